This design comes from an exercise in tuning for small area on the open sky130 flow, not from production work.
RTL that was checked went through simulation tests only; none was proved equivalent to the original.
Runs are listed by start time; runs that overlapped did not see each other's results, and the first one shown may already differ from the original design.
The series may have gaps, and a smaller design here may also do less where the tests do not look.
For runs 2, 4, 6 and 13, only the layout was checked, not whether the RTL still works.

==> design/flow/run.sh <==
#!/bin/bash
# synth_recipe.tcl (not shown) runs the flow's synth.tcl, then flattens the netlist and writes it again
# the make line also repeats each setting of config.mk as NAME=value (left out here)
make -C /OpenROAD-flow-scripts/flow DESIGN_CONFIG=/design/flow/config.mk WORK_HOME=/design/flow/orfs CLKGATE_MAP_FILE= SYNTH_SCRIPT=/design/flow/synth_recipe.tcl finish
==> design/flow/config.mk <==
export PLATFORM = sky130hd
export DESIGN_NAME = heater_standby_mode_controller_top
export DESIGN_NICKNAME = heater_standby_mode_controller_top
export VERILOG_FILES = /design/flow/design.v
export SDC_FILE = /design/flow/constraint.sdc
export NUM_CORES = 4
export LEC_CHECK = 0
export ABC_AREA = 1
export CAP_MARGIN = 20
export CORE_MARGIN = 2
export CORE_UTILIZATION = 40
export SLEW_MARGIN = 20
==> design/flow/constraint.sdc <==
create_clock -name core_clock -period 12.0 [get_ports {clk}]
set_input_delay 2.4000 -clock core_clock [delete_from_list [all_inputs] [get_ports {clk}]]
set_output_delay 2.4000 -clock core_clock [all_outputs]
set_load 0.01 [all_outputs]
==> design/flow/design.v <==
`default_nettype none
package hsmc_pkg;
    localparam int TIME_W  = 32;
    localparam int DEG_W   = 9;
    localparam int STEP_W  = 6;
    localparam int HOLD_W  = 16;
    localparam int COUNT_W = 23;
    localparam int CFG_W   = 32;
    localparam int ADDR_W  = 3;
    localparam logic [TIME_W-1:0] GATE_MS    = 32'd100;
    localparam logic [DEG_W-1:0]  START_DEG  = 9'd320;
    localparam logic [TIME_W-1:0] MS_PER_SEC = 32'd1000;
    localparam logic [TIME_W-1:0] RST_STANDBY_TIME = 32'd60000;
    localparam logic [TIME_W-1:0] RST_OFF_TIME     = 32'd600000;
    localparam logic [DEG_W-1:0]  RST_STANDBY_TEMP = 9'd150;
    localparam logic [DEG_W-1:0]  RST_MIN_TEMP     = 9'd100;
    localparam logic [DEG_W-1:0]  RST_MAX_TEMP     = 9'd450;
    localparam logic [STEP_W-1:0] RST_TEMP_STEP    = 6'd10;
    localparam logic [HOLD_W-1:0] RST_LONG_PRESS   = 16'd1000;
    localparam logic [HOLD_W-1:0] RST_MOTION_HOLD  = 16'd3000;
    typedef struct packed {
        logic [TIME_W-1:0] standby_time_ms;
        logic [TIME_W-1:0] off_time_ms;
        logic [DEG_W-1:0]  standby_temp;
        logic [DEG_W-1:0]  min_temp;
        logic [DEG_W-1:0]  max_temp;
        logic [STEP_W-1:0] temp_step;
        logic [HOLD_W-1:0] long_press_ms;
        logic [HOLD_W-1:0] motion_hold_ms;
    } cfg_t;
    function automatic logic [3:0] div5_step(input logic [2:0] r, input logic b);
        case ({r, b})
            4'd0:    div5_step = {1'b0, 3'd0};
            4'd1:    div5_step = {1'b0, 3'd1};
            4'd2:    div5_step = {1'b0, 3'd2};
            4'd3:    div5_step = {1'b0, 3'd3};
            4'd4:    div5_step = {1'b0, 3'd4};
            4'd5:    div5_step = {1'b1, 3'd0};
            4'd6:    div5_step = {1'b1, 3'd1};
            4'd7:    div5_step = {1'b1, 3'd2};
            4'd8:    div5_step = {1'b1, 3'd3};
            4'd9:    div5_step = {1'b1, 3'd4};
            default: div5_step = 4'bxxxx;
        endcase
    endfunction
    function automatic logic [TIME_W-4:0] div5(input logic [TIME_W-4:0] v);
        logic [2:0]        r;
        logic [3:0]        s;
        logic [TIME_W-4:0] q;
        r = '0;
        for (int i = TIME_W - 4; i >= 0; i = i - 1)
        begin
            s    = div5_step(r, v[i]);
            q[i] = s[3];
            r    = s[2:0];
        end
        div5 = q;
    endfunction
    function automatic logic [COUNT_W-1:0] ms_to_s(input logic [TIME_W-4:0] x);
        logic [TIME_W-4:0] q;
        q       = div5(div5(div5(x)));
        ms_to_s = q[COUNT_W-1:0];
    endfunction
endpackage
`default_nettype wire
`default_nettype none
module hsmc_core (
    input  wire logic                        clk,
    input  wire logic                        rst_n,
    input  wire hsmc_pkg::cfg_t              cfg,
    input  wire logic                        step,
    input  wire logic [hsmc_pkg::TIME_W-1:0] now_ms,
    input  wire logic                        set_level,
    input  wire logic                        set_pressed,
    input  wire logic                        minus_pressed,
    input  wire logic                        plus_pressed,
    input  wire logic                        motion_event,
    input  wire logic [hsmc_pkg::TIME_W-1:0] motion_time_ms,
    output logic                             has_result,
    output logic                             heat,
    output logic                             standby,
    output logic                             regulating,
    output logic [hsmc_pkg::DEG_W-1:0]       commanded,
    output logic [hsmc_pkg::DEG_W-1:0]       selected,
    output logic [hsmc_pkg::TIME_W-4:0]      remain
);
    localparam int TW = hsmc_pkg::TIME_W;
    localparam int DW = hsmc_pkg::DEG_W;
    logic [TW-1:0] last_update, idle, press_start, motion_at;
    logic          long_press, motion_active;
    logic [TW-1:0] elapsed;
    logic          gated;
    logic [TW:0]   idle_sum;
    logic [TW:0]   d_standby, d_off;
    logic          idle_inc;
    logic [TW-1:0] inc_ms;
    logic [TW:0]   x_standby, x_off, y_ms;
    logic [TW+1:0] r_standby, r_off;
    logic          br_standby, br_off;
    logic          press_held;
    logic          long_press_next;
    logic          motion_active_ev, motion_active_next;
    logic [TW-1:0] motion_at_next;
    logic          active;
    logic [DW:0]   floor_sum, minus_val, plus_sum;
    logic [DW-1:0] sel_minus, sel_next;
    logic          heat_act, standby_act, regulating_act;
    logic          drop_standby, drop_off;
    logic [TW-1:0] remain_ms;
    logic          heat_next, standby_next, regulating_next;
    logic [DW-1:0] commanded_next;
    logic [TW-1:0] idle_store;
    always_comb
    begin
        motion_active_ev = motion_active || motion_event;
        motion_at_next   = motion_event ? motion_time_ms : motion_at;
        elapsed = now_ms - last_update;
        gated   = (elapsed < hsmc_pkg::GATE_MS);
        d_standby = {1'b0, cfg.standby_time_ms} - {1'b0, idle};
        d_off     = {1'b0, cfg.off_time_ms} - {1'b0, idle};
        idle_inc = (heat && !d_standby[TW] && (d_standby != '0)) ||
                   (standby && !d_off[TW] && (d_off != '0));
        idle_sum = {1'b0, idle} + {1'b0, elapsed};
        inc_ms   = idle_inc ? elapsed : '0;
        press_held      = (press_start != '0);
        long_press_next = set_level && press_held &&
                          (long_press || ((now_ms - press_start) > TW'(cfg.long_press_ms)));
        floor_sum = {1'b0, cfg.min_temp} + (DW+1)'(cfg.temp_step);
        minus_val = {1'b0, selected} - (DW+1)'(cfg.temp_step);
        sel_minus = !minus_pressed ? selected :
                    ({1'b0, selected} < floor_sum) ? cfg.min_temp : minus_val[DW-1:0];
        plus_sum  = {1'b0, sel_minus} + (DW+1)'(cfg.temp_step);
        sel_next  = !plus_pressed ? sel_minus :
                    (plus_sum > {1'b0, cfg.max_temp}) ? cfg.max_temp : plus_sum[DW-1:0];
        active         = set_pressed || minus_pressed || plus_pressed || motion_active_ev;
        heat_act       = active || (heat && !long_press_next);
        standby_act    = standby && !long_press_next;
        regulating_act = active || (regulating && !long_press_next);
        motion_active_next = motion_active_ev &&
                             !((now_ms - motion_at_next) > TW'(cfg.motion_hold_ms));
        x_standby = active ? {1'b0, cfg.standby_time_ms} : d_standby;
        x_off     = active ? {1'b0, cfg.off_time_ms} : d_off;
        y_ms      = active ? '0 : {1'b0, inc_ms};
        r_standby = {x_standby[TW], x_standby} - {1'b0, y_ms};
        r_off     = {x_off[TW], x_off} - {1'b0, y_ms};
        br_standby = heat_act && !r_standby[TW+1] && (r_standby != '0);
        br_off     = !br_standby && standby_act && !r_off[TW+1] && (r_off != '0);
        remain_ms  = br_standby ? r_standby[TW-1:0] : br_off ? r_off[TW-1:0] : '0;
        drop_standby = br_standby && (r_standby[TW-1:0] < hsmc_pkg::MS_PER_SEC);
        drop_off     = br_off && (r_off[TW-1:0] < hsmc_pkg::MS_PER_SEC);
        heat_next       = heat_act && !drop_standby && !drop_off;
        standby_next    = drop_standby || (standby_act && !drop_off);
        regulating_next = drop_standby || (regulating_act && !drop_off);
        commanded_next  = drop_standby ? cfg.standby_temp : active ? sel_next : commanded;
        idle_store      = (active || drop_standby || drop_off) ? '0 :
                          !idle_inc ? idle : idle_sum[TW] ? '1 : idle_sum[TW-1:0];
    end
    assign has_result = !gated;
    always_ff @(posedge clk or negedge rst_n)
    begin
        if (!rst_n)
        begin
            motion_active <= 1'b0;
            motion_at     <= '0;
        end
        else if (step)
        begin
            motion_active <= gated ? motion_active_ev : motion_active_next;
            motion_at     <= motion_at_next;
        end
    end
    always_ff @(posedge clk or negedge rst_n)
    begin
        if (!rst_n)
        begin
            last_update <= '0;
            idle        <= '0;
            press_start <= '0;
            long_press  <= 1'b0;
            heat        <= 1'b0;
            standby     <= 1'b1;
            selected    <= hsmc_pkg::START_DEG;
            commanded   <= hsmc_pkg::RST_STANDBY_TEMP;
            regulating  <= 1'b1;
        end
        else if (step && !gated)
        begin
            last_update <= now_ms;
            idle        <= idle_store;
            press_start <= !set_level ? '0 : press_held ? press_start : now_ms;
            long_press  <= long_press_next;
            heat        <= heat_next;
            standby     <= standby_next;
            selected    <= sel_next;
            commanded   <= commanded_next;
            regulating  <= regulating_next;
        end
    end
    always_ff @(posedge clk)
    begin
        if (step)
            remain <= remain_ms[TW-1:3];
    end
endmodule
`default_nettype wire
`default_nettype none
module heater_standby_mode_controller_top (
    input  wire logic                         clk,
    input  wire logic                         rst_n,
    input  wire logic                         cfg_we,
    input  wire logic [hsmc_pkg::ADDR_W-1:0]  cfg_addr,
    input  wire logic [hsmc_pkg::CFG_W-1:0]   cfg_wdata,
    input  wire logic                         pass_valid,
    output      logic                         pass_ready,
    input  wire logic [hsmc_pkg::TIME_W-1:0]  pass_now_ms,
    input  wire logic                         pass_set_level,
    input  wire logic                         pass_set_pressed,
    input  wire logic                         pass_minus_pressed,
    input  wire logic                         pass_plus_pressed,
    input  wire logic                         pass_motion_event,
    input  wire logic [hsmc_pkg::TIME_W-1:0]  pass_motion_time_ms,
    output      logic                         result_valid,
    input  wire logic                         result_ready,
    output      logic                         result_heat_on,
    output      logic                         result_standby,
    output      logic                         result_drive_mode,
    output      logic [hsmc_pkg::DEG_W-1:0]   result_target_temp,
    output      logic [hsmc_pkg::DEG_W-1:0]   result_selected_temp,
    output      logic [hsmc_pkg::COUNT_W-1:0] result_countdown_s
);
    hsmc_pkg::cfg_t cfg_reg;
    logic            valid_reg;
    logic            step;
    logic            has_result;
    logic [hsmc_pkg::TIME_W-4:0] remain;
    always_ff @(posedge clk or negedge rst_n)
    begin
        if (!rst_n)
        begin
            cfg_reg.standby_time_ms <= hsmc_pkg::RST_STANDBY_TIME;
            cfg_reg.off_time_ms     <= hsmc_pkg::RST_OFF_TIME;
            cfg_reg.standby_temp    <= hsmc_pkg::RST_STANDBY_TEMP;
            cfg_reg.min_temp        <= hsmc_pkg::RST_MIN_TEMP;
            cfg_reg.max_temp        <= hsmc_pkg::RST_MAX_TEMP;
            cfg_reg.temp_step       <= hsmc_pkg::RST_TEMP_STEP;
            cfg_reg.long_press_ms   <= hsmc_pkg::RST_LONG_PRESS;
            cfg_reg.motion_hold_ms  <= hsmc_pkg::RST_MOTION_HOLD;
        end
        else if (cfg_we)
        begin
            case (cfg_addr)
                3'd0: cfg_reg.standby_time_ms <= cfg_wdata;
                3'd1: cfg_reg.off_time_ms     <= cfg_wdata;
                3'd2: cfg_reg.standby_temp    <= cfg_wdata[hsmc_pkg::DEG_W-1:0];
                3'd3: cfg_reg.min_temp        <= cfg_wdata[hsmc_pkg::DEG_W-1:0];
                3'd4: cfg_reg.max_temp        <= cfg_wdata[hsmc_pkg::DEG_W-1:0];
                3'd5: cfg_reg.temp_step       <= cfg_wdata[hsmc_pkg::STEP_W-1:0];
                3'd6: cfg_reg.long_press_ms   <= cfg_wdata[hsmc_pkg::HOLD_W-1:0];
                default: cfg_reg.motion_hold_ms <= cfg_wdata[hsmc_pkg::HOLD_W-1:0];
            endcase
        end
    end
    assign pass_ready = !valid_reg || result_ready;
    assign step       = pass_valid && pass_ready;
    hsmc_core u_core (
        .clk            (clk),
        .rst_n          (rst_n),
        .cfg            (cfg_reg),
        .step           (step),
        .now_ms         (pass_now_ms),
        .set_level      (pass_set_level),
        .set_pressed    (pass_set_pressed),
        .minus_pressed  (pass_minus_pressed),
        .plus_pressed   (pass_plus_pressed),
        .motion_event   (pass_motion_event),
        .motion_time_ms (pass_motion_time_ms),
        .has_result     (has_result),
        .heat           (result_heat_on),
        .standby        (result_standby),
        .regulating     (result_drive_mode),
        .commanded      (result_target_temp),
        .selected       (result_selected_temp),
        .remain         (remain)
    );
    always_ff @(posedge clk or negedge rst_n)
    begin
        if (!rst_n)
            valid_reg <= 1'b0;
        else if (pass_ready)
            valid_reg <= step && has_result;
    end
    assign result_valid       = valid_reg;
    assign result_countdown_s = hsmc_pkg::ms_to_s(remain);
endmodule
`default_nettype wire
==> results.cfg, run 1 <==
[timing]
maxSlewViolCount = 0
slew_headroom_pct = 29.5
worst_slew_pin_slew_ns = 1.06
fin_crit_sh_pct = 92.5
fin_skew_ns = 0.0234
tns_ns = 0
rsz0062_at_grt = yes
timing.fmax_mhz = 90.1
setup_viol = 0
hold_viol_final = 0
min_period_ns = 11.10

[job]
maxCapViolCount = 0

[clocking]
clkLatencyLatePin_ns = 0.58
cts.clk_slew.worst_paths_ns = 0.06
hold_buffers = 0
root_buffer = clkbuf_16
numClockSinks = 310
cts_made_buffers = 38
h-tree-depth = 2
cts_tree = built
cts.path.max_buffers = 3

[worst_hold_path]
min_to = cfg_reg[64]
worstHoldPathCells = 2
hp-start = cfg_reg[64]
min_path_type = reg -> reg

[critical_path]
cp_slowest_cell = fa_1
end_kind = register
rrSetupSlack_ns = 0.90
critical_path_class = reg -> reg
worstPathArrival_ns = 11.53
rr_startpoint = u_core.idle[1]
r2r_end = u_core.idle[31]
crit_family = compound AO/OA/AOI/OAI gates
required_ns = 12.43
reg2reg_depth = 84
cp_slowest_stage_delay_ns = 0.40
cp_common_cell = nand2_1
worst-path-buf-inv = 9
path_max_fanout = 31
start_kind = register

[layout]
diodes = 0
postLayoutCellArea_um2 = 36800
layout-drive-gt1-share_pct = 12.5
synthToLayoutAreaGrowth_pct = 15.0
nets = 5261
fillCellCount = 8184
largest_register_ff_count = 129

[floorplanning]
die_y_um = 287
start_util_pct = 40.5
die_w_um = 287
ioPinCount = 155
die_area_um2 = 82400
core_area_um2 = 79100
fp-row-count = 103

[detailed_routing]
postRouteAntennaNets = 0
wl_per_cell_um = 14.9
avgViaCountPerCell = 5.13
routed_wl_um = 88000
drtPass1Iterations = 6
drt-initial-drc-count = 1571
vias = 30300
drcViolationCount = 0

[grt]
grt_pass1_vias = 28400
antenna_found_initial = 0
globalRouteTotalUtil_pct = 20.9
overflow = 0
grt_pass1_wl_um = 142000
grt_max_degree = 108

[logic_synthesis]
syn_avg_cell_area_um2 = 6.89
synthFlopType = dfrtp_1
ys_warn_count = 2
synthArstFlopShare_pct = 90.6
netlist-cell-type-count = 67
netlist_area_um2 = 32100
syn_nets = 5094
synth-seq-cells = 310
yosysSeqAreaShare_pct = 24.8
syn_inst = 4654
synth_edf_count = 29

[outcome]
status = no timing/DRC/antenna violations

[placed_design]
port_buffers = 154
gp_congestion = 0.952
dp_hpwl_um = 70700
place_area_um2 = 34900
-- worst max-delay path by stage --
| stage | start | end | cells after the start |
|---|---|---|---|
| 3_5_place_dp | u_core.idle[1] | u_core.idle[13] | 79 |
| 2_1_floorplan | u_core.idle[1] | u_core.idle[29] | 78 |
| 6_report | u_core.idle[1] | u_core.idle[31] | 84 |
| 4_1_cts | u_core.idle[1] | u_core.idle[13] | 79 |
| 5_1_grt | u_core.idle[2] | u_core.idle[14] | 84 |
| 3_3_place_gp | u_core.idle[1] | u_core.idle[28] | 76 |
-- layout by cell type, fill, tap and decap left out, drive strengths merged, types with 9 or more instances in the layout --
cell / synthesis / layout
a21oi: 421 / 421
and2: 10 / 10
nand2: 1254 / 1254
o21bai: 42 / 42
inv: 610 / 613
o311ai: 18 / 18
edfxtp: 29 / 29
xnor2: 66 / 66
a211oi: 16 / 16
xor2: 162 / 162
clkbuf: 78 / 46
nand3: 244 / 244
clkdlybuf4s50: 0 / 149
dfrtp: 232 / 232
nand4: 71 / 71
nor4: 20 / 20
a31oi: 9 / 9
dfstp: 49 / 49
nor3: 26 / 26
o22ai: 46 / 46
o21ai: 377 / 377
fa: 11 / 11
a21o: 14 / 14
buf: 12 / 64
mux2i: 38 / 38
clkinv: 5 / 21
ha: 320 / 320
o211ai: 27 / 27
o31ai: 10 / 10
nor2: 381 / 381
-- cell type report --
class,instances,area [um^2],share of cell area [%]
well taps,1050,1310,3.57
flip-flops and latches,310,7960,21.6
clock buffers,45,1040,2.81
multi-input cells,3639,21800,59.2
inverters,615,2330,6.31
clock inverters,25,320,0.869
repair buffers,217,2070,5.61
-- Yosys cell counts (5+ instances only) --
cell	instances	area share, %
a21oi_2	22	0.60
buf_1	12	0.14
inv_1	536	6.3
ha_1	320	12
dfstp_2	49	4.0
nand3_2	23	0.72
nor3_1	25	0.39
edfxtp_1	29	2.7
o211ai_1	27	0.63
a21o_1	14	0.33
and3_1	6	0.12
o221ai_1	5	0.14
a21oi_1	396	6.2
nand2_4	14	0.49
nor2_4	14	0.49
nand2_1	1118	13
a31oi_1	9	0.18
inv_2	69	0.81
nor3b_1	5	0.12
and2_1	8	0.16
xnor2_1	66	1.8
o21bai_1	40	0.94
o21ai_2	10	0.27
nor2_1	332	3.9
xor2_1	162	4.4
fa_1	11	0.69
a21boi_0	5	0.12
o311ai_0	18	0.49
o22ai_1	46	0.90
o21ai_0	351	5.5
mux2i_1	38	1.2
o31ai_1	10	0.23
clkbuf_1	78	0.91
nand4_1	71	1.4
nand3_1	220	3.4
nor4_1	20	0.39
nor2_2	33	0.64
or2_2	8	0.16
nand2_2	122	2.4
o21ai_1	13	0.20
dfrtp_1	232	18
a211oi_1	16	0.37
-- per-layer routing --
| metal | vias up | wire [um] | track usage [%] |
|---|---|---|---|
| met5 | - | 0 | 0 |
| li1 | 15900 | - | - |
| met2 | 537 | 41200 | 35.7 |
| met1 | 13800 | 41400 | 28.3 |
| met3 | 109 | 3560 | 2.37 |
| met4 | 0 | 1880 | 4.82 |
-- through the flow --
stage / util, % / setup slack [ns] / instances / hold WS [ns]
5_1_grt: 46.6 / -0.227 / 5901 / 0.500
2_1_floorplan: - / 1.45 / 4654 / 0.448
3_5_place_dp: 44.1 / 0.136 / 5808 / 0.473
4_1_cts: 45.8 / 0.0985 / 5878 / 0.488
3_3_place_gp: 44.1 / 0.416 / 5808 / 0.465
6_report: 46.6 / 0.896 / 5901 / 0.484
-- cells by family after synthesis --
family,after synthesis,share of synthesized area [%]
buf+inv,705,8.31
simple gates,2034,28.3
compound gates,1007,17.9
xor+xnor,228,6.23
flops,310,24.8
fa+ha+maj,331,13.2
mux,39,1.22
-- timing repair --
action | in CTS | in global routing
setup buffers | 0 | 22
endpoints found under the setup margin | 0 | 77
resized for setup | 0 | 121
-- worst reg2reg max path, delay by kind of cell, from the launching register on --
family / cells / cell delay, ns
compound gates: 33 / 4.87
xor+xnor: 2 / 0.36
fa+ha+maj: 3 / 0.87
buf+inv: 9 / 0.79
flops: 1 / 0.35
simple gates: 37 / 3.71
Power of run 1 is left out: the tool's default activity adds up to more than one toggle a clock period on the data nets, which glitch-free logic cannot reach.
==> inputs of run 2 (changes only) <==
--- a/design/flow/design.v
+++ b/design/flow/design.v
@@ -89,20 +89,29 @@
     logic [TW-1:0] last_update, idle, press_start, motion_at;
     logic          long_press, motion_active;
     logic [TW-1:0] elapsed;
+    logic          not_before;
     logic          gated;
-    logic [TW:0]   idle_sum;
-    logic [TW:0]   d_standby, d_off;
+    logic [TW-1:0] idle_sum;
+    logic          idle_ovf;
+    logic [TW-1:0] d_standby_s, d_off_s;
+    logic          d_standby_c, d_off_c;
+    logic          standby_ahead, off_ahead;
     logic          idle_inc;
     logic [TW-1:0] inc_ms;
-    logic [TW:0]   x_standby, x_off, y_ms;
     logic [TW+1:0] r_standby, r_off;
+    logic          r_standby_c, r_off_c;
+    logic          pos_standby, pos_off, short_standby, short_off;
+    logic          act_pos_standby, act_pos_off, act_short_standby, act_short_off;
     logic          br_standby, br_off;
+    logic [TW-1:0] press_ms, motion_ms;
+    logic          press_long, motion_long;
     logic          press_held;
     logic          long_press_next;
     logic          motion_active_ev, motion_active_next;
     logic [TW-1:0] motion_at_next;
     logic          active;
     logic [DW:0]   floor_sum, minus_val, plus_sum;
+    logic          below_floor, above_max;
     logic [DW-1:0] sel_minus, sel_next;
     logic          heat_act, standby_act, regulating_act;
     logic          drop_standby, drop_off;
@@ -110,50 +119,77 @@
     logic          heat_next, standby_next, regulating_next;
     logic [DW-1:0] commanded_next;
     logic [TW-1:0] idle_store;
+    logic          unused;
+    hsmc_add #(TW) u_elapsed (.a(now_ms), .b(~last_update), .ci(1'b1),
+                              .s(elapsed), .co(not_before));
+    assign gated = (elapsed[TW-1:7] == '0) && (elapsed[6:0] < 7'd100);
+    hsmc_add #(TW) u_idle_sum (.a(idle), .b(elapsed), .ci(1'b0),
+                               .s(idle_sum), .co(idle_ovf));
+    hsmc_add #(TW) u_d_standby (.a(cfg.standby_time_ms), .b(~idle), .ci(1'b1),
+                                .s(d_standby_s), .co(d_standby_c));
+    hsmc_add #(TW) u_d_off (.a(cfg.off_time_ms), .b(~idle), .ci(1'b1),
+                            .s(d_off_s), .co(d_off_c));
+    assign standby_ahead = d_standby_c && (d_standby_s != '0);
+    assign off_ahead     = d_off_c && (d_off_s != '0);
+    assign idle_inc      = (heat && standby_ahead) || (standby && off_ahead);
+    assign inc_ms        = idle_inc ? elapsed : '0;
+    hsmc_add #(TW+2) u_r_standby (.a({{2{!d_standby_c}}, d_standby_s}), .b(~{2'b00, inc_ms}),
+                                  .ci(1'b1), .s(r_standby), .co(r_standby_c));
+    hsmc_add #(TW+2) u_r_off (.a({{2{!d_off_c}}, d_off_s}), .b(~{2'b00, inc_ms}),
+                              .ci(1'b1), .s(r_off), .co(r_off_c));
+    assign pos_standby   = !r_standby[TW+1] && (r_standby != '0);
+    assign pos_off       = !r_off[TW+1] && (r_off != '0);
+    assign short_standby = (r_standby[TW+1:10] == '0) && (r_standby[9:0] < 10'd1000);
+    assign short_off     = (r_off[TW+1:10] == '0) && (r_off[9:0] < 10'd1000);
+    assign act_pos_standby   = (cfg.standby_time_ms != '0);
+    assign act_pos_off       = (cfg.off_time_ms != '0);
+    assign act_short_standby = (cfg.standby_time_ms[TW-1:10] == '0) &&
+                               (cfg.standby_time_ms[9:0] < 10'd1000);
+    assign act_short_off     = (cfg.off_time_ms[TW-1:10] == '0) &&
+                               (cfg.off_time_ms[9:0] < 10'd1000);
+    hsmc_add #(TW) u_press (.a(now_ms), .b(~press_start), .ci(1'b1), .s(press_ms), .co(unused));
+    hsmc_add #(hsmc_pkg::HOLD_W) u_press_cmp (.a(cfg.long_press_ms), .b(~press_ms[hsmc_pkg::HOLD_W-1:0]),
+                                              .ci(1'b1), .s(), .co(press_long));
+    hsmc_add #(TW) u_motion (.a(now_ms), .b(~motion_at_next), .ci(1'b1), .s(motion_ms), .co());
+    hsmc_add #(hsmc_pkg::HOLD_W) u_motion_cmp (.a(cfg.motion_hold_ms), .b(~motion_ms[hsmc_pkg::HOLD_W-1:0]),
+                                               .ci(1'b1), .s(), .co(motion_long));
+    hsmc_add #(DW+1) u_floor (.a({1'b0, cfg.min_temp}), .b((DW+1)'(cfg.temp_step)), .ci(1'b0),
+                              .s(floor_sum), .co());
+    hsmc_add #(DW+1) u_floor_cmp (.a({1'b0, selected}), .b(~floor_sum), .ci(1'b1),
+                                  .s(), .co(below_floor));
+    hsmc_add #(DW+1) u_minus (.a({1'b0, selected}), .b(~((DW+1)'(cfg.temp_step))), .ci(1'b1),
+                              .s(minus_val), .co());
+    hsmc_add #(DW+1) u_plus (.a({1'b0, sel_minus}), .b((DW+1)'(cfg.temp_step)), .ci(1'b0),
+                             .s(plus_sum), .co());
+    hsmc_add #(DW+1) u_max_cmp (.a({1'b0, cfg.max_temp}), .b(~plus_sum), .ci(1'b1),
+                                .s(), .co(above_max));
     always_comb
     begin
         motion_active_ev = motion_active || motion_event;
         motion_at_next   = motion_event ? motion_time_ms : motion_at;
-        elapsed = now_ms - last_update;
-        gated   = (elapsed < hsmc_pkg::GATE_MS);
-        d_standby = {1'b0, cfg.standby_time_ms} - {1'b0, idle};
-        d_off     = {1'b0, cfg.off_time_ms} - {1'b0, idle};
-        idle_inc = (heat && !d_standby[TW] && (d_standby != '0)) ||
-                   (standby && !d_off[TW] && (d_off != '0));
-        idle_sum = {1'b0, idle} + {1'b0, elapsed};
-        inc_ms   = idle_inc ? elapsed : '0;
         press_held      = (press_start != '0);
         long_press_next = set_level && press_held &&
-                          (long_press || ((now_ms - press_start) > TW'(cfg.long_press_ms)));
-        floor_sum = {1'b0, cfg.min_temp} + (DW+1)'(cfg.temp_step);
-        minus_val = {1'b0, selected} - (DW+1)'(cfg.temp_step);
-        sel_minus = !minus_pressed ? selected :
-                    ({1'b0, selected} < floor_sum) ? cfg.min_temp : minus_val[DW-1:0];
-        plus_sum  = {1'b0, sel_minus} + (DW+1)'(cfg.temp_step);
-        sel_next  = !plus_pressed ? sel_minus :
-                    (plus_sum > {1'b0, cfg.max_temp}) ? cfg.max_temp : plus_sum[DW-1:0];
+                          (long_press || (press_ms[TW-1:hsmc_pkg::HOLD_W] != '0) || !press_long);
+        sel_minus = !minus_pressed ? selected : !below_floor ? cfg.min_temp : minus_val[DW-1:0];
+        sel_next  = !plus_pressed ? sel_minus : !above_max ? cfg.max_temp : plus_sum[DW-1:0];
         active         = set_pressed || minus_pressed || plus_pressed || motion_active_ev;
         heat_act       = active || (heat && !long_press_next);
         standby_act    = standby && !long_press_next;
         regulating_act = active || (regulating && !long_press_next);
         motion_active_next = motion_active_ev &&
-                             !((now_ms - motion_at_next) > TW'(cfg.motion_hold_ms));
-        x_standby = active ? {1'b0, cfg.standby_time_ms} : d_standby;
-        x_off     = active ? {1'b0, cfg.off_time_ms} : d_off;
-        y_ms      = active ? '0 : {1'b0, inc_ms};
-        r_standby = {x_standby[TW], x_standby} - {1'b0, y_ms};
-        r_off     = {x_off[TW], x_off} - {1'b0, y_ms};
-        br_standby = heat_act && !r_standby[TW+1] && (r_standby != '0);
-        br_off     = !br_standby && standby_act && !r_off[TW+1] && (r_off != '0);
-        remain_ms  = br_standby ? r_standby[TW-1:0] : br_off ? r_off[TW-1:0] : '0;
-        drop_standby = br_standby && (r_standby[TW-1:0] < hsmc_pkg::MS_PER_SEC);
-        drop_off     = br_off && (r_off[TW-1:0] < hsmc_pkg::MS_PER_SEC);
+                             !((motion_ms[TW-1:hsmc_pkg::HOLD_W] != '0) || !motion_long);
+        br_standby   = heat_act && (active ? act_pos_standby : pos_standby);
+        br_off       = !br_standby && standby_act && (active ? act_pos_off : pos_off);
+        remain_ms    = br_standby ? (active ? cfg.standby_time_ms : r_standby[TW-1:0]) :
+                       br_off     ? (active ? cfg.off_time_ms : r_off[TW-1:0]) : '0;
+        drop_standby = br_standby && (active ? act_short_standby : short_standby);
+        drop_off     = br_off && (active ? act_short_off : short_off);
         heat_next       = heat_act && !drop_standby && !drop_off;
         standby_next    = drop_standby || (standby_act && !drop_off);
         regulating_next = drop_standby || (regulating_act && !drop_off);
         commanded_next  = drop_standby ? cfg.standby_temp : active ? sel_next : commanded;
         idle_store      = (active || drop_standby || drop_off) ? '0 :
-                          !idle_inc ? idle : idle_sum[TW] ? '1 : idle_sum[TW-1:0];
+                          !idle_inc ? idle : idle_ovf ? '1 : idle_sum;
     end
     assign has_result = !gated;
     always_ff @(posedge clk or negedge rst_n)
@@ -203,6 +239,39 @@
     end
 endmodule
 `default_nettype wire
+module hsmc_add #(
+    parameter int W = 32
+) (
+    input  wire logic [W-1:0] a,
+    input  wire logic [W-1:0] b,
+    input  wire logic         ci,
+    output logic [W-1:0]      s,
+    output logic              co
+);
+    always_comb
+    begin
+        logic [W-1:0] p, g, gp, gg;
+        p  = a ^ b;
+        g  = a & b;
+        gp = p;
+        gg = g;
+        gg[0] = g[0] | (p[0] & ci);
+        for (int l = 1; l < W; l = l * 2)
+            for (int i = 2 * l - 1; i < W; i = i + 2 * l)
+            begin
+                gg[i] = gg[i] | (gp[i] & gg[i-l]);
+                gp[i] = gp[i] & gp[i-l];
+            end
+        for (int l = 1 << ($clog2(W) - 1); l >= 1; l = l / 2)
+            for (int i = 3 * l - 1; i < W; i = i + 2 * l)
+            begin
+                gg[i] = gg[i] | (gp[i] & gg[i-l]);
+                gp[i] = gp[i] & gp[i-l];
+            end
+        s  = p ^ {gg[W-2:0], ci};
+        co = gg[W-1];
+    end
+endmodule
 `default_nettype none
 module heater_standby_mode_controller_top (
     input  wire logic                         clk,
--- a/design/flow/config.mk
+++ b/design/flow/config.mk
@@ -8,5 +8,5 @@
 export ABC_AREA = 1
 export CAP_MARGIN = 20
 export CORE_MARGIN = 2
-export CORE_UTILIZATION = 40
+export CORE_UTILIZATION = 65
 export SLEW_MARGIN = 20
==> run 2 against run 1 <==
- still clean on timing, DRC and antenna
- utilization increased by 29 points
- area after synthesis decreased by 4.0%
- critical path depth is 3 lower
- die area decreased by 40%
- clock-buffer cell count grew 10
- hold slack about the same
- setup slack lost 0.17 ns
- global-route usage increased by 14 points
- sequential cell count unchanged
- largest cell class unchanged
==> results.cfg, run 2 <==
[outcome]
status = no timing/DRC/antenna violations

[detailed_routing]
routed_wl_um = 86100
vias = 28700
avgViaCountPerCell = 5.86
drt-initial-drc-count = 2085
drtPass1Iterations = 19
drcViolationCount = 0
postRouteAntennaNets = 0
wl_per_cell_um = 17.6

[layout]
final_cell_mix = nand2_1, inv_1, ha_1
diodes = 0
stdcell_count = 4892
final_common_cell = nand2_1
nets = 4812
layout-drive-gt1-share_pct = 14.2
synthToLayoutAreaGrowth_pct = 14.4
largest_register_ff_count = 129

[logic_synthesis]
synth_compound_area_share_pct = 15.1
syn_inst = 4089
synth_commonest_cells = nand2_1, inv_1, o21ai_0, ha_1, nor2_1
ys_warn_count = 6
synth_comb_area_leader = simple AND/OR/NAND/NOR gates
synth_edf_count = 29
netlist-cell-type-count = 60
synth_area_leaders = dfrtp_1, ha_1, nand2_1
yosysSeqAreaShare_pct = 25.9
syn_nets = 4643
syn_avg_cell_area_um2 = 7.53
synth_top_area_share_pct = 18.9
yosysMostFrequentCell = nand2_1
synthMuxAreaShare_pct = 0.943
synthArstFlopShare_pct = 90.6
synthSimpleGateAreaFrac_pct = 24.9
yosys.area.top_type = dfrtp_1
synth-adder-area-share_pct = 21.4
synthXorXnorAreaFrac_pct = 3.56
netlist_area_um2 = 30800
synth-seq-cells = 310
synthFlopType = dfrtp_1

[floorplanning]
die_w_um = 222
core_area_um2 = 46700
die_area_um2 = 49100
start_util_pct = 66.0
die_y_um = 222
ioPinCount = 155
fp-row-count = 79

[critical_path]
required_ns = 12.43
path_max_fanout = 15
worst-path-buf-inv = 10
cp_slowest_stage_delay_ns = 0.41
cp_slowest_cell = fa_2
worstPathArrival_ns = 11.70
crit_family = simple AND/OR/NAND/NOR gates
reg2reg_depth = 81
end_kind = register
cp_common_cell = nand2_1
start_kind = register
cp.depth = 81
critical_path_class = reg -> reg

[placed_design]
gp_congestion = 0.981
port_buffers = 154
placed_cells = 4789
dp_hpwl_um = 66100
dp_slack_ns = -0.164

[grt]
grt_pass1_wl_um = 138000
globalRouteMet1Util_pct = 44.5
grtUsageMet3_pct = 5.01
antenna_found_initial = 0
grt_pass1_vias = 27500
grt_max_degree = 162
globalRouteTotalUtil_pct = 34.7
grt.met2_usage_pct = 57.9
busiest_layer = met2
overflow = 0

[timing]
fin_crit_sh_pct = 94.0
min_period_ns = 11.28
timing.fmax_mhz = 88.7
setup_viol = 0
hold_viol_final = 0
slew_headroom_pct = 30.3
maxSlewViolCount = 0
worst_slew_pin_slew_ns = 1.05
hold_slack_ns = 0.484
fin_skew_ns = 0.0149
fin_ws_ns = 0.723

[clocking]
hold_buffers = 0
h-tree-depth = 2
cts.path.max_buffers = 3
clkLatencyLatePin_ns = 0.56
cts_tree = built
numClockSinks = 310
cts.clk_slew.worst_paths_ns = 0.06
cts_made_buffers = 36
root_buffer = clkbuf_16

[worst_hold_path]
min_path_type = reg -> reg
worstHoldPathCells = 2

[job]
maxCapViolCount = 0
[run 2: cell types whose count changed after synthesis, moves of 40 or more]
cell | before | now
a21oi_1 | 396 | 221
fa_1 | 11 | 137
nand2_1 | 1118 | 895
nand2_2 | 122 | 82
nor2_1 | 332 | 262
o21ai_0 | 351 | 311
xor2_1 | 162 | 65
[run 2: stage by stage]
step                TNS [ns]  utilization (%)  instance area (um^2)
finish                     0             75.5                 35200
global placement           0             70.8                 33000
floorplan                  0                -                 30800
CTS                        0             73.3                 34200
detailed placement     -4.22             70.8                 33000
global route           -2.49             75.5                 35200
[run 2: path summary, 6_finish.rpt]
path / startpoint / slack (ns) / to
max: cfg_reg[65] / 0.72 / u_core.idle[10]
min in group asynchronous: rst_n / 1.93 / cfg_reg[47]
max reg2reg: cfg_reg[65] / 0.72 / u_core.idle[10]
min: cfg_reg[16] / 0.48 / cfg_reg[16]
min reg2reg: cfg_reg[16] / 0.48 / cfg_reg[16]
max in group asynchronous: rst_n / 8.70 / u_core.last_update[22]
[run 2: what timing repair did]
| item | CTS | global route |
|---|---|---|
| gates cloned | 0 | 2 |
| resized for setup | 4 | 212 |
| setup buffers | 0 | 36 |
| pin swaps | 0 | 74 |
| endpoints found under the setup margin | 32 | 77 |
[run 2: cells by family (layout without fill, tap and decap cells)]
kind of cell | count (synthesis) | in the layout
AND/OR/NAND/NOR | 1706 | 1706
AO/OA/AOI/OAI | 805 | 805
buffers and inverters | 669 | 865
adder cells (fa/ha/maj) | 445 | 445
flip-flops | 310 | 310
XOR/XNOR | 125 | 125
multiplexers | 29 | 29
[run 2: routing by layer]
layer / vias to the layer above / routed length, um
li1: 14000 / -
met3: 249 / 5710
met5: - / 0
met2: 1025 / 40400
met4: 0 / 4500
met1: 13400 / 35500
[run 2: cell type report]
type / count / area, um^2
clock buffers: 55 / 1050
clock inverters: 10 / 76.3
fillers: 3683 / 11400
inverters: 579 / 2180
multi-input cells: 3110 / 21100
flip-flops and latches: 310 / 7960
well taps: 607 / 759
repair buffers: 221 / 2130
[run 2: worst min-delay path, cell delays in order (launching register included)]
cell     delay (ns)
dfrtp_1        0.34
nand2_1        0.05
o21ai_0        0.06
Power of run 2 is left out for the same reason.
==> inputs of run 3 (changes only) <==
--- a/design/flow/design.v
+++ b/design/flow/design.v
@@ -28,31 +28,20 @@
         logic [HOLD_W-1:0] long_press_ms;
         logic [HOLD_W-1:0] motion_hold_ms;
     } cfg_t;
-    function automatic logic [3:0] div5_step(input logic [2:0] r, input logic b);
-        case ({r, b})
-            4'd0:    div5_step = {1'b0, 3'd0};
-            4'd1:    div5_step = {1'b0, 3'd1};
-            4'd2:    div5_step = {1'b0, 3'd2};
-            4'd3:    div5_step = {1'b0, 3'd3};
-            4'd4:    div5_step = {1'b0, 3'd4};
-            4'd5:    div5_step = {1'b1, 3'd0};
-            4'd6:    div5_step = {1'b1, 3'd1};
-            4'd7:    div5_step = {1'b1, 3'd2};
-            4'd8:    div5_step = {1'b1, 3'd3};
-            4'd9:    div5_step = {1'b1, 3'd4};
-            default: div5_step = 4'bxxxx;
-        endcase
-    endfunction
     function automatic logic [TIME_W-4:0] div5(input logic [TIME_W-4:0] v);
-        logic [2:0]        r;
-        logic [3:0]        s;
+        logic [2:0]        r, n;
+        logic              b, qb;
         logic [TIME_W-4:0] q;
         r = '0;
         for (int i = TIME_W - 4; i >= 0; i = i - 1)
         begin
-            s    = div5_step(r, v[i]);
-            q[i] = s[3];
-            r    = s[2:0];
+            b    = v[i];
+            qb   = r[2] | (r[1] & (r[0] | b));
+            n[0] = b ^ qb;
+            n[1] = qb ? (r[2] ? !b : (r[0] & b)) : r[0];
+            n[2] = qb ? (r[2] & b) : r[1];
+            q[i] = qb;
+            r    = n;
         end
         div5 = q;
     endfunction
@@ -110,13 +99,13 @@
     logic          motion_active_ev, motion_active_next;
     logic [TW-1:0] motion_at_next;
     logic          active;
-    logic [DW:0]   floor_sum, minus_val, plus_sum;
-    logic          below_floor, above_max;
+    logic [DW:0]   minus_val, plus_sum;
+    logic          minus_ok, minus_above, above_max;
     logic [DW-1:0] sel_minus, sel_next;
-    logic          heat_act, standby_act, regulating_act;
+    logic          heat_act, standby_act;
     logic          drop_standby, drop_off;
     logic [TW-1:0] remain_ms;
-    logic          heat_next, standby_next, regulating_next;
+    logic          heat_next, standby_next;
     logic [DW-1:0] commanded_next;
     logic [TW-1:0] idle_store;
     logic          unused;
@@ -153,12 +142,10 @@
     hsmc_add #(TW) u_motion (.a(now_ms), .b(~motion_at_next), .ci(1'b1), .s(motion_ms), .co());
     hsmc_add #(hsmc_pkg::HOLD_W) u_motion_cmp (.a(cfg.motion_hold_ms), .b(~motion_ms[hsmc_pkg::HOLD_W-1:0]),
                                                .ci(1'b1), .s(), .co(motion_long));
-    hsmc_add #(DW+1) u_floor (.a({1'b0, cfg.min_temp}), .b((DW+1)'(cfg.temp_step)), .ci(1'b0),
-                              .s(floor_sum), .co());
-    hsmc_add #(DW+1) u_floor_cmp (.a({1'b0, selected}), .b(~floor_sum), .ci(1'b1),
-                                  .s(), .co(below_floor));
     hsmc_add #(DW+1) u_minus (.a({1'b0, selected}), .b(~((DW+1)'(cfg.temp_step))), .ci(1'b1),
-                              .s(minus_val), .co());
+                              .s(minus_val), .co(minus_ok));
+    hsmc_add #(DW) u_floor_cmp (.a(minus_val[DW-1:0]), .b(~cfg.min_temp), .ci(1'b1),
+                                .s(), .co(minus_above));
     hsmc_add #(DW+1) u_plus (.a({1'b0, sel_minus}), .b((DW+1)'(cfg.temp_step)), .ci(1'b0),
                              .s(plus_sum), .co());
     hsmc_add #(DW+1) u_max_cmp (.a({1'b0, cfg.max_temp}), .b(~plus_sum), .ci(1'b1),
@@ -170,12 +157,12 @@
         press_held      = (press_start != '0);
         long_press_next = set_level && press_held &&
                           (long_press || (press_ms[TW-1:hsmc_pkg::HOLD_W] != '0) || !press_long);
-        sel_minus = !minus_pressed ? selected : !below_floor ? cfg.min_temp : minus_val[DW-1:0];
+        sel_minus = !minus_pressed ? selected :
+                    (minus_ok && minus_above) ? minus_val[DW-1:0] : cfg.min_temp;
         sel_next  = !plus_pressed ? sel_minus : !above_max ? cfg.max_temp : plus_sum[DW-1:0];
         active         = set_pressed || minus_pressed || plus_pressed || motion_active_ev;
         heat_act       = active || (heat && !long_press_next);
         standby_act    = standby && !long_press_next;
-        regulating_act = active || (regulating && !long_press_next);
         motion_active_next = motion_active_ev &&
                              !((motion_ms[TW-1:hsmc_pkg::HOLD_W] != '0) || !motion_long);
         br_standby   = heat_act && (active ? act_pos_standby : pos_standby);
@@ -186,12 +173,12 @@
         drop_off     = br_off && (active ? act_short_off : short_off);
         heat_next       = heat_act && !drop_standby && !drop_off;
         standby_next    = drop_standby || (standby_act && !drop_off);
-        regulating_next = drop_standby || (regulating_act && !drop_off);
         commanded_next  = drop_standby ? cfg.standby_temp : active ? sel_next : commanded;
         idle_store      = (active || drop_standby || drop_off) ? '0 :
                           !idle_inc ? idle : idle_ovf ? '1 : idle_sum;
     end
     assign has_result = !gated;
+    assign regulating = heat || standby;
     always_ff @(posedge clk or negedge rst_n)
     begin
         if (!rst_n)
@@ -217,7 +204,6 @@
             standby     <= 1'b1;
             selected    <= hsmc_pkg::START_DEG;
             commanded   <= hsmc_pkg::RST_STANDBY_TEMP;
-            regulating  <= 1'b1;
         end
         else if (step && !gated)
         begin
@@ -229,7 +215,6 @@
             standby     <= standby_next;
             selected    <= sel_next;
             commanded   <= commanded_next;
-            regulating  <= regulating_next;
         end
     end
     always_ff @(posedge clk)
@@ -262,7 +247,7 @@
                 gg[i] = gg[i] | (gp[i] & gg[i-l]);
                 gp[i] = gp[i] & gp[i-l];
             end
-        for (int l = 1 << ($clog2(W) - 1); l >= 1; l = l / 2)
+        for (int l = 32; l >= 1; l = l / 2)
             for (int i = 3 * l - 1; i < W; i = i + 2 * l)
             begin
                 gg[i] = gg[i] | (gp[i] & gg[i-l]);
==> run 3 against run 2 <==
- now fails the layout checks on negative setup slack
- clock skew grew 0.0023 ns
- die area shrank 4.7%
- setup slack lost 3.2 ns
- sequential cell count shrank 1
- area after synthesis shrank 4.8%
- first-iteration DRC count grew 90%
- highest routed layer is now met5
- register-to-register slack lost 0.40 ns
- global-route usage grew 3.5 points
- sequential share of layout area shrank 1.3 points
- design area grew 5.7%
- synthesized cell count shrank 8.4%
- non-clock buffer count grew 220
==> results.cfg, run 3 <==
[outcome]
status = complete, but fails checks
so_faults = negative setup slack

[clocking]
cts_tree = built
numClockSinks = 309
h-tree-depth = 2
cts.path.max_buffers = 3
clkLatencyLatePin_ns = 0.57
cts_made_buffers = 35
root_buffer = clkbuf_16
cts.clk_slew.worst_paths_ns = 0.06

[layout]
synthToLayoutAreaGrowth_pct = 27.0
nets = 4678
fillCellCount = 2522
largest_register_ff_count = 129
final_cell_mix = nand2_1, inv_1, ha_1
final_common_cell = nand2_1
layout-drive-gt1-share_pct = 25.9
multiInputGateArea_um2 = 21600
final-seq-area_um2 = 7940

[grt]
grt_pass1_vias = 29200
grt_pass1_wl_um = 145000
grt_max_degree = 92
grtUsageMet3_pct = 5.04
globalRouteMet1Util_pct = 45.8
busiest_layer = met2
overflow = 0
antenna_found_initial = 2
grt.met2_usage_pct = 66.5
globalRouteTotalUtil_pct = 38.2

[timing]
hold_viol_final = 0
fin_ws_ns = -2.46
tns_ns = -12.70
worst_slew_pin_slew_ns = 1.13
min_period_ns = 14.46
rsz0062_at_grt = yes
slew_headroom_pct = 24.2
maxSlewViolCount = 0
setup_viol = 9
timing.fmax_mhz = 69.1
fin_skew_ns = 0.0173
fin_crit_sh_pct = 121

[logic_synthesis]
ys_warn_count = 7
syn_nets = 4292
synthArstFlopShare_pct = 90.6
yosysSeqAreaShare_pct = 27.1
synthXorXnorAreaFrac_pct = 3.65
synth-adder-area-share_pct = 22.0
synthMuxAreaShare_pct = 0.990
yosysMostFrequentCell = nand2_1
synth-seq-cells = 309
netlist-cell-type-count = 61
yosys.area.top_type = dfrtp_1
synth_top_area_share_pct = 19.8
netlist_area_um2 = 29300
synth_commonest_cells = nand2_1, inv_1, o21ai_0, ha_1, dfrtp_1
synth_area_leaders = dfrtp_1, ha_1, nand2_1
synthSimpleGateAreaFrac_pct = 22.3
synthFlopType = dfrtp_1
syn_avg_cell_area_um2 = 7.82
synth_compound_area_share_pct = 16.4
synth_edf_count = 29
synth_comb_area_leader = simple AND/OR/NAND/NOR gates
syn_inst = 3747

[placed_design]
gp_congestion = 1.01
port_buffers = 154
dp_hpwl_um = 67600

[floorplanning]
die_w_um = 216
core_area_um2 = 44300
ioPinCount = 155
die_y_um = 216
start_util_pct = 66.1
fp-row-count = 77
die_area_um2 = 46800

[detailed_routing]
postRouteAntennaNets = 0
drtPass1Iterations = 8
vias = 30800
drt-initial-drc-count = 3952
routed_wl_um = 106000
wl_per_cell_um = 22.2
avgViaCountPerCell = 6.47
drcViolationCount = 0

[critical_path]
critical_path_class = reg -> out
end_kind = output pin
cp_slowest_cell = edfxtp_1
path_max_fanout = 5
cp_common_cell = nand2_2
cp_slowest_stage_delay_ns = 0.38
worstPathArrival_ns = 12.06
start_kind = register
required_ns = 9.60

[job]
maxCapViolCount = 0

[worst_hold_path]
min_path_type = reg -> reg
run 3: worst paths after layout:
path / startpoint / to / cells past startpoint / slack [ns]
max in group asynchronous: rst_n / u_core.last_update[19] / 3 / 7.87
worst max register to register: u_core.idle[0] / u_core.idle[20] / 75 / 0.32
worst max-delay path: u_core.remain[25] / result_countdown_s[0] / 99 / -2.46
worst min register to register: cfg_reg[56] / cfg_reg[56] / 2 / 0.49
worst min-delay path: cfg_reg[56] / cfg_reg[56] / 2 / 0.49
min in group asynchronous: rst_n / u_core.selected[5] / 1 / 1.83
run 3: cells by family after synthesis:
logic type      count (synthesis)
compound gates                788
xor+xnor                      122
fa+ha+maj                     436
buf+inv                       585
flops                         309
mux                            29
simple gates                 1478
run 3: timing repair:
item	CTS	global route
setup buffers	46	52
pin swaps	67	154
setup endpoints to repair	62	81
resized for setup	209	434
cloned	0	4
hold buffers	0	0
run 3: routing by layer:
metal	vias up	wire length [um]
met5	-	16
met2	2084	49300
met4	2	8360
met1	14600	38000
li1	13300	-
met3	707	9940
run 3: critical path, delay by kind of cell, from the launching register on:
| kind | cells | cell delay [ns] |
|---|---|---|
| flops | 1 | 0.38 |
| simple gates | 75 | 7.42 |
| buf+inv | 12 | 1.24 |
| compound gates | 12 | 2.39 |
run 3: through the flow:
step / util, % / setup slack (ns) / std cells / cell area, um^2 / hold WS [ns]
6_report: 84.0 / -2.46 / 4754 / 37200 / 0.489
5_1_grt: 84.0 / -3.24 / 4753 / 37200 / 0.511
4_1_cts: 79.0 / -0.451 / 4696 / 35000 / 0.489
3_5_place_dp: 73.8 / -0.635 / 4586 / 32700 / 0.474
3_3_place_gp: 73.8 / -0.255 / 4586 / 32700 / 0.467
2_1_floorplan: - / 0.306 / 3747 / 29300 / 0.448
run 3: final cells by class:
cell class                      instances  share of cell area (%)
Clock buffer                           46                    2.71
Tap cell                              592                    1.99
Inverter                              493                    5.17
Clock inverter                         18                   0.524
Multi-Input combinational cell       2853                    57.9
Sequential cell                       309                    21.3
Timing Repair Buffer                  441                    10.3
Antenna cell                            2                  0.0134
Power of run 3 is left out for the same reason.
==> inputs of run 4 (changes only) <==
--- a/design/flow/design.v
+++ b/design/flow/design.v
@@ -28,20 +28,31 @@
         logic [HOLD_W-1:0] long_press_ms;
         logic [HOLD_W-1:0] motion_hold_ms;
     } cfg_t;
+    function automatic logic [3:0] div5_step(input logic [2:0] r, input logic b);
+        case ({r, b})
+            4'd0:    div5_step = {1'b0, 3'd0};
+            4'd1:    div5_step = {1'b0, 3'd1};
+            4'd2:    div5_step = {1'b0, 3'd2};
+            4'd3:    div5_step = {1'b0, 3'd3};
+            4'd4:    div5_step = {1'b0, 3'd4};
+            4'd5:    div5_step = {1'b1, 3'd0};
+            4'd6:    div5_step = {1'b1, 3'd1};
+            4'd7:    div5_step = {1'b1, 3'd2};
+            4'd8:    div5_step = {1'b1, 3'd3};
+            4'd9:    div5_step = {1'b1, 3'd4};
+            default: div5_step = 4'bxxxx;
+        endcase
+    endfunction
     function automatic logic [TIME_W-4:0] div5(input logic [TIME_W-4:0] v);
-        logic [2:0]        r, n;
-        logic              b, qb;
+        logic [2:0]        r;
+        logic [3:0]        s;
         logic [TIME_W-4:0] q;
         r = '0;
         for (int i = TIME_W - 4; i >= 0; i = i - 1)
         begin
-            b    = v[i];
-            qb   = r[2] | (r[1] & (r[0] | b));
-            n[0] = b ^ qb;
-            n[1] = qb ? (r[2] ? !b : (r[0] & b)) : r[0];
-            n[2] = qb ? (r[2] & b) : r[1];
-            q[i] = qb;
-            r    = n;
+            s    = div5_step(r, v[i]);
+            q[i] = s[3];
+            r    = s[2:0];
         end
         div5 = q;
     endfunction
@@ -99,13 +110,13 @@
     logic          motion_active_ev, motion_active_next;
     logic [TW-1:0] motion_at_next;
     logic          active;
-    logic [DW:0]   minus_val, plus_sum;
-    logic          minus_ok, minus_above, above_max;
+    logic [DW:0]   floor_sum, minus_val, plus_sum;
+    logic          below_floor, above_max;
     logic [DW-1:0] sel_minus, sel_next;
-    logic          heat_act, standby_act;
+    logic          heat_act, standby_act, regulating_act;
     logic          drop_standby, drop_off;
     logic [TW-1:0] remain_ms;
-    logic          heat_next, standby_next;
+    logic          heat_next, standby_next, regulating_next;
     logic [DW-1:0] commanded_next;
     logic [TW-1:0] idle_store;
     logic          unused;
@@ -142,10 +153,12 @@
     hsmc_add #(TW) u_motion (.a(now_ms), .b(~motion_at_next), .ci(1'b1), .s(motion_ms), .co());
     hsmc_add #(hsmc_pkg::HOLD_W) u_motion_cmp (.a(cfg.motion_hold_ms), .b(~motion_ms[hsmc_pkg::HOLD_W-1:0]),
                                                .ci(1'b1), .s(), .co(motion_long));
+    hsmc_add #(DW+1) u_floor (.a({1'b0, cfg.min_temp}), .b((DW+1)'(cfg.temp_step)), .ci(1'b0),
+                              .s(floor_sum), .co());
+    hsmc_add #(DW+1) u_floor_cmp (.a({1'b0, selected}), .b(~floor_sum), .ci(1'b1),
+                                  .s(), .co(below_floor));
     hsmc_add #(DW+1) u_minus (.a({1'b0, selected}), .b(~((DW+1)'(cfg.temp_step))), .ci(1'b1),
-                              .s(minus_val), .co(minus_ok));
-    hsmc_add #(DW) u_floor_cmp (.a(minus_val[DW-1:0]), .b(~cfg.min_temp), .ci(1'b1),
-                                .s(), .co(minus_above));
+                              .s(minus_val), .co());
     hsmc_add #(DW+1) u_plus (.a({1'b0, sel_minus}), .b((DW+1)'(cfg.temp_step)), .ci(1'b0),
                              .s(plus_sum), .co());
     hsmc_add #(DW+1) u_max_cmp (.a({1'b0, cfg.max_temp}), .b(~plus_sum), .ci(1'b1),
@@ -157,12 +170,12 @@
         press_held      = (press_start != '0);
         long_press_next = set_level && press_held &&
                           (long_press || (press_ms[TW-1:hsmc_pkg::HOLD_W] != '0) || !press_long);
-        sel_minus = !minus_pressed ? selected :
-                    (minus_ok && minus_above) ? minus_val[DW-1:0] : cfg.min_temp;
+        sel_minus = !minus_pressed ? selected : !below_floor ? cfg.min_temp : minus_val[DW-1:0];
         sel_next  = !plus_pressed ? sel_minus : !above_max ? cfg.max_temp : plus_sum[DW-1:0];
         active         = set_pressed || minus_pressed || plus_pressed || motion_active_ev;
         heat_act       = active || (heat && !long_press_next);
         standby_act    = standby && !long_press_next;
+        regulating_act = active || (regulating && !long_press_next);
         motion_active_next = motion_active_ev &&
                              !((motion_ms[TW-1:hsmc_pkg::HOLD_W] != '0) || !motion_long);
         br_standby   = heat_act && (active ? act_pos_standby : pos_standby);
@@ -173,12 +186,12 @@
         drop_off     = br_off && (active ? act_short_off : short_off);
         heat_next       = heat_act && !drop_standby && !drop_off;
         standby_next    = drop_standby || (standby_act && !drop_off);
+        regulating_next = drop_standby || (regulating_act && !drop_off);
         commanded_next  = drop_standby ? cfg.standby_temp : active ? sel_next : commanded;
         idle_store      = (active || drop_standby || drop_off) ? '0 :
                           !idle_inc ? idle : idle_ovf ? '1 : idle_sum;
     end
     assign has_result = !gated;
-    assign regulating = heat || standby;
     always_ff @(posedge clk or negedge rst_n)
     begin
         if (!rst_n)
@@ -204,6 +217,7 @@
             standby     <= 1'b1;
             selected    <= hsmc_pkg::START_DEG;
             commanded   <= hsmc_pkg::RST_STANDBY_TEMP;
+            regulating  <= 1'b1;
         end
         else if (step && !gated)
         begin
@@ -215,6 +229,7 @@
             standby     <= standby_next;
             selected    <= sel_next;
             commanded   <= commanded_next;
+            regulating  <= regulating_next;
         end
     end
     always_ff @(posedge clk)
--- a/design/flow/config.mk
+++ b/design/flow/config.mk
@@ -8,5 +8,6 @@
 export ABC_AREA = 1
 export CAP_MARGIN = 20
 export CORE_MARGIN = 2
-export CORE_UTILIZATION = 65
+export CORE_UTILIZATION = 55
+export CTS_BUF_LIST = sky130_fd_sc_hd__clkbuf_4
 export SLEW_MARGIN = 20
==> run 4 against run 3 <==
- the run now finishes clean
- setup slack gained 2.8 ns
- via count shrank 6.6%
- design area is essentially flat
- fmax grew 24%
- critical path depth shrank 24
- largest cell class unchanged
==> results.cfg, run 4 <==
[outcome]
status = no timing/DRC/antenna violations

[logic_synthesis]
synth_edf_count = 29
syn_nets = 4667
synth_top_area_share_pct = 18.7
synth_area_leaders = dfrtp_1, ha_1, nand2_1
synthArstFlopShare_pct = 90.6
synth-seq-cells = 310
syn_inst = 4113
syn_avg_cell_area_um2 = 7.55
yosysMostFrequentCell = nand2_1
netlist-cell-type-count = 68
synth_commonest_cells = nand2_1, inv_1, o21ai_0, ha_1, nor2_1
yosysSeqAreaShare_pct = 25.7
ys_warn_count = 6
yosys.area.top_type = dfrtp_1
netlist_area_um2 = 31000
synthFlopType = dfrtp_1

[worst_hold_path]
hp-start = u_core.last_update[0]
min_path_type = reg -> reg
min_to = u_core.last_update[0]
worstHoldPathCells = 2

[layout]
nets = 4940
synthToLayoutAreaGrowth_pct = 19.9
layout-drive-gt1-share_pct = 21.9
fillCellCount = 4992
final_common_cell = nand2_1
postLayoutCellArea_um2 = 37200
utilization_pct = 66.4
largest_register_ff_count = 129
final_cell_mix = nand2_1, inv_1, ha_1

[timing]
timing.fmax_mhz = 86.0
fin_ws_ns = 0.373
maxSlewViolCount = 0
worst_slew_pin_slew_ns = 1.04
fin_skew_ns = 0.0815
fin_crit_sh_pct = 96.9
slew_headroom_pct = 29.7
rsz0062_at_grt = yes
setup_viol = 0
min_period_ns = 11.63
hold_viol_final = 0

[placed_design]
place_area_um2 = 33600
dp_hpwl_um = 68600
dp_slack_ns = -0.500
gp_congestion = 0.983
port_buffers = 154

[critical_path]
r2r_end = u_core.idle[30]
start_kind = register
cp_common_cell = nand2_2
rrSetupSlack_ns = 0.81
cp_slowest_cell = edfxtp_1
worstPathArrival_ns = 9.23
required_ns = 9.60
cp_slowest_stage_delay_ns = 0.49
rr_startpoint = u_core.idle[0]
end_kind = output pin
critPathLaunch = u_core.remain[26]
reg2reg_depth = 67
critical_path_class = reg -> out
path_max_fanout = 5

[grt]
antenna_found_initial = 1
grt_pass1_wl_um = 141000
grt_pass1_vias = 27300
grt_max_degree = 107
overflow = 0
globalRouteTotalUtil_pct = 29.8

[detailed_routing]
postRouteAntennaNets = 0
avgViaCountPerCell = 5.51
routed_wl_um = 89900
vias = 28700
wl_per_cell_um = 17.2
drcViolationCount = 0
drtPass1Iterations = 6
drt-initial-drc-count = 1721

[job]
maxCapViolCount = 0

[clocking]
hold_buffers = 0
root_buffer = clkbuf_4
cts.clk_slew.worst_paths_ns = 0.07
numClockSinks = 310
cts_tree = built
clkLatencyLatePin_ns = 0.89
cts_made_buffers = 87
h-tree-depth = 3
cts.path.max_buffers = 3

[floorplanning]
die_area_um2 = 58300
die_w_um = 242
core_area_um2 = 56100
ioPinCount = 155
fp-row-count = 87
start_util_pct = 55.4
die_y_um = 242
run 4: cell count changes in the layout (fill, tap and decap cells not counted), moves of 39 or more:
cell / delta
nor2_2: +48
nand3_1: +49
inv_1: +73
clkbuf_4: +126
nor2_1: +92
a21oi_1: +39
clkbuf_16: -39
buf_4: -163
nor2_4: +43
run 4: stage by stage:
stage	hold slack [ns]	std cells	TNS (ns)
CTS	0.485	5144	0
floorplan	0.448	4113	0
detailed placement	0.470	4983	-22.95
finish	0.483	5215	0
global route	0.510	5215	-2.58
global placement	0.468	4983	-0.0827
run 4: what timing repair did:
item	4_1_cts	5_1_grt
endpoints found under the setup margin	61	78
cloned	0	1
setup buffers	0	68
resized for setup	8	487
pin swaps	0	201
run 4: how the worst max path moves through the flow:
| stage | endpoint | cells after the start | slack (ns) |
|---|---|---|---|
| 3_5_place_dp | u_core.remain[0] | 77 | -0.50 |
| 4_1_cts | u_core.idle[30] | 82 | 0.04 |
| 5_1_grt | result_countdown_s[0] | 78 | -0.43 |
| 6_report | result_countdown_s[0] | 75 | 0.37 |
| 2_1_floorplan | u_core.commanded[7] | 78 | 1.00 |
| 3_3_place_gp | u_core.remain[0] | 77 | -0.08 |
run 4: layout make-up:
cell class / count / area (um^2) / share of cell area [%]
multi-input cells: 3132 / 22400 / 60.2
flip-flops and latches: 310 / 7960 / 21.4
repair buffers: 273 / 2520 / 6.78
inverters: 582 / 2220 / 5.96
clock buffers: 126 / 946 / 2.54
well taps: 756 / 946 / 2.54
clock inverters: 35 / 228 / 0.612
diodes: 1 / 2.50 / 0.00673
run 4: metal layers:
layer  vias up  GRT usage (%)  wire length, um
met1     13500           38.8            38500
met2       747           50.2            43100
li1      14300              -                -
met4         0           13.0             3860
met5         -              0                0
met3       200           3.56             4430
run 4: critical path, delay by kind of cell (launching register included):
family / cells / cell delay, ns
flops: 1 / 0.49
buf+inv: 11 / 1.05
compound gates: 4 / 0.72
simple gates: 60 / 6.09
run 4: logic make-up (layout without fill, tap and decap cells):
group | count (synthesis) | count (layout) | synth area share [%]
AOI/OAI and AO/OA | 807 | 807 | 15.1
xor gates and xnor gates | 124 | 124 | 3.50
adders and majority gates | 445 | 445 | 21.3
buffers and inverters | 671 | 1016 | 8.15
DFF | 310 | 310 | 25.7
muxes | 31 | 31 | 1.00
other | 0 | 1 | 0
and+or+nand+nor | 1725 | 1725 | 25.3
Power of run 4 is left out for the same reason.
==> inputs of run 5 (changes only) <==
--- a/design/flow/design.v
+++ b/design/flow/design.v
@@ -79,7 +79,6 @@
     output logic                             has_result,
     output logic                             heat,
     output logic                             standby,
-    output logic                             regulating,
     output logic [hsmc_pkg::DEG_W-1:0]       commanded,
     output logic [hsmc_pkg::DEG_W-1:0]       selected,
     output logic [hsmc_pkg::TIME_W-4:0]      remain
@@ -97,7 +96,6 @@
     logic          d_standby_c, d_off_c;
     logic          standby_ahead, off_ahead;
     logic          idle_inc;
-    logic [TW-1:0] inc_ms;
     logic [TW+1:0] r_standby, r_off;
     logic          r_standby_c, r_off_c;
     logic          pos_standby, pos_off, short_standby, short_off;
@@ -110,13 +108,13 @@
     logic          motion_active_ev, motion_active_next;
     logic [TW-1:0] motion_at_next;
     logic          active;
-    logic [DW:0]   floor_sum, minus_val, plus_sum;
-    logic          below_floor, above_max;
+    logic [DW:0]   minus_val, plus_sum;
+    logic          minus_ok, minus_above, above_max;
     logic [DW-1:0] sel_minus, sel_next;
-    logic          heat_act, standby_act, regulating_act;
+    logic          heat_act, standby_act;
     logic          drop_standby, drop_off;
     logic [TW-1:0] remain_ms;
-    logic          heat_next, standby_next, regulating_next;
+    logic          heat_next, standby_next;
     logic [DW-1:0] commanded_next;
     logic [TW-1:0] idle_store;
     logic          unused;
@@ -132,13 +130,14 @@
     assign standby_ahead = d_standby_c && (d_standby_s != '0);
     assign off_ahead     = d_off_c && (d_off_s != '0);
     assign idle_inc      = (heat && standby_ahead) || (standby && off_ahead);
-    assign inc_ms        = idle_inc ? elapsed : '0;
-    hsmc_add #(TW+2) u_r_standby (.a({{2{!d_standby_c}}, d_standby_s}), .b(~{2'b00, inc_ms}),
+    hsmc_add #(TW+2) u_r_standby (.a({{2{!d_standby_c}}, d_standby_s}), .b(~{2'b00, elapsed}),
                                   .ci(1'b1), .s(r_standby), .co(r_standby_c));
-    hsmc_add #(TW+2) u_r_off (.a({{2{!d_off_c}}, d_off_s}), .b(~{2'b00, inc_ms}),
+    hsmc_add #(TW+2) u_r_off (.a({{2{!d_off_c}}, d_off_s}), .b(~{2'b00, elapsed}),
                               .ci(1'b1), .s(r_off), .co(r_off_c));
-    assign pos_standby   = !r_standby[TW+1] && (r_standby != '0);
-    assign pos_off       = !r_off[TW+1] && (r_off != '0);
+    assign pos_standby   = idle_inc && !r_standby[TW+1] &&
+                           !(d_standby_c && (d_standby_s == elapsed));
+    assign pos_off       = idle_inc && !r_off[TW+1] &&
+                           !(d_off_c && (d_off_s == elapsed));
     assign short_standby = (r_standby[TW+1:10] == '0) && (r_standby[9:0] < 10'd1000);
     assign short_off     = (r_off[TW+1:10] == '0) && (r_off[9:0] < 10'd1000);
     assign act_pos_standby   = (cfg.standby_time_ms != '0);
@@ -153,12 +152,10 @@
     hsmc_add #(TW) u_motion (.a(now_ms), .b(~motion_at_next), .ci(1'b1), .s(motion_ms), .co());
     hsmc_add #(hsmc_pkg::HOLD_W) u_motion_cmp (.a(cfg.motion_hold_ms), .b(~motion_ms[hsmc_pkg::HOLD_W-1:0]),
                                                .ci(1'b1), .s(), .co(motion_long));
-    hsmc_add #(DW+1) u_floor (.a({1'b0, cfg.min_temp}), .b((DW+1)'(cfg.temp_step)), .ci(1'b0),
-                              .s(floor_sum), .co());
-    hsmc_add #(DW+1) u_floor_cmp (.a({1'b0, selected}), .b(~floor_sum), .ci(1'b1),
-                                  .s(), .co(below_floor));
     hsmc_add #(DW+1) u_minus (.a({1'b0, selected}), .b(~((DW+1)'(cfg.temp_step))), .ci(1'b1),
-                              .s(minus_val), .co());
+                              .s(minus_val), .co(minus_ok));
+    hsmc_add #(DW) u_floor_cmp (.a(minus_val[DW-1:0]), .b(~cfg.min_temp), .ci(1'b1),
+                                .s(), .co(minus_above));
     hsmc_add #(DW+1) u_plus (.a({1'b0, sel_minus}), .b((DW+1)'(cfg.temp_step)), .ci(1'b0),
                              .s(plus_sum), .co());
     hsmc_add #(DW+1) u_max_cmp (.a({1'b0, cfg.max_temp}), .b(~plus_sum), .ci(1'b1),
@@ -170,12 +167,12 @@
         press_held      = (press_start != '0);
         long_press_next = set_level && press_held &&
                           (long_press || (press_ms[TW-1:hsmc_pkg::HOLD_W] != '0) || !press_long);
-        sel_minus = !minus_pressed ? selected : !below_floor ? cfg.min_temp : minus_val[DW-1:0];
+        sel_minus = !minus_pressed ? selected :
+                    (minus_ok && minus_above) ? minus_val[DW-1:0] : cfg.min_temp;
         sel_next  = !plus_pressed ? sel_minus : !above_max ? cfg.max_temp : plus_sum[DW-1:0];
         active         = set_pressed || minus_pressed || plus_pressed || motion_active_ev;
         heat_act       = active || (heat && !long_press_next);
         standby_act    = standby && !long_press_next;
-        regulating_act = active || (regulating && !long_press_next);
         motion_active_next = motion_active_ev &&
                              !((motion_ms[TW-1:hsmc_pkg::HOLD_W] != '0) || !motion_long);
         br_standby   = heat_act && (active ? act_pos_standby : pos_standby);
@@ -186,7 +183,6 @@
         drop_off     = br_off && (active ? act_short_off : short_off);
         heat_next       = heat_act && !drop_standby && !drop_off;
         standby_next    = drop_standby || (standby_act && !drop_off);
-        regulating_next = drop_standby || (regulating_act && !drop_off);
         commanded_next  = drop_standby ? cfg.standby_temp : active ? sel_next : commanded;
         idle_store      = (active || drop_standby || drop_off) ? '0 :
                           !idle_inc ? idle : idle_ovf ? '1 : idle_sum;
@@ -217,7 +213,6 @@
             standby     <= 1'b1;
             selected    <= hsmc_pkg::START_DEG;
             commanded   <= hsmc_pkg::RST_STANDBY_TEMP;
-            regulating  <= 1'b1;
         end
         else if (step && !gated)
         begin
@@ -229,7 +224,6 @@
             standby     <= standby_next;
             selected    <= sel_next;
             commanded   <= commanded_next;
-            regulating  <= regulating_next;
         end
     end
     always_ff @(posedge clk)
@@ -346,7 +340,6 @@
         .has_result     (has_result),
         .heat           (result_heat_on),
         .standby        (result_standby),
-        .regulating     (result_drive_mode),
         .commanded      (result_target_temp),
         .selected       (result_selected_temp),
         .remain         (remain)
@@ -358,6 +351,7 @@
         else if (pass_ready)
             valid_reg <= step && has_result;
     end
+    assign result_drive_mode  = result_heat_on || result_standby;
     assign result_valid       = valid_reg;
     assign result_countdown_s = hsmc_pkg::ms_to_s(remain);
 endmodule
==> run 5 against run 4 <==
- area after synthesis decreased by 1.9%
- die area decreased by 1.9%
- critical path depth increased by 4
==> results.cfg, run 5 <==
[critical_path]
path_max_fanout = 7
cp_slowest_cell = edfxtp_1
start_kind = register
required_ns = 9.60
critical_path_class = reg -> out
worstPathArrival_ns = 8.85
cp_slowest_stage_delay_ns = 0.48
cp_common_cell = nand2_1
end_kind = output pin

[layout]
final_cell_mix = nand2_1, inv_1, o21ai_0
nets = 4841
synthToLayoutAreaGrowth_pct = 14.7
largest_register_ff_count = 129
fillCellCount = 5043
layout-drive-gt1-share_pct = 15.5
final_common_cell = nand2_1

[floorplanning]
die_y_um = 239
die_area_um2 = 57200
ioPinCount = 155
fp-row-count = 86
die_w_um = 239
core_area_um2 = 54900
start_util_pct = 55.5

[logic_synthesis]
netlist-cell-type-count = 67
synth_commonest_cells = nand2_1, inv_1, o21ai_0, ha_1, nor2_1
synth_top_area_share_pct = 19.1
synth_area_leaders = dfrtp_1, ha_1, nand2_1
synthFlopType = dfrtp_1
syn_inst = 4075
synth_edf_count = 29
yosys.area.top_type = dfrtp_1
yosysSeqAreaShare_pct = 26.1
netlist_area_um2 = 30400
syn_nets = 4618
synth-seq-cells = 309
synthArstFlopShare_pct = 90.6
yosysMostFrequentCell = nand2_1
syn_avg_cell_area_um2 = 7.47
ys_warn_count = 7

[worst_hold_path]
min_path_type = reg -> reg

[timing]
setup_viol = 0
fin_skew_ns = 0.0570
hold_slack_ns = 0.490
timing.fmax_mhz = 88.9
hold_viol_final = 0
slew_headroom_pct = 29.5
worst_slew_pin_slew_ns = 1.06
min_period_ns = 11.25
tns_ns = 0
rsz0062_at_grt = yes
maxSlewViolCount = 0
fin_crit_sh_pct = 93.8

[detailed_routing]
avgViaCountPerCell = 5.50
dr_wl_met2_um = 41200
vias = 27900
wl_per_cell_um = 17.2
postRouteAntennaNets = 0
drt-met1-wl_um = 37700
drt-initial-drc-count = 1576
routed.top_layer = met4
drtPass1Iterations = 6
drcViolationCount = 0
routed_wl_um = 87200
dr_wl_met3_um = 4090

[grt]
grt_pass1_wl_um = 138000
grt_max_degree = 97
antenna_found_initial = 2
overflow = 0
grt_pass1_vias = 26300
globalRouteTotalUtil_pct = 30.6

[placed_design]
port_buffers = 154
gp_congestion = 1.02
dp_hpwl_um = 69300

[clocking]
h-tree-depth = 3
cts.clk_slew.worst_paths_ns = 0.06
cts_tree = built
numClockSinks = 309
root_buffer = clkbuf_4
hold_buffers = 0
cts_made_buffers = 86
clkLatencyLatePin_ns = 0.87
cts.path.max_buffers = 3

[outcome]
status = no timing/DRC/antenna violations

[job]
maxCapViolCount = 0
## run 5: path summary, 6_finish.rpt
path	cells past startpoint	endpoint	slack, ns	from
min	2	cfg_reg[54]	0.49	cfg_reg[54]
max in group asynchronous	3	u_core.motion_at[26]	8.19	rst_n
max reg2reg	43	u_core.idle[15]	3.11	u_core.idle[0]
min reg2reg	2	cfg_reg[54]	0.49	cfg_reg[54]
max	79	result_countdown_s[0]	0.75	u_core.remain[28]
min in group asynchronous	1	u_core.last_update[0]	1.51	rst_n
## run 5: worst max-delay path: cells and delay by family, from the launching register on
kind	cells	cell delay [ns]
AND/OR/NAND/NOR	64	5.82
AO/OA/AOI/OAI	4	0.71
buffers and inverters	11	0.98
flip-flops	1	0.48
## run 5: layout make-up
type,count,area [um^2],area share [%]
clock inverter,27,191,0.548
inverter,615,2320,6.63
timing repair buffer,220,2040,5.84
antenna,1,2.50,0.00717
multi-input combinational,3066,20500,58.9
sequential,309,7940,22.7
clock buffer,133,998,2.86
tap,704,881,2.52
## run 5: repair_timing
action                     CTS  global route
gates resized for setup      0           182
setup buffers                0            23
setup endpoints to repair    0             6
## run 5: logic make-up (layout without fill, tap and decap cells)
kind of cell / after synthesis / count (layout) / synth area share, %
compound gates: 809 / 809 / 15.5
xor+xnor: 106 / 106 / 3.05
fa+ha+maj: 434 / 434 / 21.0
buf+inv: 700 / 995 / 8.64
flops: 309 / 309 / 26.1
mux: 30 / 30 / 0.986
other cells: 0 / 1 / 0
simple gates: 1687 / 1687 / 24.7
## run 5: layer usage
metal	vias to the layer above	GRT usage, %
met5	-	0
met4	0	15.5
met3	178	4.13
met2	611	51.1
met1	13100	38.9
li1	14100	-
## run 5: through the flow
| step | setup slack, ns | cells | instance area (um^2) | util [%] |
|---|---|---|---|---|
| after global placement | 0.675 | 4891 | 32900 | 59.9 |
| after floorplan | 2.40 | 4075 | 30400 | - |
| after detailed placement | 0.428 | 4891 | 32900 | 59.9 |
| after CTS | 0.159 | 5051 | 34100 | 62.1 |
| final | 0.749 | 5075 | 34900 | 63.6 |
| after global routing | -0.248 | 5075 | 34900 | 63.6 |
Power of run 5 is left out for the same reason.
==> inputs of run 6 (changes only) <==
--- a/design/flow/design.v
+++ b/design/flow/design.v
@@ -28,31 +28,20 @@
         logic [HOLD_W-1:0] long_press_ms;
         logic [HOLD_W-1:0] motion_hold_ms;
     } cfg_t;
-    function automatic logic [3:0] div5_step(input logic [2:0] r, input logic b);
-        case ({r, b})
-            4'd0:    div5_step = {1'b0, 3'd0};
-            4'd1:    div5_step = {1'b0, 3'd1};
-            4'd2:    div5_step = {1'b0, 3'd2};
-            4'd3:    div5_step = {1'b0, 3'd3};
-            4'd4:    div5_step = {1'b0, 3'd4};
-            4'd5:    div5_step = {1'b1, 3'd0};
-            4'd6:    div5_step = {1'b1, 3'd1};
-            4'd7:    div5_step = {1'b1, 3'd2};
-            4'd8:    div5_step = {1'b1, 3'd3};
-            4'd9:    div5_step = {1'b1, 3'd4};
-            default: div5_step = 4'bxxxx;
-        endcase
-    endfunction
     function automatic logic [TIME_W-4:0] div5(input logic [TIME_W-4:0] v);
-        logic [2:0]        r;
-        logic [3:0]        s;
+        logic [2:0]        r, n;
+        logic              b, qb;
         logic [TIME_W-4:0] q;
         r = '0;
         for (int i = TIME_W - 4; i >= 0; i = i - 1)
         begin
-            s    = div5_step(r, v[i]);
-            q[i] = s[3];
-            r    = s[2:0];
+            b    = v[i];
+            qb   = r[2] | (r[1] & (r[0] | b));
+            n[0] = r[2] | (b ^ r[1]);
+            n[1] = r[0] & ((!b & !r[1]) | (b & !r[2]));
+            n[2] = (!b & !r[0] & r[1]) | (b & r[2]);
+            q[i] = qb;
+            r    = n;
         end
         div5 = q;
     endfunction
@@ -293,6 +282,13 @@
 );
     hsmc_pkg::cfg_t cfg_reg;
     logic            valid_reg;
+    logic            out_free;
+    logic            out_valid_reg;
+    logic            heat, standby;
+    logic [hsmc_pkg::DEG_W-1:0]   commanded, selected;
+    logic            out_heat_reg, out_standby_reg;
+    logic [hsmc_pkg::DEG_W-1:0]   out_commanded_reg, out_selected_reg;
+    logic [hsmc_pkg::COUNT_W-1:0] out_count_reg;
     logic            step;
     logic            has_result;
     logic [hsmc_pkg::TIME_W-4:0] remain;
@@ -323,7 +319,8 @@
             endcase
         end
     end
-    assign pass_ready = !valid_reg || result_ready;
+    assign out_free   = !out_valid_reg || result_ready;
+    assign pass_ready = !valid_reg || out_free;
     assign step       = pass_valid && pass_ready;
     hsmc_core u_core (
         .clk            (clk),
@@ -338,21 +335,44 @@
         .motion_event   (pass_motion_event),
         .motion_time_ms (pass_motion_time_ms),
         .has_result     (has_result),
-        .heat           (result_heat_on),
-        .standby        (result_standby),
-        .commanded      (result_target_temp),
-        .selected       (result_selected_temp),
+        .heat           (heat),
+        .standby        (standby),
+        .commanded      (commanded),
+        .selected       (selected),
         .remain         (remain)
     );
     always_ff @(posedge clk or negedge rst_n)
     begin
         if (!rst_n)
-            valid_reg <= 1'b0;
-        else if (pass_ready)
-            valid_reg <= step && has_result;
+        begin
+            valid_reg     <= 1'b0;
+            out_valid_reg <= 1'b0;
+        end
+        else
+        begin
+            if (pass_ready)
+                valid_reg <= step && has_result;
+            if (out_free)
+                out_valid_reg <= valid_reg;
+        end
+    end
+    always_ff @(posedge clk)
+    begin
+        if (out_free && valid_reg)
+        begin
+            out_heat_reg      <= heat;
+            out_standby_reg   <= standby;
+            out_commanded_reg <= commanded;
+            out_selected_reg  <= selected;
+            out_count_reg     <= hsmc_pkg::ms_to_s(remain);
+        end
     end
-    assign result_drive_mode  = result_heat_on || result_standby;
-    assign result_valid       = valid_reg;
-    assign result_countdown_s = hsmc_pkg::ms_to_s(remain);
+    assign result_valid         = out_valid_reg;
+    assign result_heat_on       = out_heat_reg;
+    assign result_standby       = out_standby_reg;
+    assign result_drive_mode    = out_heat_reg || out_standby_reg;
+    assign result_target_temp   = out_commanded_reg;
+    assign result_selected_temp = out_selected_reg;
+    assign result_countdown_s   = out_count_reg;
 endmodule
 `default_nettype wire
--- a/design/flow/config.mk
+++ b/design/flow/config.mk
@@ -9,5 +9,4 @@
 export CAP_MARGIN = 20
 export CORE_MARGIN = 2
 export CORE_UTILIZATION = 55
-export CTS_BUF_LIST = sky130_fd_sc_hd__clkbuf_4
 export SLEW_MARGIN = 20
==> run 6 against run 5 <==
- sequential share of layout area rose by 3.8 points
- synthesized cell count fell by 4.0%
- die area rose by 1.6%
- utilization fell by 0.48 points
==> results.cfg, run 6 <==
[critical_path]
start_kind = input pin
r2r_end = u_core.idle[15]
required_ns = 12.44
cp.depth = 48
worstPathArrival_ns = 11.43
critical_path_class = in -> reg
rrSetupSlack_ns = 2.59
end_kind = register
reg2reg_depth = 42
crit_family = compound AO/OA/AOI/OAI gates
cp_slowest_cell = fa_1
rr_startpoint = u_core.idle[0]
path_max_fanout = 18
worst-path-buf-inv = 10
cp_slowest_stage_delay_ns = 0.66
cp_common_cell = inv_1

[floorplanning]
ioPinCount = 155
fp-row-count = 86
core_area_um2 = 55300
die_w_um = 241
die_y_um = 241
start_util_pct = 55.9
die_area_um2 = 58100

[clocking]
h-tree-depth = 2
post_cts_buffers = 0
cts.clk_slew.worst_paths_ns = 0.06
cts_made_buffers = 43
root_buffer = clkbuf_16
cts.path.max_buffers = 3
numClockSinks = 353
hold_buffers = 0
cts-resized-gates = 0
cts_tree = built
clkLatencyLatePin_ns = 0.59

[logic_synthesis]
syn_inst = 3910
yosysSeqAreaShare_pct = 29.9
synth_compound_area_share_pct = 14.2
synthMuxAreaShare_pct = 1.17
netlist-cell-type-count = 64
synth_area_leaders = dfrtp_1, ha_1, nand2_1
synthFlopType = dfrtp_1
synth_edf_count = 72
yosysMostFrequentCell = nand2_1
synthSimpleGateAreaFrac_pct = 22.8
syn_avg_cell_area_um2 = 7.91
synth-adder-area-share_pct = 20.8
ys_warn_count = 7
syn_nets = 4456
synth_top_area_share_pct = 18.9
yosys.area.top_type = dfrtp_1
synth_comb_area_leader = simple AND/OR/NAND/NOR gates
synthXorXnorAreaFrac_pct = 3.03
synthArstFlopShare_pct = 79.6
synth_commonest_cells = nand2_1, inv_1, o21ai_0, ha_1, nor2_1
synth-seq-cells = 353
netlist_area_um2 = 30900

[grt]
grt_pass1_vias = 25100
globalRouteTotalUtil_pct = 29.3
grt_max_degree = 110
overflow = 0
antenna_found_initial = 0
grt_pass1_wl_um = 134000

[timing]
min_period_ns = 10.99
maxSlewViolCount = 0
fin_crit_sh_pct = 91.6
slew_headroom_pct = 30.1
timing.fmax_mhz = 91.0
hold_viol_final = 0
rsz0062_at_grt = no
worst_slew_pin_slew_ns = 1.04
fin_skew_ns = 0.0254
setup_viol = 0
tns_ns = 0

[worst_hold_path]
hp-start = u_core.commanded[5]
worstHoldPathCells = 0
min_path_type = reg -> reg
min_to = out_commanded_reg[5]

[detailed_routing]
avgViaCountPerCell = 5.55
drt-initial-drc-count = 1904
wl_per_cell_um = 17.2
routed_wl_um = 83600
postRouteAntennaNets = 0
drtPass1Iterations = 5
drcViolationCount = 0
vias = 26900

[layout]
multiInputGateArea_um2 = 19200
final_cell_mix = nand2_1, inv_1, o21ai_0
fillCellCount = 4997
final_common_cell = nand2_1
final-seq-area_um2 = 9250
synthToLayoutAreaGrowth_pct = 12.9
largest_register_ff_count = 129
nets = 4608
layout-drive-gt1-share_pct = 8.60

[placed_design]
gp_congestion = 0.998
dp_hpwl_um = 66300
port_buffers = 154

[job]
maxCapViolCount = 0

[outcome]
status = no timing/DRC/antenna violations
## run 6: changes by cell type in the layout (fill, tap and decap cells not counted), moves of 30 or more
| cell | previous run | this run |
|---|---|---|
| buf_4 | 66 | 36 |
| clkbuf_16 | 0 | 46 |
| clkbuf_4 | 133 | 0 |
| edfxtp_1 | 29 | 72 |
| inv_1 | 522 | 557 |
| inv_2 | 86 | 22 |
| nand2_1 | 828 | 779 |
| nand2_2 | 136 | 56 |
## run 6: through the flow
stage               utilization [%]  instance area, um^2  instances  setup WS [ns]  hold slack (ns)
finish                         63.1                34900       4844           1.01            0.457
global route                   63.1                34900       4843          0.315            0.473
CTS                            63.1                34900       4843           1.02            0.458
detailed placement             60.4                33400       4765          0.454            0.443
global placement               60.4                33400       4765          0.616            0.441
floorplan                         -                30900       3910           2.48            0.426
## run 6: worst max path at each step
stage	endpoint	from	slack, ns
floorplan	u_core.idle[27]	pass_now_ms[0]	2.48
global placement	u_core.idle[25]	pass_now_ms[0]	0.62
detailed placement	u_core.idle[15]	pass_now_ms[0]	0.45
CTS	u_core.idle[7]	pass_now_ms[0]	1.02
global route	u_core.idle[7]	pass_now_ms[0]	0.31
finish	u_core.idle[15]	pass_now_ms[0]	1.01
## run 6: final cells by class
type / instances / share of cell area [%]
clock inverter: 16 / 0.609
timing repair buffer: 191 / 5.25
multi-input combinational: 2890 / 55.0
antenna: 1 / 0.00717
clock buffer: 62 / 3.70
inverter: 583 / 6.27
tap: 748 / 2.68
sequential: 353 / 26.5
## run 6: cell families (layout without fill, tap and decap cells)
| kind of cell | count (synthesis) | count (layout) |
|---|---|---|
| and+or+nand+nor | 1544 | 1544 |
| DFF | 353 | 353 |
| other | 0 | 1 |
| adders and majority gates | 437 | 437 |
| xor gates and xnor gates | 107 | 107 |
| muxes | 36 | 36 |
| buffers and inverters | 667 | 852 |
| AOI/OAI and AO/OA | 766 | 766 |
## run 6: per-layer routing
metal  track usage (%)  wire length [um]  vias up
met5                 0                 0        -
met4              8.38              2360        0
met3              3.02              4400      124
met2              47.1             37500      659
met1              41.9             39300    12600
li1                  -                 -    13500
Power of run 6 is left out for the same reason.
==> inputs of run 7 (changes only) <==
--- a/design/flow/design.v
+++ b/design/flow/design.v
@@ -37,9 +37,9 @@
         begin
             b    = v[i];
             qb   = r[2] | (r[1] & (r[0] | b));
-            n[0] = r[2] | (b ^ r[1]);
-            n[1] = r[0] & ((!b & !r[1]) | (b & !r[2]));
-            n[2] = (!b & !r[0] & r[1]) | (b & r[2]);
+            n[0] = b ^ qb;
+            n[1] = qb ? (r[2] ? !b : (r[0] & b)) : r[0];
+            n[2] = qb ? (r[2] & b) : r[1];
             q[i] = qb;
             r    = n;
         end
==> run 7 against run 6 <==
- fmax is 0.92% higher
- clock skew is 0.013 ns higher
- critical endpoint is now u_core.idle[7]
- largest cell class unchanged
- sequential cell count stayed put
- global-route usage is 2.8 points higher
- area after synthesis is 0.23% lower
- setup slack better by 0.10 ns
- non-clock buffer count is 3 lower
- highest routed layer unchanged
==> results.cfg, run 7 <==
[critical_path]
reg2reg_depth = 103
path_max_fanout = 62
r2r_end = out_count_reg[1]
worst-path-buf-inv = 9
critPathLaunch = pass_now_ms[0]
cp.depth = 49
required_ns = 12.52
cp_common_cell = a21oi_1
worstPathArrival_ns = 11.41
end_kind = register
critical_path_class = in -> reg
rrSetupSlack_ns = 1.25
cp_slowest_stage_delay_ns = 0.49
rr_startpoint = u_core.remain[28]
start_kind = input pin
crit_family = compound AO/OA/AOI/OAI gates
cp_slowest_cell = clkdlybuf4s50_1

[layout]
postLayoutCellArea_um2 = 35100
layout-drive-gt1-share_pct = 10.6
nets = 4567
final_common_cell = nand2_1
largest_register_ff_count = 129
synthToLayoutAreaGrowth_pct = 13.7
diodes = 0
stdcell_count = 4809
final_cell_mix = nand2_1, inv_1, o21ai_0

[clocking]
cts.clk_slew.worst_paths_ns = 0.06
cts.path.max_buffers = 3
cts_tree = built
root_buffer = clkbuf_16
clkLatencyLatePin_ns = 0.61
hold_buffers = 0
h-tree-depth = 2
numClockSinks = 353
cts_made_buffers = 45

[logic_synthesis]
ys_warn_count = 7
synth-seq-cells = 353
synthArstFlopShare_pct = 79.6
syn_nets = 4415
netlist_area_um2 = 30800
synth_top_area_share_pct = 18.9
syn_inst = 3872
synthFlopType = dfrtp_1
synth_commonest_cells = nand2_1, inv_1, o21ai_0, ha_1, dfrtp_1
yosys.area.top_type = dfrtp_1
yosysMostFrequentCell = nand2_1
synth_area_leaders = dfrtp_1, ha_1, nand2_1
netlist-cell-type-count = 58
syn_avg_cell_area_um2 = 7.97
synth_edf_count = 72
yosysSeqAreaShare_pct = 30.0

[job]
maxCapViolCount = 0

[timing]
hold_viol_final = 0
tns_ns = 0
fin_skew_ns = 0.0382
maxSlewViolCount = 0
setup_viol = 0
fin_crit_sh_pct = 90.7
min_period_ns = 10.89
worst_slew_pin_slew_ns = 1.01
timing.fmax_mhz = 91.8
slew_headroom_pct = 32.5

[grt]
antenna_found_initial = 0
grt_pass1_wl_um = 144000
overflow = 0
grt_pass1_vias = 27100
grt_max_degree = 119
globalRouteTotalUtil_pct = 32.0

[detailed_routing]
avgViaCountPerCell = 5.78
drt-initial-drc-count = 2258
wl_per_cell_um = 19.1
routed_wl_um = 91600
vias = 27800
postRouteAntennaNets = 0
drtPass1Iterations = 8
drcViolationCount = 0

[floorplanning]
core_area_um2 = 55300
fp-row-count = 86
start_util_pct = 55.8
die_area_um2 = 58000
die_y_um = 241
ioPinCount = 155
die_w_um = 241

[placed_design]
gp_congestion = 1.09
dp_hpwl_um = 73500
port_buffers = 154
place_area_um2 = 33300
placed_cells = 4722

[worst_hold_path]
worstHoldPathCells = 0
min_path_type = reg -> reg
min_to = out_commanded_reg[8]
hp-start = u_core.commanded[8]

[outcome]
status = no timing/DRC/antenna violations
[run 7: cell type report]
cell class	instances	area, um^2
flip-flops and latches	353	9250
repair buffers	188	1800
clock inverters	18	200
inverters	520	1960
well taps	748	936
clock buffers	66	1370
fillers	4776	20200
multi-input cells	2916	19600
[run 7: logic make-up after synthesis]
family          count (synthesis)  share of synthesized area [%]
xor+xnor                      108                           3.07
simple gates                 1536                           21.8
fa+ha+maj                     434                           20.8
mux                            23                          0.746
compound gates                815                           16.3
flops                         353                           30.0
buf+inv                       603                           7.36
[run 7: worst max path at each step]
stage / endpoint
final: u_core.idle[7]
after global placement: u_core.idle[19]
after CTS: u_core.idle[23]
after detailed placement: u_core.idle[7]
after floorplan: u_core.idle[29]
after global routing: out_count_reg[0]
[run 7: metal layers]
metal	track usage [%]	vias to the layer above	wire (um)
li1	-	13400	-
met4	11.5	0	3580
met2	53.3	895	42500
met5	0	-	0
met1	42.9	13300	39900
met3	4.24	172	5640
[run 7: repair_timing]
item	CTS	global route
gates resized for setup	0	31
setup buffers	0	3
setup endpoints to repair	0	1
hold endpoints to repair	0	0
[run 7: metrics by stage]
step / hold slack, ns / setup WS (ns) / util [%]
3_3_place_gp: 0.439 / 0.830 / 60.2
6_report: 0.456 / 1.11 / 63.4
4_1_cts: 0.451 / 1.26 / 63.0
5_1_grt: 0.456 / -0.0577 / 63.4
2_1_floorplan: 0.426 / 2.01 / -
3_5_place_dp: 0.434 / 0.675 / 60.2
Power of run 7 is left out for the same reason.
==> inputs of run 8 (changes only) <==
--- a/design/flow/design.v
+++ b/design/flow/design.v
@@ -123,10 +123,8 @@
                                   .ci(1'b1), .s(r_standby), .co(r_standby_c));
     hsmc_add #(TW+2) u_r_off (.a({{2{!d_off_c}}, d_off_s}), .b(~{2'b00, elapsed}),
                               .ci(1'b1), .s(r_off), .co(r_off_c));
-    assign pos_standby   = idle_inc && !r_standby[TW+1] &&
-                           !(d_standby_c && (d_standby_s == elapsed));
-    assign pos_off       = idle_inc && !r_off[TW+1] &&
-                           !(d_off_c && (d_off_s == elapsed));
+    assign pos_standby   = idle_inc && !r_standby[TW+1] && (r_standby != '0);
+    assign pos_off       = idle_inc && !r_off[TW+1] && (r_off != '0);
     assign short_standby = (r_standby[TW+1:10] == '0) && (r_standby[9:0] < 10'd1000);
     assign short_off     = (r_off[TW+1:10] == '0) && (r_off[9:0] < 10'd1000);
     assign act_pos_standby   = (cfg.standby_time_ms != '0);
==> run 8 against run 7 <==
- still clean
- die area fell by 1.4%
- clock-buffer cell count fell by 11
- routed wire length fell by 0.55%
- setup slack got worse by 0.21 ns
- critical path type is now reg -> reg
- highest routed layer is now met5
==> results.cfg, run 8 <==
[outcome]
status = no timing/DRC/antenna violations

[detailed_routing]
routed_wl_um = 91100
avgViaCountPerCell = 5.86
vias = 27400
postRouteAntennaNets = 0
drcViolationCount = 0
wl_per_cell_um = 19.5
drt-initial-drc-count = 2045
drtPass1Iterations = 7

[timing]
slew_headroom_pct = 32.0
fin_ws_ns = 0.904
hold_viol_final = 0
min_period_ns = 11.10
fin_crit_sh_pct = 92.5
maxSlewViolCount = 0
rsz0062_at_grt = yes
fin_skew_ns = 0.0274
setup_viol = 0
timing.fmax_mhz = 90.1
worst_slew_pin_slew_ns = 1.01

[logic_synthesis]
synthXorXnorAreaFrac_pct = 3.05
synth_top_area_share_pct = 19.2
synthArstFlopShare_pct = 79.6
synthMuxAreaShare_pct = 1.32
netlist_area_um2 = 30400
syn_avg_cell_area_um2 = 8.05
netlist-cell-type-count = 58
synth_edf_count = 72
synthFlopType = dfrtp_1
syn_inst = 3778
synth_comb_area_leader = adder cells
syn_nets = 4323
ys_warn_count = 7
yosysSeqAreaShare_pct = 30.4
synth_area_leaders = dfrtp_1, ha_1, nand2_1
synth_compound_area_share_pct = 15.9
synthSimpleGateAreaFrac_pct = 20.9
yosysMostFrequentCell = nand2_1
yosys.area.top_type = dfrtp_1
synth-adder-area-share_pct = 21.2
synth_commonest_cells = nand2_1, inv_1, o21ai_0, ha_1, dfrtp_1
synth-seq-cells = 353

[clocking]
root_buffer = clkbuf_16
h-tree-depth = 2
cts_made_buffers = 42
cts_tree = built
clkLatencyLatePin_ns = 0.60
cts.path.max_buffers = 3
numClockSinks = 353
cts.clk_slew.worst_paths_ns = 0.06
hold_buffers = 0

[layout]
diodes = 0
nets = 4488
fillCellCount = 4770
layout-drive-gt1-share_pct = 11.1
final_cell_mix = nand2_1, inv_1, o21ai_0
final_common_cell = nand2_1
synthToLayoutAreaGrowth_pct = 13.7
largest_register_ff_count = 129

[critical_path]
required_ns = 12.35
cp_common_cell = nand2_1
worstPathArrival_ns = 11.44
path_max_fanout = 5
end_kind = register
cp_slowest_cell = edfxtp_1
critical_path_class = reg -> reg
cp_slowest_stage_delay_ns = 0.45
start_kind = register

[placed_design]
dp_slack_ns = 0.274
dp_hpwl_um = 72800
port_buffers = 154
gp_congestion = 1.01

[floorplanning]
die_area_um2 = 57200
start_util_pct = 55.4
core_area_um2 = 54900
fp-row-count = 86
die_w_um = 239
die_y_um = 239
ioPinCount = 155

[grt]
globalRouteMet1Util_pct = 42.8
grtUsageMet3_pct = 3.88
antenna_found_initial = 2
busiest_layer = met2
grt_pass1_wl_um = 142000
grt.met2_usage_pct = 53.7
grt_pass1_vias = 26500
globalRouteTotalUtil_pct = 31.9
grt_max_degree = 187
overflow = 0

[worst_hold_path]
min_path_type = reg -> reg

[job]
maxCapViolCount = 0
## run 8: worst paths after layout
path | from | end | slack [ns] | cells after the start
setup / recovery | u_core.remain[28] | out_count_reg[0] | 0.90 | 101
hold / removal | u_core.commanded[5] | out_commanded_reg[5] | 0.45 | 0
setup reg to reg | u_core.remain[28] | out_count_reg[0] | 0.90 | 101
hold reg to reg | u_core.commanded[5] | out_commanded_reg[5] | 0.45 | 0
max in group asynchronous | rst_n | cfg_reg[57] | 8.62 | 3
min in group asynchronous | rst_n | cfg_reg[85] | 1.84 | 1
## run 8: cell families after synthesis
logic type / after synthesis
multiplexers: 40
XOR/XNOR: 106
flip-flops: 353
AO/OA/AOI/OAI: 793
buffers and inverters: 584
AND/OR/NAND/NOR: 1466
adder cells (fa/ha/maj): 436
## run 8: timing repair
item / 4_1_cts / 5_1_grt
setup buffers: 0 / 7
gates resized for setup: 0 / 58
setup endpoints to repair: 0 / 17
## run 8: final cells by class
class                   instances  area (um^2)  area share, %
clock buffers                  55         1160           3.35
clock inverters                23          219          0.633
inverters                     502         1880           5.45
multi-input cells            2841        19200           55.6
flip-flops and latches        353         9250           26.7
well taps                     704          881           2.55
repair buffers                203         1950           5.65
## run 8: metal layers
layer	up-vias	wire, um
met2	892	43500
li1	13100	-
met3	181	5280
met5	-	9
met4	2	2940
met1	13300	39400
## run 8: stage by stage
step | util [%] | hold slack, ns | cells | TNS (ns) | area [um^2]
2_1_floorplan | - | 0.426 | 3778 | 0 | 30400
3_3_place_gp | 59.9 | 0.440 | 4595 | 0 | 32900
3_5_place_dp | 59.9 | 0.439 | 4595 | 0 | 32900
4_1_cts | 62.5 | 0.452 | 4673 | 0 | 34300
5_1_grt | 63.0 | 0.469 | 4681 | -0.386 | 34600
6_report | 63.0 | 0.451 | 4681 | 0 | 34600
## run 8: critical path: cells and delay by family, from the launching register on
family / cells / cell delay, ns
and+or+nand+nor: 85 / 8.18
DFF: 1 / 0.45
AOI/OAI and AO/OA: 7 / 1.50
buffers and inverters: 9 / 0.71
Power of run 8 is left out for the same reason.
==> inputs of run 9 (changes only) <==
--- a/design/flow/design.v
+++ b/design/flow/design.v
@@ -123,8 +123,10 @@
                                   .ci(1'b1), .s(r_standby), .co(r_standby_c));
     hsmc_add #(TW+2) u_r_off (.a({{2{!d_off_c}}, d_off_s}), .b(~{2'b00, elapsed}),
                               .ci(1'b1), .s(r_off), .co(r_off_c));
-    assign pos_standby   = idle_inc && !r_standby[TW+1] && (r_standby != '0);
-    assign pos_off       = idle_inc && !r_off[TW+1] && (r_off != '0);
+    assign pos_standby   = idle_inc && !r_standby[TW+1] &&
+                           !(d_standby_c && (d_standby_s == elapsed));
+    assign pos_off       = idle_inc && !r_off[TW+1] &&
+                           !(d_off_c && (d_off_s == elapsed));
     assign short_standby = (r_standby[TW+1:10] == '0) && (r_standby[9:0] < 10'd1000);
     assign short_off     = (r_off[TW+1:10] == '0) && (r_off[9:0] < 10'd1000);
     assign act_pos_standby   = (cfg.standby_time_ms != '0);
==> design/flow/flow/run.sh (new file) <==
#!/bin/bash
# The standard layout, with the port buffers made of the smallest buffer cell.
set -euo pipefail
export BUFFER_PORTS_ARGS="-buffer_cell sky130_fd_sc_hd__buf_1"
bash standard.sh > standard_flow.log 2>&1
==> design/flow/standard.sh (new file) <==
#!/bin/bash
# synth_recipe.tcl (not shown) runs the flow's synth.tcl, then flattens the netlist and writes it again
# the make line also repeats each setting of config.mk as NAME=value (left out here)
make -C /OpenROAD-flow-scripts/flow DESIGN_CONFIG=/design/flow/config.mk WORK_HOME=/design/flow/orfs CLKGATE_MAP_FILE= SYNTH_SCRIPT=/design/flow/synth_recipe.tcl "${@:-finish}"
removed: design/flow/run.sh
==> run 9 against run 8 <==
- setup slack better by 0.15 ns
- still clean
- critical path depth down 49
- sequential cell count unchanged
- utilization down 1.5 points
- critical endpoint is now u_core.idle[29]
- design area down 1.6%
==> results.cfg, run 9 <==
[outcome]
status = no timing/DRC/antenna violations

[placed_design]
dp_hpwl_um = 74000
port_buffers = 154
gp_congestion = 0.987

[logic_synthesis]
synthArstFlopShare_pct = 79.6
yosysMostFrequentCell = nand2_1
syn_nets = 4415
synth_edf_count = 72
ys_warn_count = 7
synthFlopType = dfrtp_1
syn_inst = 3872
synth_commonest_cells = nand2_1, inv_1, o21ai_0, ha_1, dfrtp_1
synth_top_area_share_pct = 18.9
synth-seq-cells = 353
synth_area_leaders = dfrtp_1, ha_1, nand2_1
yosysSeqAreaShare_pct = 30.0
netlist-cell-type-count = 58
yosys.area.top_type = dfrtp_1
netlist_area_um2 = 30800
syn_avg_cell_area_um2 = 7.97

[clocking]
cts.path.max_buffers = 3
root_buffer = clkbuf_16
cts_tree = built
cts_made_buffers = 43
numClockSinks = 353
h-tree-depth = 2
cts.clk_slew.worst_paths_ns = 0.06
clkLatencyLatePin_ns = 0.59

[worst_hold_path]
min_path_type = reg -> reg
min_to = out_commanded_reg[6]
worstHoldPathCells = 0
hp-start = u_core.commanded[6]

[layout]
layout-drive-gt1-share_pct = 10.7
fillCellCount = 4887
final-seq-area_um2 = 9250
nets = 4567
largest_register_ff_count = 129
synthToLayoutAreaGrowth_pct = 10.4
final_cell_mix = nand2_1, inv_1, o21ai_0
multiInputGateArea_um2 = 19500
final_common_cell = nand2_1

[grt]
globalRouteTotalUtil_pct = 32.2
grt_pass1_wl_um = 145000
antenna_found_initial = 2
grt_pass1_vias = 27100
grt_max_degree = 84
overflow = 0

[critical_path]
cp_slowest_stage_delay_ns = 0.50
rr_startpoint = u_core.remain[28]
cp_slowest_cell = xnor2_1
critical_path_class = in -> reg
path_max_fanout = 62
rrSetupSlack_ns = 1.11
worst-path-buf-inv = 10
r2r_end = out_count_reg[0]
required_ns = 12.49
end_kind = register
start_kind = input pin
reg2reg_depth = 106
cp_common_cell = nand2_1
crit_family = compound AO/OA/AOI/OAI gates
worstPathArrival_ns = 11.43

[detailed_routing]
routed_wl_um = 92600
drcViolationCount = 0
vias = 27700
postRouteAntennaNets = 0
wl_per_cell_um = 19.3
drt-initial-drc-count = 1994
avgViaCountPerCell = 5.77
drtPass1Iterations = 6

[timing]
hold_slack_ns = 0.454
fin_crit_sh_pct = 91.2
maxSlewViolCount = 0
fin_skew_ns = 0.0306
worst_slew_pin_slew_ns = 0.950
slew_headroom_pct = 36.5
setup_viol = 0
min_period_ns = 10.94
hold_viol_final = 0
timing.fmax_mhz = 91.4

[floorplanning]
ioPinCount = 155
die_w_um = 241
die_area_um2 = 58000
die_y_um = 241
core_area_um2 = 55300
start_util_pct = 55.8
fp-row-count = 86

[job]
maxCapViolCount = 0
[run 9: cell types whose count changed in the layout (fill, tap and decap cells not counted), sizes merged, moves of 8 or more]
cell	delta
buf	+137
a31o	+12
nand4	+19
o22ai	-25
a22o	+8
a21oi	+14
mux2i	-17
nor4	+10
nand2	+45
nor2	+15
clkdlybuf4s50	-152
inv	+16
[run 9: worst max path at each step]
stage | slack (ns) | startpoint | cells after the start | endpoint
final | 1.06 | pass_now_ms[0] | 52 | u_core.idle[29]
after CTS | 1.12 | pass_now_ms[0] | 52 | u_core.idle[27]
after global placement | 0.80 | pass_now_ms[0] | 53 | u_core.idle[0]
after detailed placement | 0.53 | pass_now_ms[0] | 52 | u_core.idle[29]
after global routing | -0.07 | u_core.remain[28] | 106 | out_count_reg[1]
after floorplan | 2.01 | pass_now_ms[0] | 49 | u_core.idle[29]
[run 9: layout make-up]
class | instances | share of cell area, %
repair buffers | 190 | 2.51
clock inverters | 19 | 0.665
clock buffers | 60 | 3.83
inverters | 520 | 5.75
diodes | 3 | 0.0220
flip-flops and latches | 353 | 27.2
well taps | 748 | 2.75
multi-input cells | 2916 | 57.3
[run 9: worst reg2reg max path, delay by kind of cell (launching register included)]
family	cells	cell delay [ns]
AND/OR/NAND/NOR	96	8.82
AO/OA/AOI/OAI	4	0.81
buffers and inverters	6	0.48
flip-flops	1	0.47
[run 9: logic make-up (layout without fill, tap and decap cells)]
kind of cell / Yosys count / after routing / share of synthesized area [%]
compound gates: 815 / 815 / 16.3
xor+xnor: 108 / 108 / 3.07
fa+ha+maj: 434 / 434 / 20.8
buf+inv: 603 / 789 / 7.36
flops: 353 / 353 / 30.0
mux: 23 / 23 / 0.746
other cells: 0 / 3 / 0
simple gates: 1536 / 1536 / 21.8
[run 9: timing repair]
item	4_1_cts	5_1_grt
setup buffers	0	4
gates resized for setup	0	27
hold buffers	0	0
setup endpoints to repair	0	2
[run 9: routing by layer]
layer	global-route usage [%]	vias up	part of all wire (%)
li1	-	13400	-
met2	53.3	831	46
met4	11.1	0	3.4
met5	0	-	0
met1	43.8	13400	44
met3	4.08	154	5.8
[run 9: stage by stage]
stage	util, %	std cells	TNS [ns]	instance area [um^2]	setup WS, ns
2_1_floorplan	-	3872	0	30800	2.01
3_3_place_gp	58.4	4723	0	32300	0.796
3_5_place_dp	58.4	4723	0	32300	0.531
4_1_cts	61.2	4802	0	33900	1.12
5_1_grt	61.6	4807	-0.118	34000	-0.0652
6_report	61.6	4809	0	34100	1.06
Power of run 9 is left out for the same reason.
==> inputs of run 10 (changes only) <==
--- a/design/flow/config.mk
+++ b/design/flow/config.mk
@@ -9,4 +9,7 @@
 export CAP_MARGIN = 20
 export CORE_MARGIN = 2
 export CORE_UTILIZATION = 55
+export CTS_BUF_LIST = sky130_fd_sc_hd__clkbuf_16
+export CTS_CLUSTER_DIAMETER = 80
+export CTS_CLUSTER_SIZE = 20
 export SLEW_MARGIN = 20
==> run 10 against run 9 <==
- largest cell class unchanged
- setup slack got worse by 0.044 ns
- clock-buffer cell count shrank 31
- highest routed layer unchanged
- critical path depth did not move
- sequential cell count unchanged
- first-iteration DRC count is 5.0% lower
- still clean
- register-to-register slack better by 0.19 ns
- fmax shrank 0.40%
- sequential share of layout area increased by 0.53 points
- global-route usage fell by 0.36 points
- synthesized cell count stayed put
- utilization decreased by 1.2 points
==> results.cfg, run 10 <==
[grt]
overflow = 0
grt_max_degree = 84
antenna_found_initial = 1
grt_pass1_vias = 26900
grt_pass1_wl_um = 144000
globalRouteTotalUtil_pct = 31.8

[logic_synthesis]
syn_avg_cell_area_um2 = 7.97
yosysMostFrequentCell = nand2_1
synth_edf_count = 72
yosys.area.top_type = dfrtp_1
syn_nets = 4415
netlist-cell-type-count = 58
synth_commonest_cells = nand2_1, inv_1, o21ai_0, ha_1, dfrtp_1
synthArstFlopShare_pct = 79.6
netlist_area_um2 = 30800
synth-seq-cells = 353
synthFlopType = dfrtp_1
ys_warn_count = 7
synth_top_area_share_pct = 18.9
syn_inst = 3872
yosysSeqAreaShare_pct = 30.0
synth_area_leaders = dfrtp_1, ha_1, nand2_1

[layout]
nets = 4549
largest_register_ff_count = 129
synthToLayoutAreaGrowth_pct = 8.27
stdcell_count = 4779
final_common_cell = nand2_1
final_cell_mix = nand2_1, inv_1, o21ai_0
postLayoutCellArea_um2 = 33400
fillCellCount = 4981
layout-drive-gt1-share_pct = 9.75

[critical_path]
required_ns = 12.52
cp_slowest_stage_delay_ns = 0.48
critical_path_class = in -> reg
path_max_fanout = 62
critPathLaunch = pass_now_ms[0]
worstPathArrival_ns = 11.51
rr_startpoint = u_core.remain[28]
cp_common_cell = nand2_1
cp_slowest_cell = xnor2_1
start_kind = input pin
reg2reg_depth = 101
end_kind = register

[clocking]
numClockSinks = 353
cts_tree = built
cts_made_buffers = 29
cts.clk_slew.worst_paths_ns = 0.08
clkLatencyLatePin_ns = 0.61
root_buffer = clkbuf_16
cts.path.max_buffers = 3
h-tree-depth = 1
post_cts_buffers = 0

[timing]
fin_crit_sh_pct = 91.6
timing.fmax_mhz = 91.0
hold_viol_final = 0
setup_viol = 0
maxSlewViolCount = 0
min_period_ns = 10.99
worst_slew_pin_slew_ns = 0.941
slew_headroom_pct = 37.3
fin_skew_ns = 0.0274

[placed_design]
dp_hpwl_um = 74000
place_area_um2 = 32300
placed_cells = 4723
gp_congestion = 0.987
port_buffers = 154

[detailed_routing]
drcViolationCount = 0
vias = 27600
drtPass1Iterations = 6
postRouteAntennaNets = 0
routed_wl_um = 91900
wl_per_cell_um = 19.2
avgViaCountPerCell = 5.78
drt-initial-drc-count = 1894

[floorplanning]
die_area_um2 = 58000
fp-row-count = 86
start_util_pct = 55.8
ioPinCount = 155
die_y_um = 241
die_w_um = 241
core_area_um2 = 55300

[worst_hold_path]
hp-start = u_core.commanded[6]
worstHoldPathCells = 0
min_path_type = reg -> reg

[job]
maxCapViolCount = 0

[outcome]
status = no timing/DRC/antenna violations
run 10: logic make-up after synthesis:
kind of cell / share of synthesized area [%]
compound gates: 16.3
xor+xnor: 3.07
fa+ha+maj: 20.8
buf+inv: 7.36
flops: 30.0
mux: 0.746
simple gates: 21.8
run 10: worst paths after layout:
path / end / slack (ns)
setup / recovery: u_core.idle[13] / 1.01
hold / removal: out_commanded_reg[6] / 0.45
setup reg to reg: out_count_reg[0] / 1.30
hold reg to reg: out_commanded_reg[6] / 0.45
max in group asynchronous: u_core.heat / 7.96
min in group asynchronous: u_core.selected[4] / 1.83
run 10: area by class of cell:
| type | count | area [um^2] | share of cell area, % |
|---|---|---|---|
| clock inverters | 25 | 308 | 0.922 |
| inverters | 520 | 1960 | 5.87 |
| flip-flops and latches | 353 | 9250 | 27.7 |
| multi-input cells | 2916 | 19400 | 58.1 |
| well taps | 748 | 936 | 2.80 |
| clock buffers | 29 | 726 | 2.17 |
| repair buffers | 186 | 823 | 2.46 |
| diodes | 2 | 5.00 | 0.0150 |
run 10: metrics by stage:
stage | utilization [%] | setup TNS (ns) | setup WS (ns) | hold WS, ns
floorplan | - | 0 | 2.01 | 0.426
global placement | 58.4 | 0 | 0.796 | 0.450
detailed placement | 58.4 | 0 | 0.531 | 0.437
CTS | 60.3 | 0 | 1.13 | 0.458
global route | 60.4 | -0.0124 | -0.0124 | 0.466
finish | 60.4 | 0 | 1.01 | 0.455
run 10: critical path, delay by kind of cell:
kind                     cells  cell delay (ns)
AND/OR/NAND/NOR             15             2.06
XOR/XNOR                     2             0.58
buffers and inverters       10             1.18
adder cells (fa/ha/maj)      5             1.58
AO/OA/AOI/OAI               20             3.66
run 10: repair_timing:
action / 4_1_cts / 5_1_grt
hold buffers: 0 / 0
endpoints found under the setup margin: 0 / 2
gates resized for setup: 0 / 6
run 10: metal layers:
layer	part of all wire [%]	vias up	track usage (%)	wire, um
li1	-	13300	-	-
met1	45	13400	43.8	41000
met2	46	789	52.5	42500
met3	5.7	130	3.64	5200
met4	3.5	0	10.5	3240
met5	0	-	0	0
Power of run 10 is left out for the same reason.
==> inputs of run 11 (changes only) <==
--- a/design/flow/config.mk
+++ b/design/flow/config.mk
@@ -8,8 +8,8 @@
 export ABC_AREA = 1
 export CAP_MARGIN = 20
 export CORE_MARGIN = 2
-export CORE_UTILIZATION = 55
+export CORE_UTILIZATION = 65
 export CTS_BUF_LIST = sky130_fd_sc_hd__clkbuf_16
-export CTS_CLUSTER_DIAMETER = 80
-export CTS_CLUSTER_SIZE = 20
+export CTS_CLUSTER_DIAMETER = 100
+export CTS_CLUSTER_SIZE = 28
 export SLEW_MARGIN = 20
==> run 11 against run 10 <==
- final cell count down 3.5%
- sequential share of layout area up 0.41 points
- critical endpoint is now u_core.idle[27]
- utilization up 10 points
- via count up 2.6%
- non-clock buffer count down 3
- global-route usage up 4.9 points
- setup slack worse by 0.069 ns
- still clean on timing, DRC and antenna
- area after synthesis unchanged
- clock skew up 0.022 ns
- fmax down 0.62%
==> results.cfg, run 11 <==
[logic_synthesis]
synthFlopType = dfrtp_1
syn_avg_cell_area_um2 = 7.97
synth_edf_count = 72
yosysMostFrequentCell = nand2_1
ys_warn_count = 7
syn_inst = 3872
yosysSeqAreaShare_pct = 30.0
synth_commonest_cells = nand2_1, inv_1, o21ai_0, ha_1, dfrtp_1
synth_area_leaders = dfrtp_1, ha_1, nand2_1
synth_top_area_share_pct = 18.9
synth-seq-cells = 353
netlist_area_um2 = 30800
synthArstFlopShare_pct = 79.6
syn_nets = 4415
yosys.area.top_type = dfrtp_1
netlist-cell-type-count = 58

[critical_path]
end_kind = register
crit_family = compound AO/OA/AOI/OAI gates
worstPathArrival_ns = 11.54
cp_slowest_cell = xnor2_1
required_ns = 12.48
worst-path-buf-inv = 11
reg2reg_depth = 106
path_max_fanout = 62
cp.depth = 51
start_kind = input pin
rrSetupSlack_ns = 1.09
cp_slowest_stage_delay_ns = 0.52
critical_path_class = in -> reg

[layout]
final_common_cell = nand2_1
nets = 4535
final_cell_mix = nand2_1, inv_1, o21ai_0
layout-drive-gt1-share_pct = 9.69
fillCellCount = 3621
utilization_pct = 70.5
largest_register_ff_count = 129
diodes = 0
synthToLayoutAreaGrowth_pct = 6.69

[outcome]
status = no timing/DRC/antenna violations

[clocking]
root_buffer = clkbuf_16
cts.clk_slew.worst_paths_ns = 0.10
hold_buffers = 0
cts_tree = built
h-tree-depth = 1
numClockSinks = 353
cts_made_buffers = 18
clkLatencyLatePin_ns = 0.58
cts.path.max_buffers = 3

[detailed_routing]
wl_per_cell_um = 19.7
postRouteAntennaNets = 0
routed_wl_um = 90900
drt-initial-drc-count = 2445
drtPass1Iterations = 6
drcViolationCount = 0
avgViaCountPerCell = 6.14
vias = 28300

[floorplanning]
ioPinCount = 155
die_area_um2 = 49200
fp-row-count = 79
start_util_pct = 66.1
core_area_um2 = 46700
die_w_um = 222
die_y_um = 222

[timing]
min_period_ns = 11.06
fin_crit_sh_pct = 92.1
maxSlewViolCount = 0
hold_viol_final = 0
setup_viol = 0
fin_skew_ns = 0.0489
slew_headroom_pct = 33.7
worst_slew_pin_slew_ns = 0.992
timing.fmax_mhz = 90.4

[placed_design]
gp_congestion = 1.07
dp_hpwl_um = 72700
port_buffers = 154

[grt]
globalRouteTotalUtil_pct = 36.7
grt_max_degree = 171
overflow = 0
antenna_found_initial = 2
grt_pass1_wl_um = 144000
grt_pass1_vias = 27900

[worst_hold_path]
worstHoldPathCells = 0
min_path_type = reg -> reg

[job]
maxCapViolCount = 0
## run 11: timing repair
item | 4_1_cts | 5_1_grt
gates resized for setup | 0 | 38
setup buffers | 0 | 5
endpoints found under the setup margin | 0 | 21
hold endpoints to repair | 0 | 0
## run 11: final cells by class
cell class / count / area, um^2 / area share (%)
Clock buffer: 18 / 450 / 1.37
Clock inverter: 14 / 121 / 0.369
Inverter: 520 / 1960 / 5.95
Multi-Input combinational cell: 2916 / 19600 / 59.4
Sequential cell: 353 / 9250 / 28.1
Tap cell: 607 / 759 / 2.31
Timing Repair Buffer: 183 / 817 / 2.48
## run 11: routing by layer
metal | wire length [um] | vias to the layer above | share of wire (%) | track usage, %
li1 | - | 13300 | - | -
met1 | 37600 | 13700 | 41 | 48.9
met2 | 43300 | 1121 | 48 | 62.2
met3 | 6450 | 207 | 7.1 | 4.48
met4 | 3590 | 4 | 3.9 | 12.9
met5 | 22 | - | 0.024 | 0
## run 11: final timing paths
check,startpoint,endpoint
setup reg to reg,u_core.remain[28],out_count_reg[0]
setup / recovery,pass_now_ms[0],u_core.idle[27]
hold / removal,u_core.commanded[8],out_commanded_reg[8]
max in group asynchronous,rst_n,cfg_reg[123]
hold reg to reg,u_core.commanded[8],out_commanded_reg[8]
min in group asynchronous,rst_n,cfg_reg[50]
## run 11: cells by family after synthesis
| kind of cell | share of synthesized area [%] |
|---|---|
| compound gates | 16.3 |
| buf+inv | 7.36 |
| mux | 0.746 |
| xor+xnor | 3.07 |
| fa+ha+maj | 20.8 |
| flops | 30.0 |
| simple gates | 21.8 |
## run 11: metrics by stage
step | worst slack (ns) | std cells | hold slack [ns] | setup TNS (ns) | area, um^2
global placement | 0.712 | 4574 | 0.436 | 0 | 32100
floorplan | 2.01 | 3872 | 0.426 | 0 | 30800
detailed placement | 0.399 | 4574 | 0.436 | 0 | 32100
global route | -0.0157 | 4611 | 0.477 | -0.0157 | 32900
finish | 0.942 | 4611 | 0.458 | 0 | 32900
CTS | 0.939 | 4606 | 0.460 | 0 | 32700
Power of run 11 is left out for the same reason.
==> inputs of run 12 (changes only) <==
--- a/design/flow/config.mk
+++ b/design/flow/config.mk
@@ -10,6 +10,6 @@
 export CORE_MARGIN = 2
 export CORE_UTILIZATION = 65
 export CTS_BUF_LIST = sky130_fd_sc_hd__clkbuf_16
-export CTS_CLUSTER_DIAMETER = 100
-export CTS_CLUSTER_SIZE = 28
+export CTS_CLUSTER_DIAMETER = 80
+export CTS_CLUSTER_SIZE = 20
 export SLEW_MARGIN = 20
==> run 12 against run 11 <==
- still clean
- sequential share of layout area decreased by 0.22 points
- highest routed layer unchanged
- clock-buffer cell count increased by 10
- via count increased by 0.38%
==> results.cfg, run 12 <==
[placed_design]
dp_hpwl_um = 72700
gp_congestion = 1.07
port_buffers = 154
placed_cells = 4574

[timing]
hold_slack_ns = 0.456
slew_headroom_pct = 33.3
fin_crit_sh_pct = 91.8
hold_viol_final = 0
timing.fmax_mhz = 90.8
min_period_ns = 11.01
worst_slew_pin_slew_ns = 1.00
fin_skew_ns = 0.0391
maxSlewViolCount = 0
rsz0062_at_grt = yes
setup_viol = 0

[detailed_routing]
avgViaCountPerCell = 6.15
drt-initial-drc-count = 2527
drcViolationCount = 0
vias = 28400
drtPass1Iterations = 6
routed_wl_um = 91300
wl_per_cell_um = 19.7
postRouteAntennaNets = 0

[critical_path]
path_max_fanout = 62
cp_slowest_stage_delay_ns = 0.51
start_kind = input pin
crit_family = compound AO/OA/AOI/OAI gates
worstPathArrival_ns = 11.54
cp_slowest_cell = xnor2_1
end_kind = register
required_ns = 12.53
worst-path-buf-inv = 11
critical_path_class = in -> reg

[layout]
nets = 4542
largest_register_ff_count = 129
layout-drive-gt1-share_pct = 9.70
final_cell_mix = nand2_1, inv_1, o21ai_0
final_common_cell = nand2_1
synthToLayoutAreaGrowth_pct = 7.52
diodes = 0
utilization_pct = 71.1
stdcell_count = 4627

[clocking]
h-tree-depth = 1
clkLatencyLatePin_ns = 0.62
root_buffer = clkbuf_16
cts.clk_slew.worst_paths_ns = 0.09
cts_tree = built
cts.path.max_buffers = 3
hold_buffers = 0
numClockSinks = 353
cts_made_buffers = 27

[logic_synthesis]
syn_nets = 4415
synth_edf_count = 72
ys_warn_count = 7
yosys.area.top_type = dfrtp_1
synth_top_area_share_pct = 18.9
syn_inst = 3872
yosysMostFrequentCell = nand2_1
yosysSeqAreaShare_pct = 30.0
netlist-cell-type-count = 58
synth_area_leaders = dfrtp_1, ha_1, nand2_1
synth_commonest_cells = nand2_1, inv_1, o21ai_0, ha_1, dfrtp_1
syn_avg_cell_area_um2 = 7.97
netlist_area_um2 = 30800
synth-seq-cells = 353
synthArstFlopShare_pct = 79.6
synthFlopType = dfrtp_1

[grt]
globalRouteTotalUtil_pct = 37.1
grt_pass1_wl_um = 146000
antenna_found_initial = 4
overflow = 0
grt_max_degree = 171
grt_pass1_vias = 28000

[floorplanning]
core_area_um2 = 46700
ioPinCount = 155
die_w_um = 222
start_util_pct = 66.1
die_y_um = 222
fp-row-count = 79
die_area_um2 = 49200

[job]
maxCapViolCount = 0

[worst_hold_path]
min_path_type = reg -> reg

[outcome]
status = no timing/DRC/antenna violations
[run 12: cell counts after synthesis]
Identical to the previous run, type by type.
[run 12: cell type report]
class	count	area [um^2]
Tap cell	607	759
Clock inverter	22	196
Fill cell	3574	13500
Clock buffer	28	701
Timing Repair Buffer	181	802
Inverter	520	1960
Sequential cell	353	9250
Multi-Input combinational cell	2916	19500
[run 12: through the flow]
step           cell area [um^2]  setup slack, ns  setup TNS [ns]
2_1_floorplan             30800             2.01               0
3_5_place_dp              32100            0.399               0
4_1_cts                   33000            0.961               0
3_3_place_gp              32100            0.712               0
6_report                  33200            0.985               0
5_1_grt                   33200          -0.0658         -0.0676
[run 12: path summary, 6_finish.rpt]
check / start / end / slack (ns) / depth (start not counted)
max in group asynchronous: rst_n / u_core.last_update[26] / 7.92 / 3
min in group asynchronous: rst_n / cfg_reg[47] / 1.84 / 1
max reg2reg: u_core.remain[28] / out_count_reg[0] / 1.10 / 103
max: pass_now_ms[0] / u_core.idle[11] / 0.99 / 51
min: u_core.commanded[8] / out_commanded_reg[8] / 0.46 / 0
min reg2reg: u_core.commanded[8] / out_commanded_reg[8] / 0.46 / 0
[run 12: routing by layer]
metal  part of all wire [%]  GRT usage, %
met5                  0.021             0
met4                    3.9          13.3
met3                    7.7          4.82
met2                     48          63.0
met1                     41          48.8
[run 12: kinds of logic after synthesis]
logic type | Yosys count | synth area share, %
AND/OR/NAND/NOR | 1536 | 21.8
AO/OA/AOI/OAI | 815 | 16.3
buffers and inverters | 603 | 7.36
adder cells (fa/ha/maj) | 434 | 20.8
flip-flops | 353 | 30.0
XOR/XNOR | 108 | 3.07
multiplexers | 23 | 0.746
[run 12: what timing repair did]
item,CTS,global route
endpoints found under the setup margin,0,17
gates resized for setup,0,25
setup buffers,0,3
Power of run 12 is left out for the same reason.
==> inputs of run 13 (changes only) <==
--- a/design/flow/design.v
+++ b/design/flow/design.v
@@ -37,9 +37,9 @@
         begin
             b    = v[i];
             qb   = r[2] | (r[1] & (r[0] | b));
-            n[0] = b ^ qb;
-            n[1] = qb ? (r[2] ? !b : (r[0] & b)) : r[0];
-            n[2] = qb ? (r[2] & b) : r[1];
+            n[0] = r[2] | (b ^ r[1]);
+            n[1] = r[0] & ((!b & !r[1]) | (b & !r[2]));
+            n[2] = (!b & !r[0] & r[1]) | (b & r[2]);
             q[i] = qb;
             r    = n;
         end
@@ -102,7 +102,7 @@
     logic [DW-1:0] sel_minus, sel_next;
     logic          heat_act, standby_act;
     logic          drop_standby, drop_off;
-    logic [TW-1:0] remain_ms;
+    logic          to_standby, to_off;
     logic          heat_next, standby_next;
     logic [DW-1:0] commanded_next;
     logic [TW-1:0] idle_store;
@@ -166,8 +166,6 @@
                              !((motion_ms[TW-1:hsmc_pkg::HOLD_W] != '0) || !motion_long);
         br_standby   = heat_act && (active ? act_pos_standby : pos_standby);
         br_off       = !br_standby && standby_act && (active ? act_pos_off : pos_off);
-        remain_ms    = br_standby ? (active ? cfg.standby_time_ms : r_standby[TW-1:0]) :
-                       br_off     ? (active ? cfg.off_time_ms : r_off[TW-1:0]) : '0;
         drop_standby = br_standby && (active ? act_short_standby : short_standby);
         drop_off     = br_off && (active ? act_short_off : short_off);
         heat_next       = heat_act && !drop_standby && !drop_off;
@@ -218,8 +216,12 @@
     always_ff @(posedge clk)
     begin
         if (step)
-            remain <= remain_ms[TW-1:3];
+        begin
+            to_standby <= br_standby && !drop_standby;
+            to_off     <= br_off && !drop_off;
+        end
     end
+    assign remain = to_standby ? d_standby_s[TW-1:3] : to_off ? d_off_s[TW-1:3] : '0;
 endmodule
 `default_nettype wire
 module hsmc_add #(
==> run 13 against run 12 <==
- now fails the layout checks on negative setup slack
- design area grew 4.8%
- clock-buffer cell count shrank 1
- synthesized cell count shrank 2.1%
- register-to-register slack lost 2.2 ns
- largest cell class unchanged
- routed wire length grew 7.5%
- critical endpoint is now out_count_reg[0]
- sequential cell count shrank 27
- critical path depth grew 44
- global-route usage grew 1.7 points
==> results.cfg, run 13 <==
[worst_hold_path]
min_to = out_commanded_reg[8]
min_path_type = reg -> reg
worstHoldPathCells = 0
hp-start = u_core.commanded[8]

[clocking]
hold_buffers = 0
root_buffer = clkbuf_16
h-tree-depth = 1
cts.clk_slew.worst_paths_ns = 0.09
clkLatencyLatePin_ns = 0.60
numClockSinks = 326
cts_made_buffers = 27
cts.path.max_buffers = 3
cts_tree = built

[detailed_routing]
wl_per_cell_um = 20.9
vias = 29500
postRouteAntennaNets = 0
drt-initial-drc-count = 2970
drcViolationCount = 0
avgViaCountPerCell = 6.27
drtPass1Iterations = 11
routed_wl_um = 98200

[floorplanning]
fp-row-count = 78
die_area_um2 = 47200
start_util_pct = 65.5
die_y_um = 217
ioPinCount = 155
die_w_um = 217
core_area_um2 = 45200

[timing]
maxSlewViolCount = 0
slew_headroom_pct = 28.3
min_period_ns = 13.06
setup_viol = 5
timing.fmax_mhz = 76.6
hold_viol_final = 0
fin_crit_sh_pct = 109
fin_skew_ns = 0.0246
rsz0062_at_grt = yes
fin_ws_ns = -1.06
worst_slew_pin_slew_ns = 1.08

[grt]
grt_pass1_vias = 27800
grt_max_degree = 161
overflow = 0
globalRouteTotalUtil_pct = 38.7
grtUsageMet3_pct = 4.60
grt.met2_usage_pct = 64.3
busiest_layer = met2
antenna_found_initial = 2
globalRouteMet1Util_pct = 50.3
grt_pass1_wl_um = 145000

[critical_path]
end_kind = register
critPathLaunch = cfg_reg[65]
rr_startpoint = cfg_reg[65]
required_ns = 12.35
cp_slowest_cell = fa_2
cp_common_cell = nand2_1
rrSetupSlack_ns = -1.06
start_kind = register
reg2reg_depth = 95
critical_path_class = reg -> reg
cp_slowest_stage_delay_ns = 0.44
worstPathArrival_ns = 13.41
r2r_end = out_count_reg[0]
path_max_fanout = 6

[layout]
diodes = 0
final_common_cell = nand2_1
utilization_pct = 76.9
fillCellCount = 3136
nets = 4634
largest_register_ff_count = 129
synthToLayoutAreaGrowth_pct = 17.5
layout-drive-gt1-share_pct = 18.7
stdcell_count = 4708
final_cell_mix = nand2_1, inv_1, ha_1

[logic_synthesis]
syn_nets = 4336
netlist_area_um2 = 29600
netlist-cell-type-count = 62
synth_edf_count = 45
synthArstFlopShare_pct = 86.2
syn_avg_cell_area_um2 = 7.80
yosysMostFrequentCell = nand2_1
synth_area_leaders = dfrtp_1, ha_1, nand2_1
synth-seq-cells = 326
yosysSeqAreaShare_pct = 28.5
ys_warn_count = 7
syn_inst = 3790
synth_top_area_share_pct = 19.7
synth_commonest_cells = nand2_1, inv_1, ha_1, o21ai_0, nor2_1
synthFlopType = dfrtp_1
yosys.area.top_type = dfrtp_1

[placed_design]
gp_congestion = 1.01
placed_cells = 4589
dp_hpwl_um = 71200
port_buffers = 154

[outcome]
status = complete, but fails checks
so_faults = negative setup slack

[job]
maxCapViolCount = 0
-- run 13: changes by cell type after synthesis, moves of 27 or more --
| cell | previous run | this run |
|---|---|---|
| a21boi_2 | 33 | 0 |
| inv_1 | 463 | 554 |
| nand2_1 | 961 | 781 |
| edfxtp_1 | 72 | 45 |
| nor2_2 | 0 | 31 |
| nand2_2 | 77 | 40 |
| o21ai_0 | 319 | 288 |
| nor2_1 | 130 | 251 |
| nand4_1 | 48 | 88 |
-- run 13: area by class of cell --
| type | count | area, um^2 | share of cell area (%) |
|---|---|---|---|
| clock buffer | 27 | 676 | 1.94 |
| clock inverter | 22 | 250 | 0.720 |
| inverter | 597 | 2260 | 6.49 |
| multi-input combinational | 2794 | 20300 | 58.4 |
| sequential | 326 | 8440 | 24.3 |
| tap | 600 | 751 | 2.16 |
| timing repair buffer | 342 | 2080 | 5.99 |
-- run 13: stage by stage --
stage / hold slack (ns) / worst slack [ns] / instance area, um^2 / setup TNS, ns
finish: 0.457 / -1.06 / 34800 / -3.49
global route: 0.458 / -1.76 / 34800 / -7.70
CTS: 0.452 / 0.00357 / 32900 / 0
detailed placement: 0.433 / -0.711 / 31600 / -2.09
global placement: 0.439 / 0.221 / 31600 / 0
floorplan: 0.426 / 1.39 / 29600 / 0
-- run 13: logic make-up after synthesis --
logic type      Yosys count  share of synthesized area [%]
simple gates           1494                           22.9
compound gates          739                           14.5
buf+inv                 670                           8.54
fa+ha+maj               437                           21.8
flops                   326                           28.5
xor+xnor                101                           2.99
mux                      23                          0.778
-- run 13: routing by layer --
layer,vias up,part of all wire (%)
met5,-,0.014
met2,1695,47
met1,14100,39
li1,13300,-
met4,2,6.5
met3,437,7.9
-- run 13: how the worst max path moves through the flow --
stage	end	cells past startpoint
4_1_cts	out_count_reg[1]	91
5_1_grt	out_count_reg[0]	97
3_5_place_dp	out_count_reg[0]	98
2_1_floorplan	out_count_reg[0]	103
3_3_place_gp	out_count_reg[0]	98
6_report	out_count_reg[0]	95
-- run 13: worst max-delay path, delay by kind of cell (launching register included) --
| kind | cells | cell delay (ns) |
|---|---|---|
| AOI/OAI and AO/OA | 18 | 2.59 |
| xor gates and xnor gates | 1 | 0.17 |
| buffers and inverters | 5 | 0.36 |
| adders and majority gates | 4 | 1.19 |
| and+or+nand+nor | 67 | 8.05 |
| DFF | 1 | 0.40 |
-- run 13: repair_timing --
action / 4_1_cts / 5_1_grt
endpoints found under the setup margin: 5 / 8
setup buffers: 13 / 56
resized for setup: 81 / 341
pin swaps: 31 / 126
Power of run 13 is left out for the same reason.

port drivers added, routing unchanged:
The results above use ideal ports. As a check the final layouts listed here were re-extracted and re-timed, cells and wires unchanged. Step 1: set_driving_cell puts a clkbuf_16 on clk and a buf_2 on each other input, an assumption about the parent block. Step 2, shift: input delay + t, output delay - t, t = (earliest + latest rising clock arrival at the registers) / 2. This alone moves slack from input paths to output paths. Slacks: no drivers / after step 1 / after step 2; pairs: no drivers / after step 1.
run	t, ns	setup slack, ns	worst setup path at the end	clock arrival spread, ns	slew at the worst register clock pin (ns)
run 1	0.627	0.896 / 0.896 / 0.896	register to register	0.024 / 0.024	0.06 / 0.06
run 2	0.613	0.723 / 0.723 / 0.723	register to register	0.016 / 0.016	0.06 / 0.06
run 3	0.619	-2.464 / -2.525 / -1.906	register to output	0.017 / 0.018	0.07 / 0.07
run 4	0.909	0.373 / 0.315 / 0.282	input to register	0.081 / 0.081	0.08 / 0.08
run 5	0.889	0.749 / 0.699 / 0.412	input to register	0.057 / 0.057	0.09 / 0.09
run 6	0.641	1.012 / 1.048 / 0.407	input to register	0.025 / 0.026	0.07 / 0.07
run 7	0.653	1.112 / 1.146 / 0.493	input to register	0.039 / 0.040	0.06 / 0.06
run 8	0.651	0.904 / 0.904 / 0.311	input to register	0.032 / 0.033	0.07 / 0.07
run 9	0.639	1.055 / 1.084 / 0.445	input to register	0.031 / 0.031	0.07 / 0.07
run 10	0.663	1.011 / 1.044 / 0.382	input to register	0.027 / 0.027	0.09 / 0.09
run 11	0.627	0.942 / 0.971 / 0.344	input to register	0.056 / 0.055	0.12 / 0.12
run 12	0.663	0.985 / 1.008 / 0.345	input to register	0.039 / 0.039	0.09 / 0.09
run 13	0.651	-1.055 / -1.055 / -1.055	register to register	0.025 / 0.025	0.09 / 0.09
The setup slack of run 12, which loses most, moves by +0.023 ns with the drivers and by -0.640 ns with both steps.
